This design comes from an exercise in tuning for small area and few clock cycles per item on the open sky130 flow, not from production work.
Function was checked by simulation only, so behaviour that the tests miss may differ from the original.
Runs are listed by start time; runs that overlapped did not see each other's results, and the first one shown may already differ from the original design.
Some runs may be left out. An edit can pass the tests and still lose a function that they never use.
Power is estimated from default activity; no workload was simulated. The flow treats the clock pin as an ideal source, which a real chip does not have.

--- flow/design.v ---
`default_nettype none
package dither_pkg;
  typedef logic [15:0] rgb565_t;  
  typedef logic [8-1:0] gray_t;
  typedef logic signed [11-1:0] err_t;  
  typedef logic [11-1:0] hcount_t;
  typedef logic [10-1:0] vcount_t;
  typedef enum logic [1:0] {
    avg   = 2'd0,  
    red   = 2'd1,
    green = 2'd2,
    blue  = 2'd3
  } gray_sel_t;
  typedef struct packed {
    gray_t   gray;
    hcount_t hcount;
    vcount_t vcount;
  } gray_beat_t;
  typedef struct packed {
    logic    dot;  
    gray_t   gray;
    hcount_t hcount;
    vcount_t vcount;
  } dot_beat_t;
endpackage
`default_nettype wire
`timescale 1ns/1ps
`default_nettype none
module pipe_stage #(
  parameter int width = 8  
) (
  input  wire           clk_pixel,
  input  wire           rst_n,
  input  wire           in_valid,
  output logic          in_ready,
  input  wire [width-1:0] in_data,
  output logic          out_valid,
  input  wire           out_ready,
  output logic [width-1:0] out_data
);
  logic take;  
  logic give;  
  assign give = out_valid && out_ready;
  assign in_ready = !out_valid || out_ready;
  assign take = in_valid && in_ready;
  always_ff @(posedge clk_pixel or negedge rst_n) begin
    if (!rst_n) begin
      out_valid <= 1'b0;
    end else if (take) begin
      out_valid <= 1'b1;  
    end else if (give) begin
      out_valid <= 1'b0;  
    end
  end
  always_ff @(posedge clk_pixel) begin
    if (take) begin
      out_data <= in_data;
    end
  end
endmodule
`default_nettype wire
`timescale 1ns/1ps
`default_nettype none
module gray_convert (
  input  wire            clk_pixel,
  input  wire            rst_n,
  input  wire            in_valid,
  output logic           in_ready,
  input  dither_pkg::rgb565_t        in_pixel,
  input  dither_pkg::hcount_t        in_hcount,
  input  dither_pkg::vcount_t        in_vcount,
  input  dither_pkg::gray_sel_t      gray_sel,  
  output logic           g_valid,
  input  wire            g_ready,
  output dither_pkg::gray_t          g_gray,
  output dither_pkg::hcount_t        g_hcount,
  output dither_pkg::vcount_t        g_vcount
);
  dither_pkg::gray_t              red8;       
  dither_pkg::gray_t              green8;
  dither_pkg::gray_t              blue8;
  logic [8+1:0] chan_sum;   
  logic [8+1:0] avg_full;   
  dither_pkg::gray_t              gray_next;
  dither_pkg::gray_beat_t         beat_in;
  dither_pkg::gray_beat_t         beat_out;
  assign red8   = {in_pixel[15:11], 3'b000};
  assign green8 = {in_pixel[10:5], 2'b00};
  assign blue8  = {in_pixel[4:0], 3'b000};
  assign chan_sum = {2'b00, red8} + {2'b00, green8} + {2'b00, blue8};
  assign avg_full = (chan_sum >> 2) + (chan_sum >> 4) + (chan_sum >> 6);
  always_comb begin
    case (gray_sel)
      dither_pkg::avg:     gray_next = avg_full[8-1:0];  
      dither_pkg::red:     gray_next = red8;
      dither_pkg::green:   gray_next = green8;
      dither_pkg::blue:    gray_next = blue8;
      default: gray_next = avg_full[8-1:0];
    endcase
  end
  always_comb begin
    beat_in.gray   = gray_next;
    beat_in.hcount = in_hcount;  
    beat_in.vcount = in_vcount;
  end
  pipe_stage #(
    .width(8 + 11 + 10)
  ) gray_stage (
    .clk_pixel(clk_pixel),
    .rst_n(rst_n),
    .in_valid(in_valid),
    .in_ready(in_ready),
    .in_data(beat_in),
    .out_valid(g_valid),
    .out_ready(g_ready),
    .out_data(beat_out)
  );
  assign g_gray   = beat_out.gray;
  assign g_hcount = beat_out.hcount;
  assign g_vcount = beat_out.vcount;
endmodule
`default_nettype wire
`timescale 1ns/1ps
`default_nettype none
module error_line_buffer #(
  parameter int line_width = 320  
) (
  input  wire          clk_pixel,
  input  dither_pkg::hcount_t      rd_col,
  output dither_pkg::err_t         rd_err,
  input  wire          wr_en,
  input  dither_pkg::hcount_t      wr_col,
  input  dither_pkg::err_t         wr_err
);
  localparam int col_w = (line_width > 1) ? $clog2(line_width) : 1;
  dither_pkg::err_t             err_row [line_width];  
  logic [col_w-1:0] rd_idx;
  logic [col_w-1:0] wr_idx;
  assign rd_idx = rd_col[col_w-1:0];
  assign wr_idx = wr_col[col_w-1:0];
  assign rd_err = err_row[rd_idx];
  always_ff @(posedge clk_pixel) begin
    if (wr_en) begin
      err_row[wr_idx] <= wr_err;  
    end
  end
endmodule
`default_nettype wire
`timescale 1ns/1ps
`default_nettype none
module diffusion_core #(
  parameter int line_width = 320
) (
  input  wire          clk_pixel,
  input  wire          rst_n,
  input  wire          g_valid,
  output logic         g_ready,
  input  dither_pkg::gray_t        g_gray,
  input  dither_pkg::hcount_t      g_hcount,
  input  dither_pkg::vcount_t      g_vcount,
  input  dither_pkg::gray_t        threshold,  
  output logic         out_valid,
  input  wire          out_ready,
  output logic         out_dot,
  output dither_pkg::gray_t        out_gray,
  output dither_pkg::hcount_t      out_hcount,
  output dither_pkg::vcount_t      out_vcount
);
  localparam dither_pkg::err_t gray_full_e = dither_pkg::err_t'(255);
  logic                      accept;
  dither_pkg::err_t                      right_carry;  
  dither_pkg::err_t                      carry_term;
  dither_pkg::err_t                      up_err;       
  dither_pkg::err_t                      up_term;
  logic signed [11+1:0]  sum_wide;     
  dither_pkg::err_t                      sum_sat;
  dither_pkg::err_t                      thr_ext;
  logic                      dot;
  dither_pkg::err_t                      err_new;
  dither_pkg::err_t                      right_share;
  dither_pkg::err_t                      down_share;
  dither_pkg::dot_beat_t                 beat_in;
  dither_pkg::dot_beat_t                 beat_out;
  assign accept = g_valid && g_ready;
  assign carry_term = (g_hcount == '0) ? '0 : right_carry;
  assign up_term    = (g_vcount == '0) ? '0 : up_err;
  assign sum_wide = $signed({{(11-8+2){1'b0}}, g_gray}) + carry_term + up_term;
  always_comb begin
    if (sum_wide > $signed({3'b000, {(11-1){1'b1}}})) begin
      sum_sat = {1'b0, {(11-1){1'b1}}};
    end else if (sum_wide < $signed({3'b111, {(11-1){1'b0}}})) begin
      sum_sat = {1'b1, {(11-1){1'b0}}};
    end else begin
      sum_sat = sum_wide[11-1:0];
    end
  end
  assign thr_ext = {{(11-8){1'b0}}, threshold};  
  assign dot     = (sum_sat >= thr_ext);
  assign err_new = dot ? (sum_sat - gray_full_e) : sum_sat;
  assign right_share = err_new >>> 1;
  assign down_share  = err_new - right_share;
  always_ff @(posedge clk_pixel or negedge rst_n) begin
    if (!rst_n) begin
      right_carry <= '0;
    end else if (accept) begin
      right_carry <= right_share;
    end
  end
  error_line_buffer #(
    .line_width(line_width)
  ) err_buf (
    .clk_pixel(clk_pixel),
    .rd_col(g_hcount),
    .rd_err(up_err),
    .wr_en(accept),        
    .wr_col(g_hcount),
    .wr_err(down_share)
  );
  always_comb begin
    beat_in.dot    = dot;
    beat_in.gray   = g_gray;
    beat_in.hcount = g_hcount;
    beat_in.vcount = g_vcount;
  end
  pipe_stage #(
    .width(1 + 8 + 11 + 10)
  ) dot_stage (
    .clk_pixel(clk_pixel),
    .rst_n(rst_n),
    .in_valid(g_valid),
    .in_ready(g_ready),
    .in_data(beat_in),
    .out_valid(out_valid),
    .out_ready(out_ready),
    .out_data(beat_out)
  );
  assign out_dot    = beat_out.dot;
  assign out_gray   = beat_out.gray;
  assign out_hcount = beat_out.hcount;
  assign out_vcount = beat_out.vcount;
endmodule
`default_nettype wire
`timescale 1ns/1ps
`default_nettype none
module dither_top #(
  parameter int line_width = 320
) (
  input  wire            clk_pixel,
  input  wire            rst_n,
  input  wire            in_valid,
  output logic           in_ready,
  input  dither_pkg::rgb565_t        in_pixel,
  input  dither_pkg::hcount_t        in_hcount,
  input  dither_pkg::vcount_t        in_vcount,
  input  dither_pkg::gray_sel_t      gray_sel,   
  input  dither_pkg::gray_t          threshold,  
  output logic           out_valid,
  input  wire            out_ready,
  output logic           out_dot,
  output dither_pkg::gray_t          out_gray,
  output dither_pkg::hcount_t        out_hcount,
  output dither_pkg::vcount_t        out_vcount
);
  logic    g_valid;
  logic    g_ready;
  dither_pkg::gray_t   g_gray;
  dither_pkg::hcount_t g_hcount;
  dither_pkg::vcount_t g_vcount;
  gray_convert gray_conv (
    .clk_pixel(clk_pixel),
    .rst_n(rst_n),
    .in_valid(in_valid),
    .in_ready(in_ready),
    .in_pixel(in_pixel),
    .in_hcount(in_hcount),
    .in_vcount(in_vcount),
    .gray_sel(gray_sel),
    .g_valid(g_valid),
    .g_ready(g_ready),
    .g_gray(g_gray),
    .g_hcount(g_hcount),
    .g_vcount(g_vcount)
  );
  diffusion_core #(
    .line_width(line_width)
  ) diffuse (
    .clk_pixel(clk_pixel),
    .rst_n(rst_n),
    .g_valid(g_valid),
    .g_ready(g_ready),
    .g_gray(g_gray),
    .g_hcount(g_hcount),
    .g_vcount(g_vcount),
    .threshold(threshold),
    .out_valid(out_valid),
    .out_ready(out_ready),
    .out_dot(out_dot),
    .out_gray(out_gray),
    .out_hcount(out_hcount),
    .out_vcount(out_vcount)
  );
endmodule
`default_nettype wire
--- flow/run.sh ---
#!/bin/bash
# synth_recipe.tcl (not shown) runs the flow's synth.tcl, then flattens the netlist and writes it again
# the make line also repeats each setting of config.mk as NAME=value (left out here)
make -C /OpenROAD-flow-scripts/flow DESIGN_CONFIG=/design/flow/config.mk WORK_HOME=/design/flow/orfs CLKGATE_MAP_FILE= SYNTH_SCRIPT=/design/flow/synth_recipe.tcl finish
--- flow/config.mk ---
export PLATFORM = sky130hd
export DESIGN_NAME = dither_top
export DESIGN_NICKNAME = dither_top
export VERILOG_FILES = /design/flow/design.v
export SDC_FILE = /design/flow/constraint.sdc
export NUM_CORES = 4
export LEC_CHECK = 0
export CAP_MARGIN = 20
export CORE_MARGIN = 2
export CORE_UTILIZATION = 45
export PLACE_DENSITY = 0.6
export SLEW_MARGIN = 20
--- flow/constraint.sdc ---
create_clock -name core_clock -period 12.0 [get_ports {clk_pixel}]
set_input_delay 2.4000 -clock core_clock [delete_from_list [all_inputs] [get_ports {clk_pixel}]]
set_output_delay 2.4000 -clock core_clock [all_outputs]
set_load 0.01 [all_outputs]
==> impl_metrics.env, run 1 <==
export IMPL_nets=6689
export IMPL_hold_viol=0
export IMPL_final_antenna_net_count=0
export IMPL_place_area_mm2=0.150
export IMPL_hp_class="flip-flop to flip-flop"
export IMPL_min_from="gray_conv.gray_stage.out_data[3]"
export IMPL_cp_end_kind="flip-flop"
export IMPL_wirelength_um=354000
export IMPL_post_route_drc_count=0
export IMPL_tightestPinTransition_ns=1.15
export IMPL_synthSimpleGateAreaFrac_pct=1.61
export IMPL_core_mm2=0.312
export IMPL_row_count=205
export IMPL_yosys_cell_types_count=68
export IMPL_cts_sinks=3600
export IMPL_gp_congestion=0.873
export IMPL_rsz0062_at_grt="false"
export IMPL_drt_iter0_drc=7636
export IMPL_die_x_um=563
export IMPL_yosys_area_top_type="edfxtp_1"
export IMPL_track_usage_pct=22.4
export IMPL_first_global_vias=66926
export IMPL_synth_top_area_share_pct=76.4
export IMPL_antenna_found_initial=11
export IMPL_port_buffers=82
export IMPL_syn_avg_cell_area_um2=23.3
export IMPL_slowest_delay_ns=0.57
export IMPL_cts_hold_buf=0
export IMPL_postCtsResizedCells=0
export IMPL_yosysWarnings=5
export IMPL_routed_via_density=5.98
export IMPL_grt_ovfl_total=0
export IMPL_synth_comb_area_leader="multiplexers"
export IMPL_syn_inst=6027
export IMPL_cts_made_buffers=369
export IMPL_fmax_ghz=0.0897
export IMPL_fin_crit_ns=11.14
export IMPL_synthTopCellsByArea="edfxtp_1 76%, mux4_2 18%, nor2_1 0.95%"
export IMPL_start_util_pct=45.2
export IMPL_start_kind="flip-flop"
export IMPL_path_max_fanout=128
export IMPL_clock_latency_ns=0.94
export IMPL_grt_max_degree=161
export IMPL_final_area_mm2=0.162
export IMPL_htreeDepth=5
export IMPL_fill_cells=23845
export IMPL_cts_setup_buffers=0
export IMPL_required_ns=12.62
export IMPL_ys_ff_latch=3600
export IMPL_wl_per_cell_um=32.1
export IMPL_syn_num_nets=6145
export IMPL_areaGrowthSynthToFinish_pct=15.0
export IMPL_drv_cap=0
export IMPL_die_y_um=563
export IMPL_grt_pass1_wl_um=505000
export IMPL_critPathArrivalTime_ns=11.76
export IMPL_cts_root_buf="clkbuf_16"
export IMPL_async_flop_share_pct=0.333
export IMPL_hpwlAfterDp_um=215000
export IMPL_synth_compound_area_share_pct=0.909
export IMPL_ctsLongestPathBuffers=4
export IMPL_path_clk_slew_ns=0.06
export IMPL_finalCritPeriodShare_pct=92.9
export IMPL_finClkSkew_ns=0.0638
export IMPL_outcome="complete, no violations"
export IMPL_synth_area_mm2=0.141
export IMPL_io_pins=83
export IMPL_synth_edff_count=3579
export IMPL_synth_fa_ha_area_share_pct=0.649
export IMPL_drive_above_1_share_pct=32.8
export IMPL_drv_slew=0
export IMPL_cts_tree="done"
export IMPL_worst_setup_path_type="flip-flop to flip-flop"
export IMPL_max_slew_margin_pct=22.9
export IMPL_slowest_stage="mux4_2"
export IMPL_critPathMostFrequentCell="a21oi_2"
export IMPL_synth_top_flop_cell="edfxtp_1"
export IMPL_vias=65985
export IMPL_dieArea_mm2=0.317
export IMPL_synth_xor_xnor_area_share_pct=0.249
export IMPL_setup_viol=0
export IMPL_drtPass1Iterations=6
export IMPL_synthMuxAreaShare_pct=18.6
export IMPL_ys_seq_area_share_pct=76.7
-- worst paths after layout --
path | cells after the start | slack (ns) | end
hold reg to reg | 0 | 0.45 | diffuse.dot_stage.out_data[3]
hold / removal | 0 | 0.45 | diffuse.dot_stage.out_data[3]
min in group asynchronous | 1 | 1.93 | diffuse.right_carry[5]
max in group asynchronous | 1 | 9.57 | diffuse.right_carry[0]
setup reg to reg | 37 | 0.86 | diffuse.err_buf.err_row[299][10]
setup / recovery | 37 | 0.86 | diffuse.err_buf.err_row[299][10]
-- state kept, by name (all words and copies together) (netlist names), named ones only --
| register | cells |
|---|---|
| diffuse.right_carry | 10 |
| gray_conv.gray_stage.out_valid | 1 |
| diffuse.dot_stage.out_data | 30 |
| gray_conv.gray_stage.out_data | 29 |
| diffuse.err_buf.err_row | 3520 |
| diffuse.dot_stage.out_valid | 1 |
-- per-stage QoR --
step	std cells	hold slack [ns]	utilization, %	setup WS, ns	TNS (ns)
6_report	11028	0.447	51.9	0.857	0
5_1_grt	11025	0.460	51.9	0.286	0
4_1_cts	11022	0.448	51.9	0.749	0
3_5_place_dp	10338	0.434	48.1	0.790	0
3_3_place_gp	10338	0.430	48.0	0.755	0
2_1_floorplan	6027	0.424	-	-1.26	-1947.72
-- cell usage in the layout (no fill, tap or decap), types with 18 or more instances in the layout --
| cell type | instances |
|---|---|
| edfxtp_1 | 3579 |
| mux4_2 | 1135 |
| clkbuf_16 | 374 |
| buf_4 | 353 |
| nor2_1 | 272 |
| nor2_2 | 82 |
| clkdlybuf4s50_1 | 82 |
| clkinv_2 | 74 |
| clkbuf_1 | 74 |
| clkinv_1 | 73 |
| buf_12 | 71 |
| nand2_1 | 61 |
| inv_1 | 59 |
| ha_1 | 56 |
| mux2i_1 | 45 |
| a21oi_1 | 42 |
| bufinv_16 | 34 |
| xnor2_1 | 26 |
| o22ai_1 | 23 |
| a21o_1 | 22 |
| nand3_1 | 20 |
| clkinvlp_4 | 18 |
-- cells in the mapped netlist, types with 7 or more instances --
| library cell | number |
|---|---|
| o22ai_1 | 23 |
| mux4_2 | 1135 |
| a21oi_1 | 46 |
| buf_1 | 40 |
| and3_1 | 7 |
| edfxtp_1 | 3579 |
| o21bai_1 | 8 |
| buf_4 | 13 |
| nand2_1 | 76 |
| mux2i_1 | 45 |
| buf_6 | 13 |
| xor2_1 | 10 |
| clkbuf_1 | 168 |
| dfrtp_1 | 12 |
| mux2_2 | 16 |
| xnor2_1 | 30 |
| o21ai_0 | 24 |
| nor2b_1 | 11 |
| nor3_1 | 8 |
| dfxtp_1 | 9 |
| nand2b_1 | 10 |
| and2_1 | 12 |
| nand3_1 | 25 |
| nor2_1 | 356 |
| fa_1 | 10 |
| ha_1 | 57 |
| nor3b_1 | 9 |
| buf_2 | 99 |
| a22oi_1 | 17 |
| a21o_1 | 22 |
| inv_1 | 61 |
-- area by class of cell --
type                    instances  area, µm²  area share, %
flip-flops and latches       3600     108000           66.7
multi-input cells            2031      31500           19.5
clock buffers                 453       9710           6.00
well taps                    4140       5180           3.20
repair buffers                507       4920           3.04
clock inverters               231       2300           1.42
inverters                      62        240          0.148
diodes                          4       10.0        0.00618
-- cells by family (layout without fill, tap and decap cells) --
family | Yosys count | in the layout
multiplexers | 1196 | 1196
flip-flops | 3600 | 3600
AND/OR/NAND/NOR | 537 | 537
XOR/XNOR | 40 | 40
AO/OA/AOI/OAI | 191 | 191
other | 0 | 4
adder cells (fa/ha/maj) | 67 | 67
buffers and inverters | 396 | 1253
-- worst max-delay path: cells and delay by family, from the launching register on --
kind	cells	cell delay, ns
flip-flops	1	0.52
multiplexers	2	1.11
adder cells (fa/ha/maj)	4	1.55
AND/OR/NAND/NOR	7	1.35
buffers and inverters	6	1.52
AO/OA/AOI/OAI	18	4.46
-- routing by layer --
layer | track usage, % | part of all wire [%] | vias to the layer above | wire [µm]
met5 | 0 | 0.0056 | - | 20
met4 | 5.89 | 2.7 | 2 | 9450
li1 | - | - | 26808 | -
met1 | 31.9 | 41 | 36059 | 145000
met3 | 3.40 | 7.3 | 451 | 25700
met2 | 36.4 | 49 | 2665 | 174000
Testbench counts, summed over its fixed seeds: cycles 460,812, items 460,800.
Power of run 1 is not shown: default switching activity piles up to over one toggle a cycle in this logic, so the estimate is an artifact.
==> run 2: changes to the inputs <==
==> flow/design.v (replaced) <==
`default_nettype none
package dither_pkg;
  typedef logic [15:0] rgb565_t;  
  typedef logic [8-1:0] gray_t;
  typedef logic signed [11-1:0] err_t;  
  typedef logic [11-1:0] hcount_t;
  typedef logic [10-1:0] vcount_t;
  typedef enum logic [1:0] {
    avg   = 2'd0,  
    red   = 2'd1,
    green = 2'd2,
    blue  = 2'd3
  } gray_sel_t;
  typedef struct packed {
    gray_t   gray;
    hcount_t hcount;
    vcount_t vcount;
  } gray_beat_t;
  typedef struct packed {
    logic    dot;  
    gray_t   gray;
    hcount_t hcount;
    vcount_t vcount;
  } dot_beat_t;
endpackage
`default_nettype wire
`timescale 1ns/1ps
`default_nettype none
module pipe_stage #(
  parameter int width = 8  
) (
  input  wire           clk_pixel,
  input  wire           rst_n,
  input  wire           in_valid,
  output logic          in_ready,
  input  wire [width-1:0] in_data,
  output logic          out_valid,
  input  wire           out_ready,
  output logic [width-1:0] out_data
);
  logic take;  
  logic give;  
  assign give = out_valid && out_ready;
  assign in_ready = !out_valid || out_ready;
  assign take = in_valid && in_ready;
  always_ff @(posedge clk_pixel or negedge rst_n) begin
    if (!rst_n) begin
      out_valid <= 1'b0;
    end else if (take) begin
      out_valid <= 1'b1;  
    end else if (give) begin
      out_valid <= 1'b0;  
    end
  end
  always_ff @(posedge clk_pixel) begin
    if (take) begin
      out_data <= in_data;
    end
  end
endmodule
`default_nettype wire
`timescale 1ns/1ps
`default_nettype none
module gray_convert (
  input  dither_pkg::rgb565_t        in_pixel,
  input  dither_pkg::gray_sel_t      gray_sel,
  output dither_pkg::gray_t          gray
);
  dither_pkg::gray_t  red8;       
  dither_pkg::gray_t  green8;
  dither_pkg::gray_t  blue8;
  logic [8+1:0] chan_sum;   
  logic [8+1:0] avg_full;
  assign red8   = {in_pixel[15:11], 3'b000};
  assign green8 = {in_pixel[10:5], 2'b00};
  assign blue8  = {in_pixel[4:0], 3'b000};
  assign chan_sum = {2'b00, red8} + {2'b00, green8} + {2'b00, blue8};
  assign avg_full = (chan_sum >> 2) + (chan_sum >> 4) + (chan_sum >> 6);
  always_comb begin
    case (gray_sel)
      dither_pkg::avg:     gray = avg_full[8-1:0];  
      dither_pkg::red:     gray = red8;
      dither_pkg::green:   gray = green8;
      dither_pkg::blue:    gray = blue8;
      default: gray = avg_full[8-1:0];
    endcase
  end
endmodule
`default_nettype wire
`timescale 1ns/1ps
`default_nettype none
module error_line_buffer #(
  parameter int line_width = 320,  
  parameter int ring_len   = 64,            
  parameter int share_w    = 8              
) (
  input  wire                      clk_pixel,
  input  wire [$clog2(line_width/ring_len)-1:0] ring_sel,  
  output logic [share_w-1:0]       rd_share,   
  input  wire                      wr_en,
  input  wire [share_w-1:0]        wr_share
);
  localparam int ring_count = line_width / ring_len;
  localparam int ring_bits  = ring_len * share_w;
  logic [share_w-1:0] tap [ring_count];
  for (genvar j = 0; j < ring_count; j++) begin : g_ring
    logic [ring_bits-1:0] ring;  
    assign tap[j] = ring[ring_bits-1 -: share_w];
    always_ff @(posedge clk_pixel) begin
      ring <= {ring[ring_bits-share_w-1:0],
               (wr_en && ring_sel == j) ? wr_share : tap[j]};
    end
  end
  assign rd_share = tap[ring_sel];
endmodule
`default_nettype wire
`timescale 1ns/1ps
`default_nettype none
module diffusion_core (
  input  dither_pkg::gray_t        gray,
  input  wire                      first_col,   
  input  wire                      first_row,   
  input  wire signed [7:0]         right_in,    
  input  wire signed [7:0]         down_in,     
  input  dither_pkg::gray_t        threshold,
  output logic                     dot,
  output logic signed [7:0]        right_out,
  output logic signed [7:0]        down_out
);
  logic signed [9:0] carry_term;
  logic signed [9:0] up_term;
  logic signed [9:0] sum;
  logic signed [8:0] err;
  assign carry_term = first_col ? 10'sd0 : 10'(right_in);
  assign up_term    = first_row ? 10'sd0 : 10'(down_in);
  assign sum = $signed({2'b00, gray}) + carry_term + up_term;
  assign dot = (sum >= $signed({2'b00, threshold}));
  assign err = dot ? 9'(sum - 10'sd255) : 9'(sum);
  assign right_out = 8'(err >>> 1);
  assign down_out  = 8'((err + 9'sd1) >>> 1);
endmodule
`default_nettype wire
`timescale 1ns/1ps
`default_nettype none
module dither_top #(
  parameter int line_width = 320
) (
  input  wire            clk_pixel,
  input  wire            rst_n,
  input  wire            in_valid,
  output logic           in_ready,
  input  dither_pkg::rgb565_t        in_pixel,
  input  dither_pkg::hcount_t        in_hcount,
  input  dither_pkg::vcount_t        in_vcount,
  input  dither_pkg::gray_sel_t      gray_sel,   
  input  dither_pkg::gray_t          threshold,  
  output logic           out_valid,
  input  wire            out_ready,
  output logic           out_dot,
  output dither_pkg::gray_t          out_gray,
  output dither_pkg::hcount_t        out_hcount,
  output dither_pkg::vcount_t        out_vcount
);
  localparam int ring_len = 64;  
  localparam int phase_w  = $clog2(ring_len);
  localparam int sel_w    = $clog2(line_width / ring_len);
  logic               stage_ready;
  logic               phase_ok;
  logic               accept;
  logic [phase_w-1:0] idle_phase;  
  logic               started;     
  dither_pkg::gray_t  gray;
  logic               dot;
  logic signed [7:0]  right_carry;
  logic signed [7:0]  right_share;
  logic signed [7:0]  down_share;
  logic signed [7:0]  up_share;
  dither_pkg::dot_beat_t beat_in;
  dither_pkg::dot_beat_t beat_out;
  assign phase_ok = (idle_phase == '0);
  assign in_ready = stage_ready && phase_ok;
  assign accept   = in_valid && in_ready;
  always_ff @(posedge clk_pixel or negedge rst_n) begin
    if (!rst_n) begin
      idle_phase <= '0;
      started    <= 1'b0;
    end else begin
      if (accept) begin
        started <= 1'b1;
      end
      if (!accept && started) begin
        idle_phase <= idle_phase + 1'b1;
      end
    end
  end
  gray_convert gray_conv (
    .in_pixel(in_pixel),
    .gray_sel(gray_sel),
    .gray(gray)
  );
  error_line_buffer #(
    .line_width(line_width),
    .ring_len(ring_len),
    .share_w(8)
  ) err_buf (
    .clk_pixel(clk_pixel),
    .ring_sel(in_hcount[phase_w +: sel_w]),
    .rd_share(up_share),
    .wr_en(accept),
    .wr_share(down_share)
  );
  diffusion_core diffuse (
    .gray(gray),
    .first_col(in_hcount == '0),
    .first_row(in_vcount == '0),
    .right_in(right_carry),
    .down_in(up_share),
    .threshold(threshold),
    .dot(dot),
    .right_out(right_share),
    .down_out(down_share)
  );
  always_ff @(posedge clk_pixel) begin
    if (accept) begin
      right_carry <= right_share;
    end
  end
  always_comb begin
    beat_in.dot    = dot;
    beat_in.gray   = gray;
    beat_in.hcount = in_hcount;
    beat_in.vcount = in_vcount;
  end
  pipe_stage #(
    .width(1 + 8 + 11 + 10)
  ) dot_stage (
    .clk_pixel(clk_pixel),
    .rst_n(rst_n),
    .in_valid(in_valid && phase_ok),
    .in_ready(stage_ready),
    .in_data(beat_in),
    .out_valid(out_valid),
    .out_ready(out_ready),
    .out_data(beat_out)
  );
  assign out_dot    = beat_out.dot;
  assign out_gray   = beat_out.gray;
  assign out_hcount = beat_out.hcount;
  assign out_vcount = beat_out.vcount;
endmodule
`default_nettype wire
==> run 2 against run 1 <==
Effect of this change:
- core utilization grew 1.9 points
- global-route usage shrank 12 points
- non-clock buffer count shrank 420
- final cell count shrank 53%
- sequential share of layout area grew 12 points
- synthesized cell count shrank 49%
- critical endpoint is now err_buf.g_ring[1].ring[5]
- largest cell class unchanged
==> impl_metrics.env, run 2 <==
export IMPL_outcome="complete, no violations"
export IMPL_syn_num_nets=3180
export IMPL_drive_above_1_share_pct=11.3
export IMPL_grt_max_degree=31
export IMPL_drv_cap=0
export IMPL_syn_inst=3072
export IMPL_track_usage_pct=10.7
export IMPL_path_max_fanout=11
export IMPL_ff2ff_setup_slack_ns=5.71
export IMPL_cts_made_buffers=220
export IMPL_largest_registers="err_buf.g_ring.ring x2560, dot_stage.out_data x30, right_carry x8"
export IMPL_vias=20354
export IMPL_routed_via_density=3.93
export IMPL_ys_seq_area_share_pct=94.0
export IMPL_synthTopCellsByArea="dfxtp_1 92%, edfxtp_1 2.0%, ha_1 0.89%"
export IMPL_port_buffers=82
export IMPL_setup_viol=0
export IMPL_final_antenna_net_count=0
export IMPL_synth_area_mm2=0.0559
export IMPL_critPathArrivalTime_ns=11.58
export IMPL_fin_hold_ws_ns=0.291
export IMPL_nets=3470
export IMPL_drtPass1Iterations=4
export IMPL_synth_most_common_cell="dfxtp_1"
export IMPL_grt_ovfl_total=0
export IMPL_critPathMostFrequentCell="ha_1"
export IMPL_rsz0062_at_grt="false"
export IMPL_min_to="err_buf.g_ring[3].ring[66]"
export IMPL_wl_per_cell_um=12.6
export IMPL_cts_setup_buffers=0
export IMPL_slowest_delay_ns=0.55
export IMPL_antenna_found_initial=5
export IMPL_drt_iter0_drc=958
export IMPL_hpwlAfterDp_um=34900
export IMPL_io_pins=83
export IMPL_ir_drop_mv=0.173
export IMPL_cts_root_buf="clkbuf_16"
export IMPL_yosysWarnings=5
export IMPL_finClkSkew_ns=0.0377
export IMPL_first_global_vias=20426
export IMPL_p_leak_uw=0.0267
export IMPL_synth_top_flop_cell="dfxtp_1"
export IMPL_required_ns=12.69
export IMPL_gp_congestion=0.774
export IMPL_cp_end_kind="flip-flop"
export IMPL_fmax_ghz=0.0918
export IMPL_yosys_area_top_type="dfxtp_1"
export IMPL_ctsLongestPathBuffers=3
export IMPL_timing_rr_end="err_buf.g_ring[1].ring[5]"
export IMPL_synth_edff_count=38
export IMPL_ys_ff_latch=2606
export IMPL_syn_avg_cell_area_um2=18.2
export IMPL_yosys_cell_types_count=57
export IMPL_final_common_cell="dfxtp_1"
export IMPL_worst_setup_path_type="input port to flip-flop"
export IMPL_path_clk_slew_ns=0.06
export IMPL_hold_viol=0
export IMPL_synthTopCellsByCount="2560 x dfxtp_1, 53 x nand2_1, 48 x inv_1"
export IMPL_fill_cells=9707
export IMPL_min_from="err_buf.g_ring[3].ring[58]"
export IMPL_slowest_stage="fa_1"
export IMPL_grt_pass1_wl_um=107000
export IMPL_postCtsResizedCells=0
export IMPL_wirelength_um=65600
export IMPL_clock_latency_ns=0.81
export IMPL_rr_worst_depth=25
export IMPL_start_kind="input port"
export IMPL_row_count=129
export IMPL_die_x_um=357
export IMPL_fin_crit_ns=10.89
export IMPL_setup_tns_ns=0
export IMPL_start_util_pct=45.3
export IMPL_cts_tree="done"
export IMPL_dieArea_mm2=0.127
export IMPL_min_path_cells=0
export IMPL_areaGrowthSynthToFinish_pct=18.8
export IMPL_htreeDepth=4
export IMPL_powerDensity_mw_per_mm2=255
export IMPL_reg2reg_from="err_buf.g_ring[0].ring[505]"
export IMPL_cts_hold_buf=0
export IMPL_async_flop_share_pct=0.307
export IMPL_max_slew_margin_pct=32.7
export IMPL_hp_class="flip-flop to flip-flop"
export IMPL_drv_slew=0
export IMPL_tightestPinTransition_ns=1.01
export IMPL_finalCritPeriodShare_pct=90.7
export IMPL_largest_register="err_buf.g_ring.ring"
export IMPL_cts_sinks=2606
export IMPL_post_route_drc_count=0
export IMPL_die_y_um=357
export IMPL_core_mm2=0.123
export IMPL_final_cell_mix="2560 x dfxtp_1, 224 x clkbuf_16, 82 x clkdlybuf4s50_1"
export IMPL_synth_top_area_share_pct=91.6
export IMPL_largest_reg_flops=2560
## run 2: changes by cell type after synthesis, moves of 23 or more
cell / change
mux4_2: -1129
nand2_1: -23
buf_1: -40
dfxtp_1: +2551
edfxtp_1: -3541
buf_2: -99
mux2i_1: -41
clkbuf_1: -151
nor2_1: -331
## run 2: power breakdown
group	switching [µW]	internal [µW]	total [µW]	leakage [µW]
registers	0	8690	8690	0.0210
clock network	2970	4210	7180	0.00379
logic	662	391	1050	0.00187
## run 2: cell families after synthesis
group | count (synthesis) | synth area share [%]
DFF | 2606 | 94.0
and+or+nand+nor | 158 | 1.43
AOI/OAI and AO/OA | 123 | 1.38
buffers and inverters | 68 | 0.483
adders and majority gates | 57 | 1.50
xor gates and xnor gates | 35 | 0.548
muxes | 25 | 0.615
## run 2: through the flow
| stage | area [µm²] | worst slack [ns] | util, % | total power (µW) | std cells |
|---|---|---|---|---|---|
| after detailed placement | 58700 | 0.245 | 47.6 | 9940 | 4777 |
| final | 66400 | 1.11 | 53.8 | 16900 | 5183 |
| after CTS | 66400 | 1.10 | 53.8 | 17100 | 5181 |
| after global routing | 66400 | 0.400 | 53.8 | 17600 | 5181 |
| after floorplan | 55900 | 1.81 | - | 9660 | 3072 |
| after global placement | 58700 | 0.326 | 47.6 | 9940 | 4777 |
## run 2: layout make-up
cell class / count / area, µm² / share of cell area (%)
Multi-Input combinational cell: 398 / 3070 / 4.61
Clock buffer: 327 / 6630 / 9.98
Antenna cell: 2 / 5.00 / 0.00753
Tap cell: 1637 / 2050 / 3.08
Sequential cell: 2606 / 52600 / 79.2
Inverter: 49 / 184 / 0.277
Clock inverter: 77 / 1060 / 1.59
Timing Repair Buffer: 87 / 858 / 1.29
## run 2: worst max-delay path by stage
stage / start / endpoint / slack [ns] / depth (start not counted)
global route: in_pixel[6] / err_buf.g_ring[2].ring[5] / 0.40 / 37
global placement: in_pixel[6] / err_buf.g_ring[4].ring[5] / 0.33 / 36
CTS: in_pixel[6] / err_buf.g_ring[1].ring[5] / 1.10 / 37
floorplan: in_pixel[6] / err_buf.g_ring[1].ring[7] / 1.81 / 34
finish: in_pixel[6] / err_buf.g_ring[1].ring[5] / 1.11 / 37
detailed placement: in_pixel[6] / err_buf.g_ring[1].ring[5] / 0.25 / 37
## run 2: critical path: cells and delay by family
kind / cells / cell delay [ns]
and+or+nand+nor: 4 / 0.41
buffers and inverters: 4 / 0.66
adders and majority gates: 9 / 3.35
muxes: 2 / 0.59
AOI/OAI and AO/OA: 14 / 3.08
xor gates and xnor gates: 4 / 1.07
## run 2: routing by layer
layer	GRT usage, %	vias up	routed length [µm]
met2	13.7	355	24300
li1	-	10359	-
met4	4.95	2	1960
met5	0	-	8
met1	15.9	9479	35400
met3	3.73	159	3870
Testbench counts for the RTL of run 2, summed over its fixed seeds: cycles 460,806, items 460,800.
==> run 3: changes to the inputs <==
--- a/flow/config.mk
+++ b/flow/config.mk
@@ -9,4 +9,7 @@
 export CORE_MARGIN = 2
 export CORE_UTILIZATION = 45
+export CTS_BUF_LIST = sky130_fd_sc_hd__clkbuf_16
+export CTS_CLUSTER_DIAMETER = 60
+export CTS_CLUSTER_SIZE = 30
 export PLACE_DENSITY = 0.6
 export SLEW_MARGIN = 20
==> run 3 against run 2 <==
Effect of this change:
- setup slack worse by 0.10 ns
- sequential power about the same
- first-iteration DRC count up 17%
- total power down 16%
- sequential share of layout area up 5.1 points
- critical path depth unchanged
- combinational power about the same
- flip-flop and latch count unchanged
- die area unchanged
- critical path type unchanged
- critical endpoint unchanged
- largest cell class unchanged
- highest routed layer unchanged
==> impl_metrics.env, run 3 <==
export IMPL_areaGrowthSynthToFinish_pct=11.6
export IMPL_htreeDepth=3
export IMPL_ys_ff_latch=2606
export IMPL_grt_max_degree=32
export IMPL_drt_iter0_drc=1120
export IMPL_routed_via_density=3.95
export IMPL_drtPass1Iterations=4
export IMPL_place_area_mm2=0.0587
export IMPL_tightestPinTransition_ns=0.996
export IMPL_endpoint="err_buf.g_ring[1].ring[5]"
export IMPL_yosys_cell_types_count=57
export IMPL_largest_registers="err_buf.g_ring.ring x2560, dot_stage.out_data x30, right_carry x8"
export IMPL_syn_avg_cell_area_um2=18.2
export IMPL_setup_viol=0
export IMPL_port_buffers=82
export IMPL_finalCritPeriodShare_pct=91.6
export IMPL_grt_ovfl_total=0
export IMPL_cts_tree="done"
export IMPL_final_cell_mix="2560 x dfxtp_1, 111 x clkbuf_16, 82 x clkdlybuf4s50_1"
export IMPL_cts_setup_buffers=0
export IMPL_timing_rr_end="err_buf.g_ring[1].ring[5]"
export IMPL_die_y_um=357
export IMPL_dp_slack_ns=0.245
export IMPL_rsz0062_at_grt="false"
export IMPL_outcome="complete, no violations"
export IMPL_synth_most_common_cell="dfxtp_1"
export IMPL_io_pins=83
export IMPL_wirelength_um=61900
export IMPL_critPathArrivalTime_ns=11.60
export IMPL_grt_pass1_wl_um=100000
export IMPL_wl_per_cell_um=12.5
export IMPL_die_x_um=357
export IMPL_critPathMostFrequentCell="ha_1"
export IMPL_ff2ff_setup_slack_ns=5.69
export IMPL_ys_seq_area_share_pct=94.0
export IMPL_synth_area_mm2=0.0559
export IMPL_synthTopCellsByArea="dfxtp_1 92%, edfxtp_1 2.0%, ha_1 0.89%"
export IMPL_fin_ws_ns=1.01
export IMPL_cts_sinks=2606
export IMPL_syn_inst=3072
export IMPL_drv_cap=0
export IMPL_track_usage_pct=9.85
export IMPL_setup_tns_ns=0
export IMPL_cts_root_buf="clkbuf_16"
export IMPL_hpwlAfterDp_um=34900
export IMPL_fin_hold_ws_ns=0.314
export IMPL_critPathLaunch="in_pixel[6]"
export IMPL_post_route_drc_count=0
export IMPL_drv_slew=0
export IMPL_vias=19561
export IMPL_reg2reg_from="err_buf.g_ring[0].ring[505]"
export IMPL_synth_top_area_share_pct=91.6
export IMPL_ir_drop_mv=0.179
export IMPL_cts_made_buffers=111
export IMPL_postCtsResizedCells=0
export IMPL_synthTopCellsByCount="2560 x dfxtp_1, 53 x nand2_1, 48 x inv_1"
export IMPL_syn_num_nets=3180
export IMPL_drive_above_1_share_pct=6.24
export IMPL_first_global_vias=18963
export IMPL_async_flop_share_pct=0.307
export IMPL_hold_viol=0
export IMPL_p_leak_uw=0.0247
export IMPL_powerDensity_mw_per_mm2=228
export IMPL_core_mm2=0.123
export IMPL_slowest_delay_ns=0.55
export IMPL_yosysWarnings=5
export IMPL_cp_end_kind="flip-flop"
export IMPL_start_util_pct=45.3
export IMPL_final_common_cell="dfxtp_1"
export IMPL_final_antenna_net_count=0
export IMPL_required_ns=12.61
export IMPL_hp_class="flip-flop to flip-flop"
export IMPL_synth_top_flop_cell="dfxtp_1"
export IMPL_fin_crit_ns=10.99
export IMPL_dieArea_mm2=0.127
export IMPL_row_count=129
export IMPL_final_util_pct=50.6
export IMPL_path_max_fanout=11
export IMPL_synth_edff_count=38
export IMPL_gp_congestion=0.774
export IMPL_finClkSkew_ns=0.0244
export IMPL_final_area_mm2=0.0624
export IMPL_max_slew_margin_pct=33.4
export IMPL_clock_latency_ns=0.72
export IMPL_rr_worst_depth=25
export IMPL_worst_setup_path_type="input port to flip-flop"
export IMPL_antenna_found_initial=4
export IMPL_largest_register="err_buf.g_ring.ring"
export IMPL_ctsLongestPathBuffers=3
export IMPL_yosys_area_top_type="dfxtp_1"
export IMPL_slowest_stage="fa_1"
export IMPL_fmax_ghz=0.0910
export IMPL_nets=3361
export IMPL_start_kind="input port"
export IMPL_largest_reg_flops=2560
export IMPL_cts_hold_buf=0
export IMPL_path_clk_slew_ns=0.10
export IMPL_min_from="err_buf.g_ring[1].ring[260]"
[run 3: cell types whose count changed in the layout (fill, tap and decap cells not counted), moves of 5 or more]
cell | before | now
clkbuf_8 | 64 | 0
inv_8 | 0 | 5
clkinv_2 | 33 | 10
inv_1 | 48 | 53
clkbuf_1 | 39 | 0
bufinv_16 | 17 | 6
clkbuf_16 | 224 | 111
[run 3: cell families after synthesis]
kind of cell	Yosys count	synth area share, %
fa+ha+maj	57	1.50
buf+inv	68	0.483
flops	2606	94.0
simple gates	158	1.43
compound gates	123	1.38
mux	25	0.615
xor+xnor	35	0.548
[run 3: report_power, final]
group          internal [µW]  leakage (µW)  switching [µW]  total, µW
combinational            391       0.00187             666       1060
sequential              8680        0.0210               0       8680
clock                   1920       0.00179            2580       4500
total                  11000        0.0247            3250      14200
[run 3: worst max-delay path, delay by kind of cell]
family | cells | cell delay (ns)
mux | 2 | 0.59
buf+inv | 4 | 0.66
xor+xnor | 4 | 1.07
compound gates | 14 | 3.08
simple gates | 4 | 0.41
fa+ha+maj | 9 | 3.35
[run 3: worst min-delay path by stage]
| stage | endpoint | slack [ns] | depth (start not counted) |
|---|---|---|---|
| after detailed placement | err_buf.g_ring[0].ring[236] | 0.31 | 0 |
| after global placement | err_buf.g_ring[0].ring[170] | 0.31 | 0 |
| after global routing | err_buf.g_ring[2].ring[229] | 0.32 | 0 |
| after floorplan | err_buf.g_ring[0].ring[100] | 0.31 | 0 |
| after CTS | err_buf.g_ring[1].ring[268] | 0.32 | 0 |
| final | err_buf.g_ring[1].ring[268] | 0.31 | 0 |
[run 3: final cells by class]
| type | instances | area [µm²] |
|---|---|---|
| diodes | 2 | 5.00 |
| clock buffers | 111 | 2780 |
| clock inverters | 68 | 890 |
| fillers | 10082 | 61100 |
| inverters | 49 | 184 |
| multi-input cells | 398 | 3070 |
| flip-flops and latches | 2606 | 52600 |
| well taps | 1637 | 2050 |
| repair buffers | 87 | 858 |
[run 3: through the flow]
step / std cells / total power, µW
2_1_floorplan: 3072 / 9660
3_3_place_gp: 4777 / 9940
3_5_place_dp: 4777 / 9940
4_1_cts: 4956 / 14400
5_1_grt: 4956 / 14900
6_report: 4958 / 14200
[run 3: routing by layer]
metal	part of all wire, %	GRT usage (%)	wire [µm]	vias up
met2	36	12.7	22300	276
met3	5.3	2.47	3300	104
li1	-	-	-	10018
met5	0.013	0	8	-
met4	2.5	3.66	1540	2
met1	56	15.7	34800	9161
==> run 4: changes to the inputs <==
--- a/flow/config.mk
+++ b/flow/config.mk
@@ -9,7 +9,7 @@
 export CORE_MARGIN = 2
 export CORE_UTILIZATION = 45
-export CTS_BUF_LIST = sky130_fd_sc_hd__clkbuf_16
-export CTS_CLUSTER_DIAMETER = 60
-export CTS_CLUSTER_SIZE = 30
+export CTS_BUF_LIST = sky130_fd_sc_hd__clkbuf_8
+export CTS_CLUSTER_DIAMETER = 50
+export CTS_CLUSTER_SIZE = 18
 export PLACE_DENSITY = 0.6
 export SLEW_MARGIN = 20
==> run 4 against run 3 <==
Effect of this change:
- still clean on timing, DRC and antenna
- register-to-register slack about the same
- first-iteration DRC count increased by 1.5%
- via count increased by 1.3%
- count of clock-buffer cells in the layout increased by 70
- core utilization decreased by 0.63 points
- combinational power about the same
- critical path type unchanged
==> impl_metrics.env, run 4 <==
export IMPL_gp_congestion=0.774
export IMPL_fill_cells=10183
export IMPL_clock_latency_ns=0.85
export IMPL_syn_inst=3072
export IMPL_first_global_vias=19617
export IMPL_cts_sinks=2606
export IMPL_core_mm2=0.123
export IMPL_powerDensity_mw_per_mm2=221
export IMPL_port_buffers=82
export IMPL_synth_area_mm2=0.0559
export IMPL_drive_above_1_share_pct=7.46
export IMPL_start_kind="input port"
export IMPL_tightestPinTransition_ns=1.01
export IMPL_ctsLongestPathBuffers=3
export IMPL_routed_via_density=3.96
export IMPL_cts_hold_buf=0
export IMPL_ys_ff_latch=2606
export IMPL_track_usage_pct=10.2
export IMPL_start_util_pct=45.3
export IMPL_final_cell_mix="2560 x dfxtp_1, 181 x clkbuf_8, 82 x clkdlybuf4s50_1"
export IMPL_final_antenna_net_count=0
export IMPL_htreeDepth=4
export IMPL_cts_setup_buffers=0
export IMPL_synth_top_flop_cell="dfxtp_1"
export IMPL_rsz0062_at_grt="false"
export IMPL_die_y_um=357
export IMPL_slowest_delay_ns=0.55
export IMPL_nets=3423
export IMPL_cts_tree="done"
export IMPL_yosys_area_top_type="dfxtp_1"
export IMPL_rr_worst_depth=25
export IMPL_fin_crit_ns=10.84
export IMPL_critPathMostFrequentCell="ha_1"
export IMPL_worst_setup_path_type="input port to flip-flop"
export IMPL_async_flop_share_pct=0.307
export IMPL_cts_root_buf="clkbuf_8"
export IMPL_finalCritPeriodShare_pct=90.4
export IMPL_hpwlAfterDp_um=34900
export IMPL_syn_num_nets=3180
export IMPL_final_common_cell="dfxtp_1"
export IMPL_cp_end_kind="flip-flop"
export IMPL_path_clk_slew_ns=0.10
export IMPL_grt_max_degree=31
export IMPL_grtUsageMet3_pct=3.17
export IMPL_row_count=129
export IMPL_drt_iter0_drc=1137
export IMPL_outcome="complete, no violations"
export IMPL_postCtsResizedCells=0
export IMPL_cts_made_buffers=173
export IMPL_drv_slew=0
export IMPL_grt_ovfl_total=0
export IMPL_max_slew_margin_pct=32.2
export IMPL_largest_registers="err_buf.g_ring.ring x2560, dot_stage.out_data x30, right_carry x8"
export IMPL_wl_per_cell_um=12.5
export IMPL_largest_reg_flops=2560
export IMPL_ys_seq_area_share_pct=94.0
export IMPL_synth_edff_count=38
export IMPL_grt_pass1_wl_um=102000
export IMPL_grtUsageMet1_pct=15.6
export IMPL_slowest_stage="fa_1"
export IMPL_dp_cells=4777
export IMPL_io_pins=83
export IMPL_vias=19822
export IMPL_antenna_found_initial=7
export IMPL_post_route_drc_count=0
export IMPL_critPathArrivalTime_ns=11.60
export IMPL_p_leak_uw=0.0244
export IMPL_dieArea_mm2=0.127
export IMPL_setup_tns_ns=0
export IMPL_drtPass1Iterations=4
export IMPL_min_path_cells=0
export IMPL_required_ns=12.76
export IMPL_synth_top_area_share_pct=91.6
export IMPL_die_x_um=357
export IMPL_synth_most_common_cell="dfxtp_1"
export IMPL_wirelength_um=62800
export IMPL_fin_cells=5005
export IMPL_areaGrowthSynthToFinish_pct=10.2
export IMPL_setup_viol=0
export IMPL_ir_drop_mv=0.146
export IMPL_hp_class="flip-flop to flip-flop"
export IMPL_fmax_ghz=0.0922
export IMPL_yosys_cell_types_count=57
export IMPL_finClkSkew_ns=0.0281
export IMPL_synthTopCellsByArea="dfxtp_1 92%, edfxtp_1 2.0%, ha_1 0.89%"
export IMPL_synthTopCellsByCount="2560 x dfxtp_1, 53 x nand2_1, 48 x inv_1"
export IMPL_busiest_layer="met1"
export IMPL_hold_viol=0
export IMPL_syn_avg_cell_area_um2=18.2
export IMPL_yosysWarnings=5
export IMPL_drv_cap=0
export IMPL_use_met2_pct=12.7
export IMPL_finalPower_uw=13600
export IMPL_largest_register="err_buf.g_ring.ring"
export IMPL_path_max_fanout=11
-- run 4: cell types whose count changed in the layout (fill, tap and decap cells not counted), sizes merged --
| cell | before | now |
|---|---|---|
| clkbuf | 111 | 181 |
| clkinv | 29 | 9 |
| bufinv | 6 | 1 |
| clkinvlp | 5 | 3 |
| diode | 2 | 4 |
| inv | 77 | 79 |
-- run 4: routing by layer --
metal  wire length, µm  vias up  part of all wire, %
met5                13        -                0.021
met1             34500     9227                   55
met4              1960        2                  3.1
li1                  -    10093                    -
met2             22400      355                   36
met3              3870      145                  6.2
-- run 4: through the flow --
stage	hold slack, ns	setup slack (ns)	cell area (µm²)	utilization (%)
detailed placement	0.312	0.245	58700	47.6
global route	0.294	0.482	61600	49.9
finish	0.305	1.16	61600	49.9
floorplan	0.310	1.81	55900	-
global placement	0.310	0.326	58700	47.6
CTS	0.304	1.20	61600	49.9
-- run 4: final timing paths --
check | from | to | slack, ns
worst max-delay path | in_pixel[6] | err_buf.g_ring[1].ring[5] | 1.16
worst min-delay path | err_buf.g_ring[3].ring[169] | err_buf.g_ring[3].ring[177] | 0.30
worst max register to register | err_buf.g_ring[0].ring[505] | err_buf.g_ring[1].ring[5] | 5.68
worst min register to register | err_buf.g_ring[3].ring[169] | err_buf.g_ring[3].ring[177] | 0.30
max in group asynchronous | rst_n | dot_stage.out_valid | 9.93
min in group asynchronous | rst_n | idle_phase[1] | 1.79
-- run 4: cell type report --
type | count | area [µm²] | share of cell area, %
Antenna cell | 4 | 10.0 | 0.0162
Clock buffer | 181 | 2490 | 4.04
Clock inverter | 43 | 398 | 0.645
Inverter | 49 | 184 | 0.298
Multi-Input combinational cell | 398 | 3070 | 4.97
Sequential cell | 2606 | 52600 | 85.3
Tap cell | 1637 | 2050 | 3.32
Timing Repair Buffer | 87 | 858 | 1.39
-- run 4: cells by family (layout without fill, tap and decap cells) --
logic type,Yosys count,count (layout),share of synthesized area [%]
AOI/OAI and AO/OA,123,123,1.38
xor gates and xnor gates,35,35,0.548
adders and majority gates,57,57,1.50
buffers and inverters,68,360,0.483
DFF,2606,2606,94.0
muxes,25,25,0.615
other,0,4,0
and+or+nand+nor,158,158,1.43
-- run 4: critical path, delay by kind of cell --
family	cells	cell delay, ns
buffers and inverters	4	0.66
AO/OA/AOI/OAI	14	3.09
adder cells (fa/ha/maj)	9	3.35
AND/OR/NAND/NOR	4	0.42
XOR/XNOR	4	1.07
multiplexers	2	0.60
-- run 4: report_power, final --
group	internal, µW	total [µW]	switching (µW)	leakage [µW]
logic	391	1050	664	0.00187
registers	8680	8680	0	0.0210
clock network	1440	3900	2450	0.00153
total	10500	13600	3120	0.0244
==> run 5: changes to the inputs <==
==> flow/flow/run.sh (new file) <==
#!/bin/bash
# Standard layout, with the clock tree built without dummy loads and the
# ports buffered with the smallest buffer.
set -euo pipefail
bash standard.sh \
  'CTS_ARGS=-sink_clustering_enable -repair_clock_nets -sink_clustering_size 18 -sink_clustering_max_diameter 50 -buf_list sky130_fd_sc_hd__clkbuf_8 -dont_use_dummy_load' \
  'BUFFER_PORTS_ARGS=-buffer_cell sky130_fd_sc_hd__buf_1' \
  finish > standard_flow.log 2>&1
==> flow/standard.sh (new file) <==
#!/bin/bash
# synth_recipe.tcl (not shown) runs the flow's synth.tcl, then flattens the netlist and writes it again
# the make line also repeats each setting of config.mk as NAME=value (left out here)
make -C /OpenROAD-flow-scripts/flow DESIGN_CONFIG=/design/flow/config.mk WORK_HOME=/design/flow/orfs CLKGATE_MAP_FILE= SYNTH_SCRIPT=/design/flow/synth_recipe.tcl "${@:-finish}"
removed: flow/run.sh
==> run 5 against run 4 <==
Effect of this change:
- still clean on timing, DRC and antenna
- global-route usage shrank 0.19 points
- clock power down 7.9%
- total power down 2.3%
- fmax increased by 2.7%
- sequential power is essentially flat
- die area did not move
- final cell count decreased by 1.0%
- largest cell class unchanged
==> impl_metrics.env, run 5 <==
export IMPL_final_cell_mix="2560 x dfxtp_1, 174 x clkbuf_8, 82 x buf_1"
export IMPL_first_global_vias=19420
export IMPL_ys_seq_area_share_pct=94.0
export IMPL_post_route_drc_count=0
export IMPL_setup_viol=0
export IMPL_port_buffers=82
export IMPL_drv_slew=0
export IMPL_final_antenna_net_count=0
export IMPL_path_max_fanout=11
export IMPL_p_leak_uw=0.0239
export IMPL_synth_edff_count=38
export IMPL_cts_root_buf="clkbuf_8"
export IMPL_die_y_um=357
export IMPL_critPathMostFrequentCell="ha_1"
export IMPL_ctsLongestPathBuffers=3
export IMPL_final_area_mm2=0.0606
export IMPL_core_mm2=0.123
export IMPL_wirelength_um=61500
export IMPL_cts_setup_buffers=0
export IMPL_p_switching_uw=2950
export IMPL_cts_made_buffers=174
export IMPL_hold_viol=0
export IMPL_p_comb_share_pct=7.8
export IMPL_cts_sinks=2606
export IMPL_grt_pass1_wl_um=101000
export IMPL_rsz0062_at_grt="false"
export IMPL_synth_most_common_cell="dfxtp_1"
export IMPL_place_area_mm2=0.0582
export IMPL_ir_drop_mv=0.123
export IMPL_synth_area_mm2=0.0559
export IMPL_drv_cap=0
export IMPL_worst_setup_path_type="input port to flip-flop"
export IMPL_io_pins=83
export IMPL_hpwlAfterDp_um=34300
export IMPL_synth_top_flop_cell="dfxtp_1"
export IMPL_track_usage_pct=10.0
export IMPL_power_frac_seq_pct=65.2
export IMPL_path_clk_slew_ns=0.10
export IMPL_final_common_cell="dfxtp_1"
export IMPL_largest_registers="err_buf.g_ring.ring x2560, dot_stage.out_data x30, right_carry x8"
export IMPL_syn_num_nets=3180
export IMPL_fin_hold_ws_ns=0.223
export IMPL_start_kind="input port"
export IMPL_slowest_stage="or4_1"
export IMPL_synth_top_area_share_pct=91.6
export IMPL_critPathArrivalTime_ns=11.31
export IMPL_tightestPinTransition_ns=0.757
export IMPL_fill_cells=10315
export IMPL_yosys_cell_types_count=57
export IMPL_largest_register="err_buf.g_ring.ring"
export IMPL_outcome="complete, no violations"
export IMPL_syn_inst=3072
export IMPL_antenna_found_initial=5
export IMPL_largest_reg_flops=2560
export IMPL_cp_end_kind="flip-flop"
export IMPL_powerDensity_mw_per_mm2=220
export IMPL_fin_crit_ns=10.55
export IMPL_cts_tree="done"
export IMPL_p_sw_share_pct=22.2
export IMPL_synthTopCellsByArea="dfxtp_1 92%, edfxtp_1 2.0%, ha_1 0.89%"
export IMPL_finClkSkew_ns=0.0999
export IMPL_postCtsResizedCells=0
export IMPL_gp_congestion=0.748
export IMPL_synthTopCellsByCount="2560 x dfxtp_1, 53 x nand2_1, 48 x inv_1"
export IMPL_cts_hold_buf=0
export IMPL_areaGrowthSynthToFinish_pct=8.43
export IMPL_dieArea_mm2=0.127
export IMPL_hp_class="flip-flop to flip-flop"
export IMPL_syn_avg_cell_area_um2=18.2
export IMPL_grt_max_degree=31
export IMPL_die_x_um=357
export IMPL_vias=19739
export IMPL_required_ns=12.75
export IMPL_ys_ff_latch=2606
export IMPL_async_flop_share_pct=0.307
export IMPL_clock_latency_ns=0.85
export IMPL_finalPower_uw=13300
export IMPL_drive_above_1_share_pct=6.40
export IMPL_final_util_pct=49.1
export IMPL_slowest_delay_ns=0.56
export IMPL_drtPass1Iterations=6
export IMPL_start_util_pct=45.3
export IMPL_fmax_ghz=0.0947
export IMPL_grt_ovfl_total=0
export IMPL_yosys_area_top_type="dfxtp_1"
export IMPL_row_count=129
export IMPL_nets=3425
export IMPL_wl_per_cell_um=12.4
export IMPL_drt_iter0_drc=1102
export IMPL_yosysWarnings=5
export IMPL_max_slew_margin_pct=49.3
export IMPL_setup_tns_ns=0
export IMPL_htreeDepth=4
export IMPL_finalCritPeriodShare_pct=88.0
export IMPL_intPower_uw=10400
export IMPL_p_clk_share_pct=27.0
export IMPL_routed_via_density=3.98
[run 5: cell counts after synthesis]
No cell type changed its count.
[run 5: path summary, 6_finish.rpt]
kind	from	to	slack, ns	cells past startpoint
setup / recovery	in_pixel[6]	err_buf.g_ring[3].ring[7]	1.45	36
hold / removal	err_buf.g_ring[2].ring[112]	err_buf.g_ring[2].ring[120]	0.22	0
setup reg to reg	err_buf.g_ring[0].ring[505]	err_buf.g_ring[3].ring[7]	5.79	24
hold reg to reg	err_buf.g_ring[2].ring[112]	err_buf.g_ring[2].ring[120]	0.22	0
max in group asynchronous	rst_n	idle_phase[2]	10.23	1
min in group asynchronous	rst_n	idle_phase[1]	1.44	1
[run 5: kinds of logic (layout without fill, tap and decap cells)]
logic type,after synthesis,in the layout,synth area share [%]
AOI/OAI and AO/OA,123,123,1.38
xor gates and xnor gates,35,35,0.548
adders and majority gates,57,57,1.50
buffers and inverters,68,311,0.483
DFF,2606,2606,94.0
muxes,25,25,0.615
other,0,2,0
and+or+nand+nor,158,158,1.43
[run 5: cell type report]
cell class / instances / area (µm²) / area share, %
Sequential cell: 2606 / 52600 / 86.7
Multi-Input combinational cell: 398 / 3070 / 5.06
Clock buffer: 174 / 2390 / 3.95
Tap cell: 1637 / 2050 / 3.38
Timing Repair Buffer: 88 / 353 / 0.582
Inverter: 49 / 184 / 0.303
Antenna cell: 2 / 5.00 / 0.00825
[run 5: critical path, delay by kind of cell]
kind	cells	cell delay, ns
adder cells (fa/ha/maj)	9	3.36
AO/OA/AOI/OAI	15	3.18
XOR/XNOR	4	1.02
AND/OR/NAND/NOR	3	0.74
buffers and inverters	4	0.32
multiplexers	1	0.26
[run 5: metal layers]
| metal | global-route usage, % | up-vias | wire length (µm) |
|---|---|---|---|
| met5 | 0 | - | 12 |
| met4 | 4.78 | 2 | 1930 |
| met3 | 3.16 | 159 | 3570 |
| met2 | 12.7 | 319 | 21900 |
| met1 | 15.1 | 9212 | 34100 |
| li1 | - | 10047 | - |
[run 5: metrics by stage]
stage | std cells | worst slack [ns]
2_1_floorplan | 3072 | 1.81
3_3_place_gp | 4778 | 0.674
3_5_place_dp | 4778 | 0.578
4_1_cts | 4952 | 1.54
5_1_grt | 4953 | 0.883
6_report | 4954 | 1.45
[run 5: power by group through the flow]
stage | Clock [µW] | Sequential (µW) | Combinational [µW]
6_report | 3590 | 8680 | 1040
3_3_place_gp | 0 | 8880 | 1050
3_5_place_dp | 0 | 8880 | 1040
4_1_cts | 3790 | 8680 | 1050
5_1_grt | 4100 | 8690 | 1180
2_1_floorplan | 0 | 8880 | 779
==> run 6: changes to the inputs <==
==> flow/flow/run.sh (replaced) <==
#!/bin/bash
# Standard layout, with the clock tree built without dummy loads and the
# ports buffered with the smallest buffer.
set -euo pipefail
bash standard.sh \
  'CTS_ARGS=-sink_clustering_enable -repair_clock_nets -sink_clustering_size 34 -sink_clustering_max_diameter 80 -buf_list sky130_fd_sc_hd__clkbuf_16 -dont_use_dummy_load' \
  'BUFFER_PORTS_ARGS=-buffer_cell sky130_fd_sc_hd__buf_1' \
  finish > standard_flow.log 2>&1
--- a/flow/config.mk
+++ b/flow/config.mk
@@ -9,7 +9,4 @@
 export CORE_MARGIN = 2
 export CORE_UTILIZATION = 45
-export CTS_BUF_LIST = sky130_fd_sc_hd__clkbuf_8
-export CTS_CLUSTER_DIAMETER = 50
-export CTS_CLUSTER_SIZE = 18
 export PLACE_DENSITY = 0.6
 export SLEW_MARGIN = 20
==> run 6 against run 5 <==
Effect of this change:
- still clean
- sequential share of layout area is 0.18 points higher
- core utilization is 0.099 points lower
- critical path depth is 1 higher
- total power is 0.20% higher
- highest routed layer unchanged
==> impl_metrics.env, run 6 <==
export IMPL_cts_made_buffers=91
export IMPL_first_global_vias=18516
export IMPL_hp_class="flip-flop to flip-flop"
export IMPL_syn_num_nets=3180
export IMPL_io_pins=83
export IMPL_synth_edff_count=38
export IMPL_largest_reg_flops=2560
export IMPL_yosys_cell_types_count=57
export IMPL_ctsLongestPathBuffers=3
export IMPL_final_common_cell="dfxtp_1"
export IMPL_synth_top_area_share_pct=91.6
export IMPL_p_leak_uw=0.0238
export IMPL_finalCritPeriodShare_pct=89.4
export IMPL_final_cell_mix="2560 x dfxtp_1, 91 x clkbuf_16, 82 x buf_1"
export IMPL_clock_latency_ns=0.70
export IMPL_hold_viol=0
export IMPL_synth_area_mm2=0.0559
export IMPL_path_max_fanout=11
export IMPL_fmax_ghz=0.0932
export IMPL_path_clk_slew_ns=0.12
export IMPL_cts_root_buf="clkbuf_16"
export IMPL_ir_drop_mv=0.143
export IMPL_vias=19273
export IMPL_required_ns=12.56
export IMPL_post_route_drc_count=0
export IMPL_drive_above_1_share_pct=3.99
export IMPL_syn_avg_cell_area_um2=18.2
export IMPL_tightestPinTransition_ns=0.777
export IMPL_ys_seq_area_share_pct=94.0
export IMPL_grt_pass1_wl_um=98100
export IMPL_cts_setup_buffers=0
export IMPL_finClkSkew_ns=0.0921
export IMPL_critPathMostFrequentCell="ha_1"
export IMPL_yosysWarnings=5
export IMPL_min_from="err_buf.g_ring[2].ring[187]"
export IMPL_row_count=129
export IMPL_fill_cells=10273
export IMPL_yosys_area_top_type="dfxtp_1"
export IMPL_ys_ff_latch=2606
export IMPL_final_antenna_net_count=0
export IMPL_powerDensity_mw_per_mm2=220
export IMPL_fin_crit_ns=10.73
export IMPL_cts_hold_buf=0
export IMPL_drt_iter0_drc=1184
export IMPL_antenna_found_initial=4
export IMPL_cp_end_kind="flip-flop"
export IMPL_core_mm2=0.123
export IMPL_grt_max_degree=35
export IMPL_reg2reg_from="err_buf.g_ring[0].ring[506]"
export IMPL_setup_viol=0
export IMPL_synthTopCellsByArea="dfxtp_1 92%, edfxtp_1 2.0%, ha_1 0.89%"
export IMPL_cts_tree="done"
export IMPL_syn_inst=3072
export IMPL_antenna_cells=0
export IMPL_fin_hold_ws_ns=0.244
export IMPL_largest_registers="err_buf.g_ring.ring x2560, dot_stage.out_data x30, right_carry x8"
export IMPL_synthTopCellsByCount="2560 x dfxtp_1, 53 x nand2_1, 48 x inv_1"
export IMPL_areaGrowthSynthToFinish_pct=8.22
export IMPL_timing_rr_end="err_buf.g_ring[3].ring[5]"
export IMPL_start_kind="input port"
export IMPL_max_slew_margin_pct=47.9
export IMPL_port_buffers=82
export IMPL_ff2ff_setup_slack_ns=5.82
export IMPL_start_util_pct=45.3
export IMPL_postCtsResizedCells=0
export IMPL_dieArea_mm2=0.127
export IMPL_outcome="complete, no violations"
export IMPL_nets=3342
export IMPL_wirelength_um=60400
export IMPL_drv_cap=0
export IMPL_htreeDepth=3
export IMPL_worst_setup_path_type="input port to flip-flop"
export IMPL_grt_ovfl_total=0
export IMPL_wl_per_cell_um=12.4
export IMPL_largest_register="err_buf.g_ring.ring"
export IMPL_setup_tns_ns=0
export IMPL_min_to="err_buf.g_ring[2].ring[195]"
export IMPL_rr_worst_depth=24
export IMPL_synth_top_flop_cell="dfxtp_1"
export IMPL_routed_via_density=3.96
export IMPL_slowest_delay_ns=0.55
export IMPL_slowest_stage="fa_1"
export IMPL_track_usage_pct=9.60
export IMPL_die_y_um=357
export IMPL_cts_sinks=2606
export IMPL_synth_most_common_cell="dfxtp_1"
export IMPL_min_path_cells=0
export IMPL_hpwlAfterDp_um=34300
export IMPL_async_flop_share_pct=0.307
export IMPL_gp_congestion=0.748
export IMPL_drtPass1Iterations=4
export IMPL_rsz0062_at_grt="false"
export IMPL_die_x_um=357
export IMPL_critPathArrivalTime_ns=11.29
export IMPL_drv_slew=0
-- run 6: cell counts after synthesis --
Identical to the previous run, type by type.
-- run 6: area by class of cell --
class | count | area [µm²] | share of cell area, %
tap | 1637 | 2050 | 3.38
multi-input combinational | 398 | 3070 | 5.07
inverter | 49 | 184 | 0.304
clock buffer | 91 | 2280 | 3.76
sequential | 2606 | 52600 | 86.9
timing repair buffer | 88 | 353 | 0.583
-- run 6: stage by stage --
step | worst slack [ns] | std cells | util (%) | power, µW | instance area, µm²
finish | 1.27 | 4869 | 49.0 | 13300 | 60500
CTS | 1.27 | 4869 | 49.0 | 13500 | 60500
detailed placement | 0.578 | 4778 | 47.2 | 9930 | 58200
floorplan | 1.81 | 3072 | - | 9660 | 55900
global placement | 0.674 | 4778 | 47.2 | 9930 | 58200
global route | 0.632 | 4869 | 49.0 | 13900 | 60500
-- run 6: worst max-delay path, delay by kind of cell --
kind	cells	cell delay [ns]
simple gates	4	0.42
mux	2	0.57
fa+ha+maj	9	3.35
compound gates	14	3.10
buf+inv	4	0.32
xor+xnor	4	1.11
-- run 6: cell families (layout without fill, tap and decap cells) --
group           after synthesis  count (layout)  synth area share (%)
compound gates              123             123                  1.38
xor+xnor                     35              35                 0.548
fa+ha+maj                    57              57                  1.50
buf+inv                      68             228                 0.483
flops                      2606            2606                  94.0
mux                          25              25                 0.615
simple gates                158             158                  1.43
-- run 6: how the worst max path moves through the flow --
stage / from / end / slack, ns / cells past startpoint
after floorplan: in_pixel[6] / err_buf.g_ring[1].ring[7] / 1.81 / 34
after global placement: in_pixel[6] / err_buf.g_ring[3].ring[5] / 0.67 / 36
after detailed placement: in_pixel[6] / err_buf.g_ring[3].ring[5] / 0.58 / 37
after CTS: in_pixel[6] / err_buf.g_ring[3].ring[5] / 1.27 / 37
after global routing: in_pixel[6] / err_buf.g_ring[4].ring[5] / 0.63 / 36
final: in_pixel[6] / err_buf.g_ring[3].ring[5] / 1.27 / 37
-- run 6: routing by layer --
metal	GRT usage [%]	vias up	part of all wire, %	routed length [µm]
met1	15.3	9002	56	34100
li1	-	9892	-	-
met5	0	-	0.043	26
met3	2.15	110	5.3	3210
met4	3.54	4	2.6	1590
met2	12.6	265	36	21500
-- run 6: power by group --
part / switching (µW) / internal (µW)
Sequential: 0 / 8690
Clock: 2240 / 1370
Combinational: 662 / 379
==> run 7: changes to the inputs <==
==> flow/flow/run.sh (replaced) <==
#!/bin/bash
# Standard layout, with the clock tree built without dummy loads and the
# ports buffered with the smallest buffer.
set -euo pipefail
bash standard.sh \
  'CTS_ARGS=-sink_clustering_enable -repair_clock_nets -sink_clustering_size 20 -sink_clustering_max_diameter 60 -buf_list sky130_fd_sc_hd__clkbuf_8 -dont_use_dummy_load' \
  'BUFFER_PORTS_ARGS=-buffer_cell sky130_fd_sc_hd__buf_1' \
  finish > standard_flow.log 2>&1
--- a/flow/config.mk
+++ b/flow/config.mk
@@ -8,5 +8,5 @@
 export CAP_MARGIN = 20
 export CORE_MARGIN = 2
-export CORE_UTILIZATION = 45
-export PLACE_DENSITY = 0.6
+export CORE_UTILIZATION = 60
+export PLACE_DENSITY = 0.7
 export SLEW_MARGIN = 20
==> run 7 against run 6 <==
Effect of this change:
- still clean on timing, DRC and antenna
- sequential power about the same
- largest power group unchanged
- flip-flop and latch count unchanged
- critical path type unchanged
- area after synthesis unchanged
- hold slack got worse by 0.0026 ns
==> impl_metrics.env, run 7 <==
export IMPL_max_slew_margin_pct=31.6
export IMPL_postCtsResizedCells=0
export IMPL_reg2reg_from="err_buf.g_ring[0].ring[505]"
export IMPL_intPower_uw=10200
export IMPL_synth_area_mm2=0.0559
export IMPL_wirelength_um=66600
export IMPL_drv_slew=0
export IMPL_hpwlAfterDp_um=38600
export IMPL_yosys_area_top_type="dfxtp_1"
export IMPL_row_count=111
export IMPL_cts_setup_buffers=0
export IMPL_wl_per_cell_um=14.7
export IMPL_post_route_drc_count=0
export IMPL_final_util_pct=65.0
export IMPL_antenna_found_initial=2
export IMPL_drt_iter0_drc=836
export IMPL_cp_top_family="adder cells"
export IMPL_setup_viol=0
export IMPL_ff2ff_setup_slack_ns=5.36
export IMPL_start_kind="input port"
export IMPL_cts_sinks=2606
export IMPL_io_pins=83
export IMPL_final_common_cell="dfxtp_1"
export IMPL_drtPass1Iterations=5
export IMPL_track_usage_pct=14.4
export IMPL_path_clk_slew_ns=0.10
export IMPL_setup_tns_ns=0
export IMPL_largest_registers="err_buf.g_ring.ring x2560, dot_stage.out_data x30, right_carry x8"
export IMPL_p_clk_share_pct=25.8
export IMPL_async_flop_share_pct=0.307
export IMPL_outcome="complete, no violations"
export IMPL_fill_cells=6183
export IMPL_p_sw_share_pct=22.5
export IMPL_gp_congestion=0.796
export IMPL_first_global_vias=20262
export IMPL_rr_worst_depth=25
export IMPL_grt_max_degree=31
export IMPL_timing_rr_end="err_buf.g_ring[2].ring[7]"
export IMPL_final_cell_mix="2560 x dfxtp_1, 153 x clkbuf_8, 82 x buf_1"
export IMPL_yosysWarnings=5
export IMPL_synthTopCellsByArea="dfxtp_1 92%, edfxtp_1 2.0%, ha_1 0.89%"
export IMPL_ys_seq_area_share_pct=94.0
export IMPL_fmax_ghz=0.0920
export IMPL_syn_num_nets=3180
export IMPL_power_frac_seq_pct=65.9
export IMPL_critPathMostFrequentCell="ha_1"
export IMPL_routed_via_density=4.33
export IMPL_finClkSkew_ns=0.120
export IMPL_syn_avg_cell_area_um2=18.2
export IMPL_p_leak_uw=0.0238
export IMPL_synth_top_area_share_pct=91.6
export IMPL_synth_most_common_cell="dfxtp_1"
export IMPL_cts_hold_buf=0
export IMPL_ctsLongestPathBuffers=3
export IMPL_die_x_um=309
export IMPL_powerDensity_mw_per_mm2=220
export IMPL_worst_setup_path_type="input port to flip-flop"
export IMPL_rsz0062_at_grt="false"
export IMPL_core_mm2=0.0921
export IMPL_grt_ovfl_total=0
export IMPL_slowest_delay_ns=0.57
export IMPL_slowest_stage="fa_1"
export IMPL_p_switching_uw=2970
export IMPL_drv_cap=0
export IMPL_yosys_cell_types_count=57
export IMPL_htreeDepth=4
export IMPL_path_max_fanout=11
export IMPL_critPathArrivalTime_ns=11.53
export IMPL_ys_ff_latch=2606
export IMPL_nets=3403
export IMPL_synth_edff_count=38
export IMPL_fin_crit_ns=10.87
export IMPL_port_buffers=82
export IMPL_drive_above_1_share_pct=5.77
export IMPL_vias=19657
export IMPL_required_ns=12.66
export IMPL_largest_reg_flops=2560
export IMPL_grt_pass1_wl_um=107000
export IMPL_hold_viol=0
export IMPL_cts_root_buf="clkbuf_8"
export IMPL_tightestPinTransition_ns=1.03
export IMPL_crit_buf_inv=4
export IMPL_final_antenna_net_count=0
export IMPL_finalCritPeriodShare_pct=90.6
export IMPL_min_path_cells=0
export IMPL_hp_class="flip-flop to flip-flop"
export IMPL_start_util_pct=60.7
export IMPL_syn_inst=3072
export IMPL_synthTopCellsByCount="2560 x dfxtp_1, 53 x nand2_1, 48 x inv_1"
export IMPL_synth_top_flop_cell="dfxtp_1"
export IMPL_min_from="err_buf.g_ring[4].ring[474]"
export IMPL_die_y_um=309
export IMPL_ir_drop_mv=0.183
export IMPL_p_comb_share_pct=8.3
export IMPL_min_to="err_buf.g_ring[4].ring[482]"
export IMPL_cts_made_buffers=153
export IMPL_dieArea_mm2=0.0957
export IMPL_clock_latency_ns=0.83
export IMPL_cts_tree="done"
export IMPL_largest_register="err_buf.g_ring.ring"
export IMPL_cp_end_kind="flip-flop"
export IMPL_areaGrowthSynthToFinish_pct=7.03
## run 7: cell counts after synthesis
No cell type changed its count.
## run 7: worst register-to-register path: stages (launching register included)
cell and delay, ns:
dfxtp_1 0.49, nand2b_1 0.16, o311ai_0 0.13, o21ai_0 0.11, o2111ai_1 0.31, fa_1 0.62, inv_1 0.04, ha_1 0.24
fa_1 0.43, a211oi_1 0.46, o21ai_0 0.21, nor2b_1 0.17, buf_4 0.17, ha_1 0.20, a211oi_1 0.19, o21ai_0 0.12
a221o_1 0.46, o21ai_4 0.27, inv_2 0.12, xnor2_1 0.16, ha_1 0.24, o2111ai_1 0.13, o2bb2ai_1 0.18, o21ai_1 0.25
or4_1 0.57, nand3_1 0.10
## run 7: kinds of logic (layout without fill, tap and decap cells)
group / after synthesis / after routing / synth area share, %
AOI/OAI and AO/OA: 123 / 123 / 1.38
xor gates and xnor gates: 35 / 35 / 0.548
adders and majority gates: 57 / 57 / 1.50
buffers and inverters: 68 / 289 / 0.483
DFF: 2606 / 2606 / 94.0
muxes: 25 / 25 / 0.615
other: 0 / 1 / 0
and+or+nand+nor: 158 / 158 / 1.43
## run 7: how the worst max path moves through the flow
| stage | start | endpoint | slack (ns) | cells after the start |
|---|---|---|---|---|
| finish | in_pixel[6] | err_buf.g_ring[2].ring[7] | 1.13 | 36 |
| global route | in_pixel[6] | err_buf.g_ring[2].ring[7] | 0.35 | 36 |
| CTS | in_pixel[6] | err_buf.g_ring[2].ring[7] | 1.01 | 36 |
| detailed placement | in_pixel[6] | err_buf.g_ring[2].ring[5] | 0.18 | 37 |
| global placement | in_pixel[6] | err_buf.g_ring[3].ring[5] | 0.12 | 37 |
| floorplan | in_pixel[6] | err_buf.g_ring[1].ring[7] | 1.81 | 34 |
## run 7: layout make-up
type	instances	area, µm²	share of cell area (%)
tap	1243	1560	2.60
timing repair buffer	87	345	0.577
sequential	2606	52600	87.9
multi-input combinational	398	3070	5.13
clock buffer	153	2110	3.52
inverter	49	184	0.307
antenna	1	2.50	0.00418
## run 7: layer usage
layer	vias up	wire, µm	share of wire (%)	global-route usage (%)
li1	9997	-	-	-
met1	9231	35200	53	21.4
met2	298	26800	40	20.4
met3	131	2890	4.3	3.54
met4	0	1640	2.5	5.46
met5	-	0	0	0
## run 7: metrics by stage
stage,total power [µW],worst slack [ns],hold slack (ns),area [µm²],cells
2_1_floorplan,9660,1.81,0.310,55900,3072
3_3_place_gp,10000,0.115,0.310,57700,4383
3_5_place_dp,10000,0.175,0.312,57700,4383
4_1_cts,13300,1.01,0.250,59900,4536
5_1_grt,13800,0.355,0.248,59900,4537
6_report,13200,1.13,0.242,59900,4537
## run 7: power groups by stage
stage,Combinational (µW),Clock (µW),Sequential (µW)
global placement,1120,0,8880
CTS,1130,3540,8690
finish,1100,3400,8680
global route,1240,3840,8690
floorplan,779,0,8880
detailed placement,1120,0,8880
==> run 8: changes to the inputs <==
--- a/flow/design.v
+++ b/flow/design.v
@@ -131,12 +131,12 @@
   logic signed [9:0] up_term;
   logic signed [9:0] sum;
-  logic signed [8:0] err;
+  logic        [9:0] sum_dot;  
   assign carry_term = first_col ? 10'sd0 : 10'(right_in);
   assign up_term    = first_row ? 10'sd0 : 10'(down_in);
   assign sum = $signed({2'b00, gray}) + carry_term + up_term;
-  assign dot = (sum >= $signed({2'b00, threshold}));
-  assign err = dot ? 9'(sum - 10'sd255) : 9'(sum);
-  assign right_out = 8'(err >>> 1);
-  assign down_out  = 8'((err + 9'sd1) >>> 1);
+  assign dot = !sum[9] && (sum[8] || (sum[7:0] >= threshold));
+  assign sum_dot = sum + 10'(dot);
+  assign right_out = {sum_dot[8] ^ dot, sum_dot[7:1]};
+  assign down_out  = right_out + 8'(sum_dot[0]);
 endmodule
 `default_nettype wire
@@ -162,5 +162,5 @@
   output dither_pkg::vcount_t        out_vcount
 );
-  localparam int ring_len = 64;  
+  localparam int ring_len = 32;  
   localparam int phase_w  = $clog2(ring_len);
   localparam int sel_w    = $clog2(line_width / ring_len);
==> run 8 against run 7 <==
Effect of this change:
- critical path type unchanged
- sequential share of layout area shrank 1.2 points
- global-route usage grew 1.2 points
- still clean
- count of clock-buffer cells in the layout shrank 1
- flip-flop and latch count shrank 1
==> impl_metrics.env, run 8 <==
export IMPL_p_sw_share_pct=22.9
export IMPL_largest_reg_flops=2560
export IMPL_first_global_vias=20924
export IMPL_synthMuxAreaShare_pct=1.63
export IMPL_final_antenna_net_count=0
export IMPL_syn_num_nets=3250
export IMPL_wirelength_um=74000
export IMPL_cp_top_family="adder cells"
export IMPL_synth_area_mm2=0.0567
export IMPL_rr_worst_depth=25
export IMPL_syn_inst=3138
export IMPL_final_common_cell="dfxtp_1"
export IMPL_largest_registers="err_buf.g_ring.ring x2560, dot_stage.out_data x30, right_carry x8"
export IMPL_cts_sinks=2605
export IMPL_worst_setup_path_type="input port to flip-flop"
export IMPL_grt_ovfl_total=0
export IMPL_start_kind="input port"
export IMPL_largest_register="err_buf.g_ring.ring"
export IMPL_intPower_uw=10200
export IMPL_drive_above_1_share_pct=7.71
export IMPL_ys_ff_latch=2605
export IMPL_rsz0062_at_grt="false"
export IMPL_p_switching_uw=3050
export IMPL_multi_input_area_mm2=0.00385
export IMPL_p_leak_uw=0.0242
export IMPL_tightestPinTransition_ns=0.981
export IMPL_synth_comb_area_leader="multiplexers"
export IMPL_core_mm2=0.0935
export IMPL_p_clk_share_pct=25.6
export IMPL_fin_crit_ns=11.27
export IMPL_cp_end_kind="flip-flop"
export IMPL_gp_congestion=0.863
export IMPL_synth_xor_xnor_area_share_pct=0.547
export IMPL_synthTopCellsByCount="2560 x dfxtp_1, 65 x mux2_2, 50 x inv_1"
export IMPL_power_frac_seq_pct=65.3
export IMPL_htreeDepth=4
export IMPL_antenna_found_initial=13
export IMPL_async_flop_share_pct=0.269
export IMPL_cts_tree="done"
export IMPL_hpwlAfterDp_um=46300
export IMPL_path_max_fanout=10
export IMPL_critPathMostFrequentCell="ha_1"
export IMPL_post_route_drc_count=0
export IMPL_ys_seq_area_share_pct=92.7
export IMPL_outcome="complete, no violations"
export IMPL_io_pins=83
export IMPL_synthSimpleGateAreaFrac_pct=1.46
export IMPL_die_x_um=311
export IMPL_ff2ff_setup_slack_ns=4.87
export IMPL_finalPower_uw=13300
export IMPL_synth_fa_ha_area_share_pct=1.57
export IMPL_port_buffers=82
export IMPL_drtPass1Iterations=6
export IMPL_path_clk_slew_ns=0.10
export IMPL_start_util_pct=60.6
export IMPL_wl_per_cell_um=16.0
export IMPL_yosysWarnings=5
export IMPL_max_slew_margin_pct=34.6
export IMPL_endpoint="err_buf.g_ring[1].ring[7]"
export IMPL_synth_top_area_share_pct=90.4
export IMPL_routed_via_density=4.46
export IMPL_critPathArrivalTime_ns=12.01
export IMPL_place_area_mm2=0.0586
export IMPL_ctsLongestPathBuffers=3
export IMPL_slowest_stage="fa_1"
export IMPL_row_count=112
export IMPL_synth_top_flop_cell="dfxtp_1"
export IMPL_finalCritPeriodShare_pct=93.9
export IMPL_synth_most_common_cell="dfxtp_1"
export IMPL_cts_made_buffers=152
export IMPL_ir_drop_mv=0.181
export IMPL_slowest_delay_ns=0.55
export IMPL_cts_hold_buf=0
export IMPL_reg2reg_from="err_buf.g_ring[6].ring[249]"
export IMPL_finClkSkew_ns=0.0768
export IMPL_required_ns=12.75
export IMPL_seq_area_mm2=0.0526
export IMPL_die_y_um=311
export IMPL_timing_rr_end="err_buf.g_ring[1].ring[7]"
export IMPL_drv_cap=0
export IMPL_vias=20588
export IMPL_path_depth=41
export IMPL_drv_slew=0
export IMPL_syn_avg_cell_area_um2=18.1
export IMPL_hold_viol=0
export IMPL_critPathLaunch="in_pixel[6]"
export IMPL_yosys_area_top_type="dfxtp_1"
export IMPL_clock_latency_ns=0.82
export IMPL_final_area_mm2=0.0607
export IMPL_grt_max_degree=35
export IMPL_p_comb_share_pct=9.2
export IMPL_fmax_ghz=0.0888
export IMPL_yosys_cell_types_count=66
export IMPL_areaGrowthSynthToFinish_pct=7.06
export IMPL_track_usage_pct=15.6
export IMPL_hp_class="flip-flop to flip-flop"
export IMPL_powerDensity_mw_per_mm2=219
export IMPL_setup_viol=0
export IMPL_synth_compound_area_share_pct=1.55
export IMPL_synth_edff_count=38
export IMPL_grt_pass1_wl_um=115000
export IMPL_dieArea_mm2=0.0970
export IMPL_drt_iter0_drc=1104
export IMPL_final_cell_mix="2560 x dfxtp_1, 152 x clkbuf_8, 79 x buf_1"
export IMPL_synthTopCellsByArea="dfxtp_1 90%, edfxtp_1 2.0%, mux2_2 1.3%"
export IMPL_crit_buf_inv=5
export IMPL_fin_hold_ws_ns=0.253
export IMPL_nets=3474
export IMPL_fill_cells=6316
export IMPL_cts_root_buf="clkbuf_8"
## run 8: changes by cell type after synthesis, sizes merged, moves of 7 or more
cell     change
mux2        +50
o311ai       -7
nor2b        +7
nand3        -9
nand2       -21
nor2        +26
o2111ai     -10
a21oi       +18
o21ai       -32
## run 8: cell families after synthesis
logic type	count (synthesis)
buffers and inverters	75
AO/OA/AOI/OAI	128
adder cells (fa/ha/maj)	61
multiplexers	78
XOR/XNOR	32
AND/OR/NAND/NOR	159
flip-flops	2605
## run 8: worst min-delay path by stage
stage,slack [ns],from,depth (start not counted),end
global placement,0.31,err_buf.g_ring[8].ring[185],0,err_buf.g_ring[8].ring[193]
detailed placement,0.31,err_buf.g_ring[0].ring[32],0,err_buf.g_ring[0].ring[40]
floorplan,0.31,err_buf.g_ring[0].ring[92],0,err_buf.g_ring[0].ring[100]
global route,0.24,err_buf.g_ring[4].ring[59],0,err_buf.g_ring[4].ring[67]
finish,0.25,err_buf.g_ring[4].ring[59],0,err_buf.g_ring[4].ring[67]
CTS,0.25,err_buf.g_ring[1].ring[48],0,err_buf.g_ring[1].ring[56]
## run 8: per-stage QoR
| step | util [%] | setup WS, ns | instances | TNS [ns] |
|---|---|---|---|---|
| after detailed placement | 62.7 | -0.127 | 4462 | -1.18 |
| after CTS | 64.9 | 0.730 | 4614 | 0 |
| after global placement | 62.6 | 0.234 | 4461 | 0 |
| after global routing | 64.9 | 0.124 | 4617 | 0 |
| final | 64.9 | 0.733 | 4620 | 0 |
| after floorplan | - | 1.39 | 3138 | 0 |
## run 8: per-layer routing
layer  wire, µm  vias up  global-route usage (%)
li1           -    10264                       -
met1      37700     9771                    22.9
met2      29600      365                    21.7
met3       3850      180                    4.14
met4       2800        8                    7.14
met5         50        -                       0
## run 8: power groups by stage
| stage | registers, µW | clock network, µW | logic (µW) |
|---|---|---|---|
| after floorplan | 8880 | 0 | 755 |
| after global placement | 8880 | 0 | 1170 |
| after detailed placement | 8880 | 0 | 1200 |
| after CTS | 8680 | 3540 | 1210 |
| after global routing | 8680 | 3840 | 1330 |
| final | 8680 | 3400 | 1220 |
## run 8: final cells by class
| type | instances | area share [%] |
|---|---|---|
| timing repair buffer | 94 | 0.668 |
| tap | 1254 | 2.59 |
| multi-input combinational | 458 | 6.34 |
| inverter | 51 | 0.315 |
| sequential | 2605 | 86.6 |
| antenna | 6 | 0.0247 |
| clock buffer | 152 | 3.45 |
## run 8: repair_timing
item	CTS	global route
setup buffers	0	0
gates resized for setup	0	1
setup endpoints to repair	0	10
Testbench counts for the RTL of run 8, summed over its fixed seeds: cycles 460,806, items 460,800.
==> run 9: changes to the inputs <==
==> flow/flow/run.sh (replaced) <==
#!/bin/bash
# Standard layout, with the clock tree built without dummy loads and the
# ports buffered with the smallest buffer.
set -euo pipefail
bash standard.sh \
  'CTS_ARGS=-sink_clustering_enable -repair_clock_nets -sink_clustering_size 32 -sink_clustering_max_diameter 50 -buf_list sky130_fd_sc_hd__clkbuf_16 -dont_use_dummy_load' \
  'BUFFER_PORTS_ARGS=-buffer_cell sky130_fd_sc_hd__buf_1' \
  finish > standard_flow.log 2>&1
--- a/flow/config.mk
+++ b/flow/config.mk
@@ -8,5 +8,5 @@
 export CAP_MARGIN = 20
 export CORE_MARGIN = 2
-export CORE_UTILIZATION = 60
-export PLACE_DENSITY = 0.7
+export CORE_UTILIZATION = 70
+export PLACE_DENSITY = 0.8
 export SLEW_MARGIN = 20
==> run 9 against run 8 <==
Effect of this change:
- count of clock-buffer cells in the layout shrank 20
- final cell count shrank 4.7%
- via count grew 4.0%
- critical endpoint is now err_buf.g_ring[0].ring[7]
- flip-flop and latch count is the same
- setup slack gained 0.045 ns
- synthesized cell count is the same
- still clean on timing, DRC and antenna
- highest routed layer unchanged
==> impl_metrics.env, run 9 <==
export IMPL_critPathMostFrequentCell="ha_1"
export IMPL_cts_tree="done"
export IMPL_ctsLongestPathBuffers=3
export IMPL_final_common_cell="dfxtp_1"
export IMPL_hold_viol=0
export IMPL_start_kind="input port"
export IMPL_cts_root_buf="clkbuf_16"
export IMPL_hpwlAfterDp_um=54000
export IMPL_slowest_delay_ns=0.56
export IMPL_drive_above_1_share_pct=7.12
export IMPL_yosysWarnings=5
export IMPL_fin_crit_ns=11.22
export IMPL_die_y_um=289
export IMPL_row_count=104
export IMPL_finalCritPeriodShare_pct=93.5
export IMPL_tightestPinTransition_ns=1.17
export IMPL_ys_ff_latch=2605
export IMPL_cts_sinks=2605
export IMPL_syn_avg_cell_area_um2=18.1
export IMPL_fin_hold_ws_ns=0.246
export IMPL_wl_per_cell_um=21.7
export IMPL_fmax_ghz=0.0891
export IMPL_largest_registers="err_buf.g_ring.ring x2560, dot_stage.out_data x30, right_carry x8"
export IMPL_max_slew_margin_pct=21.4
export IMPL_start_util_pct=70.6
export IMPL_first_global_vias=23390
export IMPL_syn_num_nets=3250
export IMPL_synth_edff_count=38
export IMPL_io_pins=83
export IMPL_largest_reg_flops=2560
export IMPL_dieArea_mm2=0.0833
export IMPL_htreeDepth=4
export IMPL_path_clk_slew_ns=0.11
export IMPL_core_mm2=0.0803
export IMPL_port_buffers=82
export IMPL_fill_cells=4007
export IMPL_yosys_cell_types_count=66
export IMPL_synthTopCellsByArea="dfxtp_1 90%, edfxtp_1 2.0%, mux2_2 1.3%"
export IMPL_drtPass1Iterations=6
export IMPL_largest_register="err_buf.g_ring.ring"
export IMPL_yosys_area_top_type="dfxtp_1"
export IMPL_gp_congestion=0.905
export IMPL_final_antenna_net_count=0
export IMPL_hp_class="flip-flop to flip-flop"
export IMPL_grt_ovfl_total=0
export IMPL_synth_top_area_share_pct=90.4
export IMPL_ys_seq_area_share_pct=92.7
export IMPL_rsz0062_at_grt="false"
export IMPL_path_max_fanout=10
export IMPL_powerDensity_mw_per_mm2=232
export IMPL_clock_latency_ns=0.76
export IMPL_p_leak_uw=0.0247
export IMPL_async_flop_share_pct=0.269
export IMPL_ir_drop_mv=0.195
export IMPL_antenna_found_initial=20
export IMPL_wirelength_um=95500
export IMPL_routed_via_density=4.86
export IMPL_nets=3455
export IMPL_critPathArrivalTime_ns=11.84
export IMPL_synthTopCellsByCount="2560 x dfxtp_1, 65 x mux2_2, 50 x inv_1"
export IMPL_vias=21408
export IMPL_synth_top_flop_cell="dfxtp_1"
export IMPL_finalPower_uw=14300
export IMPL_worst_setup_path_type="input port to flip-flop"
export IMPL_syn_inst=3138
export IMPL_cts_setup_buffers=0
export IMPL_cp_end_kind="flip-flop"
export IMPL_finClkSkew_ns=0.0928
export IMPL_required_ns=12.62
export IMPL_grt_max_degree=37
export IMPL_post_route_drc_count=0
export IMPL_setup_viol=0
export IMPL_die_x_um=289
export IMPL_grt_pass1_wl_um=141000
export IMPL_areaGrowthSynthToFinish_pct=8.76
export IMPL_drv_cap=0
export IMPL_drt_iter0_drc=1241
export IMPL_outcome="complete, no violations"
export IMPL_cts_made_buffers=132
export IMPL_synth_area_mm2=0.0567
export IMPL_ff2ff_setup_slack_ns=4.63
export IMPL_slowest_stage="fa_1"
export IMPL_synth_most_common_cell="dfxtp_1"
export IMPL_drv_slew=0
export IMPL_track_usage_pct=23.5
export IMPL_final_cell_mix="2560 x dfxtp_1, 132 x clkbuf_16, 80 x buf_1"
run 9: metal layers:
| metal | share of wire, % | track usage [%] | vias to the layer above |
|---|---|---|---|
| li1 | - | - | 10256 |
| met1 | 42 | 29.6 | 10397 |
| met2 | 50 | 40.9 | 546 |
| met3 | 4.2 | 3.73 | 207 |
| met4 | 3.4 | 9.27 | 2 |
| met5 | 0.010 | 0 | - |
run 9: layout make-up:
type	instances	area (µm²)	share of cell area (%)
well taps	1060	1330	2.15
repair buffers	95	408	0.662
inverters	51	191	0.311
clock buffers	132	3300	5.36
multi-input cells	458	3850	6.25
diodes	2	5.00	0.00812
flip-flops and latches	2605	52600	85.3
run 9: repair_timing:
item | CTS | global route
gates resized for setup | 0 | 1
endpoints found under the setup margin | 0 | 2
hold buffers | 0 | 0
run 9: cell families (layout without fill, tap and decap cells):
group | Yosys count | count (layout) | synth area share [%]
AO/OA/AOI/OAI | 128 | 128 | 1.55
XOR/XNOR | 32 | 32 | 0.547
adder cells (fa/ha/maj) | 61 | 61 | 1.57
buffers and inverters | 75 | 278 | 0.501
flip-flops | 2605 | 2605 | 92.7
multiplexers | 78 | 78 | 1.63
other | 0 | 2 | 0
AND/OR/NAND/NOR | 159 | 159 | 1.46
run 9: power by group:
group	internal (µW)	leakage, µW	switching (µW)
logic	406	0.00203	773
clock network	1970	0.00163	2470
registers	8680	0.0210	0
total	11100	0.0247	3250
run 9: critical path: cells and delay by family:
| kind | cells | cell delay, ns |
|---|---|---|
| xor gates and xnor gates | 4 | 1.40 |
| and+or+nand+nor | 10 | 1.68 |
| muxes | 2 | 0.81 |
| AOI/OAI and AO/OA | 9 | 1.89 |
| adders and majority gates | 9 | 3.44 |
| buffers and inverters | 3 | 0.23 |
run 9: final timing paths:
check / start / endpoint / depth (start not counted)
max: in_pixel[6] / err_buf.g_ring[0].ring[7] / 37
min reg2reg: err_buf.g_ring[8].ring[70] / err_buf.g_ring[8].ring[78] / 0
min: err_buf.g_ring[8].ring[70] / err_buf.g_ring[8].ring[78] / 0
max in group asynchronous: rst_n / idle_phase[1] / 1
max reg2reg: err_buf.g_ring[7].ring[249] / err_buf.g_ring[3].ring[6] / 25
min in group asynchronous: rst_n / idle_phase[4] / 1
run 9: per-stage QoR:
stage / utilization (%) / setup WS, ns / area (µm²) / std cells / setup TNS (ns)
2_1_floorplan: - / 1.39 / 56700 / 3138 / 0
3_3_place_gp: 72.6 / 0.125 / 58300 / 4269 / 0
3_5_place_dp: 72.6 / -0.0157 / 58300 / 4269 / -0.0567
4_1_cts: 76.8 / 0.691 / 61600 / 4401 / 0
5_1_grt: 76.8 / 0.123 / 61600 / 4401 / 0
6_report: 76.8 / 0.778 / 61700 / 4403 / 0
==> run 10: changes to the inputs <==
--- a/flow/design.v
+++ b/flow/design.v
@@ -92,25 +92,19 @@
 module error_line_buffer #(
   parameter int line_width = 320,  
-  parameter int ring_len   = 64,            
   parameter int share_w    = 8              
 ) (
   input  wire                      clk_pixel,
-  input  wire [$clog2(line_width/ring_len)-1:0] ring_sel,  
   output logic [share_w-1:0]       rd_share,   
   input  wire                      wr_en,
   input  wire [share_w-1:0]        wr_share
 );
-  localparam int ring_count = line_width / ring_len;
-  localparam int ring_bits  = ring_len * share_w;
-  logic [share_w-1:0] tap [ring_count];
-  for (genvar j = 0; j < ring_count; j++) begin : g_ring
-    logic [ring_bits-1:0] ring;  
-    assign tap[j] = ring[ring_bits-1 -: share_w];
-    always_ff @(posedge clk_pixel) begin
-      ring <= {ring[ring_bits-share_w-1:0],
-               (wr_en && ring_sel == j) ? wr_share : tap[j]};
-    end
-  end
-  assign rd_share = tap[ring_sel];
+  localparam int line_bits = line_width * share_w;
+  logic [line_bits-1:0] line;  
+  assign rd_share = line[line_bits-1 -: share_w];
+  always_ff @(posedge clk_pixel) begin
+    if (wr_en) begin
+      line <= {line[line_bits-share_w-1:0], wr_share};
+    end
+  end
 endmodule
 `default_nettype wire
@@ -131,12 +125,12 @@
   logic signed [9:0] up_term;
   logic signed [9:0] sum;
-  logic        [9:0] sum_dot;  
+  logic signed [8:0] err;
   assign carry_term = first_col ? 10'sd0 : 10'(right_in);
   assign up_term    = first_row ? 10'sd0 : 10'(down_in);
   assign sum = $signed({2'b00, gray}) + carry_term + up_term;
-  assign dot = !sum[9] && (sum[8] || (sum[7:0] >= threshold));
-  assign sum_dot = sum + 10'(dot);
-  assign right_out = {sum_dot[8] ^ dot, sum_dot[7:1]};
-  assign down_out  = right_out + 8'(sum_dot[0]);
+  assign dot = (sum >= $signed({2'b00, threshold}));
+  assign err = dot ? 9'(sum - 10'sd255) : 9'(sum);
+  assign right_out = 8'(err >>> 1);
+  assign down_out  = 8'((err + 9'sd1) >>> 1);
 endmodule
 `default_nettype wire
@@ -162,12 +156,6 @@
   output dither_pkg::vcount_t        out_vcount
 );
-  localparam int ring_len = 32;  
-  localparam int phase_w  = $clog2(ring_len);
-  localparam int sel_w    = $clog2(line_width / ring_len);
   logic               stage_ready;
-  logic               phase_ok;
   logic               accept;
-  logic [phase_w-1:0] idle_phase;  
-  logic               started;     
   dither_pkg::gray_t  gray;
   logic               dot;
@@ -178,20 +166,6 @@
   dither_pkg::dot_beat_t beat_in;
   dither_pkg::dot_beat_t beat_out;
-  assign phase_ok = (idle_phase == '0);
-  assign in_ready = stage_ready && phase_ok;
+  assign in_ready = stage_ready;
   assign accept   = in_valid && in_ready;
-  always_ff @(posedge clk_pixel or negedge rst_n) begin
-    if (!rst_n) begin
-      idle_phase <= '0;
-      started    <= 1'b0;
-    end else begin
-      if (accept) begin
-        started <= 1'b1;
-      end
-      if (!accept && started) begin
-        idle_phase <= idle_phase + 1'b1;
-      end
-    end
-  end
   gray_convert gray_conv (
     .in_pixel(in_pixel),
@@ -201,9 +175,7 @@
   error_line_buffer #(
     .line_width(line_width),
-    .ring_len(ring_len),
     .share_w(8)
   ) err_buf (
     .clk_pixel(clk_pixel),
-    .ring_sel(in_hcount[phase_w +: sel_w]),
     .rd_share(up_share),
     .wr_en(accept),
@@ -237,5 +209,5 @@
     .clk_pixel(clk_pixel),
     .rst_n(rst_n),
-    .in_valid(in_valid && phase_ok),
+    .in_valid(in_valid),
     .in_ready(stage_ready),
     .in_data(beat_in),
==> flow/run.sh (new file) <==
#!/bin/bash
# synth_recipe.tcl (not shown) runs the flow's synth.tcl, then flattens the netlist and writes it again
# the make line also repeats each setting of config.mk as NAME=value (left out here)
make -C /OpenROAD-flow-scripts/flow DESIGN_CONFIG=/design/flow/config.mk WORK_HOME=/design/flow/orfs CLKGATE_MAP_FILE= SYNTH_SCRIPT=/design/flow/synth_recipe.tcl finish
--- a/flow/config.mk
+++ b/flow/config.mk
@@ -8,5 +8,8 @@
 export CAP_MARGIN = 20
 export CORE_MARGIN = 2
-export CORE_UTILIZATION = 70
-export PLACE_DENSITY = 0.8
+export CORE_UTILIZATION = 45
+export CTS_BUF_LIST = sky130_fd_sc_hd__clkbuf_8
+export CTS_CLUSTER_DIAMETER = 50
+export CTS_CLUSTER_SIZE = 18
+export PLACE_DENSITY = 0.6
 export SLEW_MARGIN = 20
removed: flow/flow/run.sh
removed: flow/standard.sh
==> run 10 against run 9 <==
Effect of this change:
- via count increased by 23%
- global-route usage is 13 points lower
- core utilization down 27 points
- first-iteration DRC count up 97%
- hold slack better by 0.16 ns
- sequential power is 26% higher
- largest cell class unchanged
- largest power group unchanged
- highest routed layer is now met4
==> impl_metrics.env, run 10 <==
export IMPL_hp_class="flip-flop to flip-flop"
export IMPL_ys_ff_latch=2599
export IMPL_port_buffers=82
export IMPL_drv_slew=0
export IMPL_syn_avg_cell_area_um2=27.9
export IMPL_ys_seq_area_share_pct=97.3
export IMPL_syn_inst=2871
export IMPL_tightestPinTransition_ns=1.07
export IMPL_synth_top_area_share_pct=97.2
export IMPL_finalPower_uw=17100
export IMPL_synth_area_mm2=0.0802
export IMPL_worst_setup_path_type="input port to flip-flop"
export IMPL_synth_edff_count=2598
export IMPL_start_util_pct=45.4
export IMPL_htreeDepth=4
export IMPL_max_slew_margin_pct=28.4
export IMPL_largest_reg_flops=2560
export IMPL_yosys_cell_types_count=44
export IMPL_yosysWarnings=4
export IMPL_largest_register="err_buf.line"
export IMPL_finClkSkew_ns=0.0450
export IMPL_met2RoutedLength_um=39200
export IMPL_areaGrowthSynthToFinish_pct=9.55
export IMPL_drive_above_1_share_pct=9.30
export IMPL_critPathMostFrequentCell="ha_1"
export IMPL_die_x_um=426
export IMPL_gp_congestion=0.793
export IMPL_fin_crit_ns=10.37
export IMPL_syn_num_nets=2977
export IMPL_vias=26266
export IMPL_cts_made_buffers=188
export IMPL_grt_pass1_wl_um=150000
export IMPL_grt_max_degree=206
export IMPL_rsz0062_at_grt="false"
export IMPL_path_clk_slew_ns=0.09
export IMPL_fmax_ghz=0.0964
export IMPL_hpwlAfterDp_um=40900
export IMPL_nets=3265
export IMPL_powerDensity_mw_per_mm2=195
export IMPL_postCtsResizedCells=0
export IMPL_path_max_fanout=10
export IMPL_wl_met3_um=3690
export IMPL_setup_viol=0
export IMPL_cts_hold_buf=0
export IMPL_cp_end_kind="flip-flop"
export IMPL_crit_buf_inv=3
export IMPL_cts_sinks=2599
export IMPL_track_usage_pct=10.3
export IMPL_synthTopCellsByCount="2598 x edfxtp_1, 43 x inv_1, 38 x ha_1"
export IMPL_wl_met1_um=49000
export IMPL_critPathArrivalTime_ns=11.01
export IMPL_cts_root_buf="clkbuf_8"
export IMPL_yosys_area_top_type="edfxtp_1"
export IMPL_row_count=154
export IMPL_required_ns=12.64
export IMPL_post_route_drc_count=0
export IMPL_drt_iter0_drc=2439
export IMPL_dieArea_mm2=0.182
export IMPL_final_antenna_net_count=0
export IMPL_core_mm2=0.177
export IMPL_p_leak_uw=0.0282
export IMPL_final_cell_mix="2598 x edfxtp_1, 190 x clkbuf_8, 82 x clkdlybuf4s50_1"
export IMPL_cp_top_family="adder cells"
export IMPL_wirelength_um=94400
export IMPL_slowest_stage="fa_1"
export IMPL_start_kind="input port"
export IMPL_seq_area_mm2=0.0780
export IMPL_finalCritPeriodShare_pct=86.4
export IMPL_slowest_delay_ns=0.54
export IMPL_synthTopCellsByArea="edfxtp_1 97%, ha_1 0.59%, fa_1 0.42%"
export IMPL_routed_via_density=4.69
export IMPL_fill_cells=13452
export IMPL_maxUsedRoutingLayer="met4"
export IMPL_multi_input_area_mm2=0.00202
export IMPL_grt_ovfl_total=0
export IMPL_final_common_cell="edfxtp_1"
export IMPL_antenna_found_initial=2
export IMPL_largest_registers="err_buf.line x2560, dot_stage.out_data x30, right_carry x8"
export IMPL_drv_cap=0
export IMPL_cts_tree="done"
export IMPL_cts_setup_buffers=0
export IMPL_synth_most_common_cell="edfxtp_1"
export IMPL_die_y_um=426
export IMPL_ctsLongestPathBuffers=3
export IMPL_outcome="complete, no violations"
export IMPL_first_global_vias=26394
export IMPL_clock_latency_ns=0.91
export IMPL_synth_top_flop_cell="edfxtp_1"
export IMPL_io_pins=83
export IMPL_wl_per_cell_um=16.9
export IMPL_drtPass1Iterations=5
export IMPL_setup_tns_ns=0
export IMPL_ir_drop_mv=0.196
export IMPL_async_flop_share_pct=0.0385
export IMPL_hold_viol=0
==> run 10: changes by cell type in the layout (fill, tap and decap cells not counted), sizes merged, moves of 39 or more <==
| cell | before | now |
|---|---|---|
| buf | 93 | 20 |
| clkdlybuf4s50 | 0 | 82 |
| mux2 | 65 | 3 |
| edfxtp | 38 | 2598 |
| clkinv | 0 | 39 |
| clkbuf | 134 | 190 |
| dfxtp | 2560 | 0 |
==> run 10: cell families after synthesis <==
kind of cell / after synthesis / share of synthesized area (%)
AO/OA/AOI/OAI: 51 / 0.455
XOR/XNOR: 30 / 0.327
multiplexers: 10 / 0.212
buffers and inverters: 47 / 0.229
flip-flops: 2599 / 97.3
AND/OR/NAND/NOR: 79 / 0.496
adder cells (fa/ha/maj): 55 / 1.02
==> run 10: cell type report <==
cell class	instances	area share, %
inverters	43	0.184
flip-flops and latches	2599	88.8
repair buffers	102	1.28
clock buffers	190	2.98
diodes	2	0.00569
clock inverters	98	1.14
well taps	2340	3.33
multi-input cells	225	2.30
==> run 10: final timing paths <==
check                                   start  cells past startpoint  slack (ns)                   to
hold reg to reg            err_buf.line[2482]                      0        0.40   err_buf.line[2490]
hold / removal             err_buf.line[2482]                      0        0.40   err_buf.line[2490]
min in group asynchronous               rst_n                      1        1.63  dot_stage.out_valid
max in group asynchronous               rst_n                      1       10.28  dot_stage.out_valid
setup reg to reg           err_buf.line[2553]                     20        6.93      err_buf.line[7]
setup / recovery                  in_pixel[6]                     36        1.63      err_buf.line[7]
==> run 10: routing by layer <==
metal | global-route usage (%) | up-vias
li1 | - | 12061
met1 | 16.5 | 13649
met2 | 13.6 | 350
met3 | 2.53 | 206
met4 | 3.69 | 0
met5 | 0 | -
==> run 10: stage by stage <==
step	instance area [µm²]	hold slack, ns	setup WS [ns]	util, %	cells
finish	87900	0.405	1.63	49.7	5599
global route	87900	0.403	1.24	49.7	5599
CTS	87900	0.391	1.72	49.7	5597
detailed placement	84300	0.405	0.709	47.7	5309
global placement	84300	0.401	0.711	47.7	5309
floorplan	80200	0.400	-8.90	-	2871
==> run 10: worst reg2reg max path: cells and delay by family (launching register included) <==
kind                     cells  cell delay, ns
multiplexers                 1            0.37
flip-flops                   1            0.35
AND/OR/NAND/NOR              5            0.84
AO/OA/AOI/OAI                6            1.16
buffers and inverters        1            0.04
XOR/XNOR                     2            0.39
adder cells (fa/ha/maj)      5            1.67
==> run 10: power breakdown <==
part           switching [µW]  internal, µW
logic                    1080           681
clock network            2700          1780
registers                 163         10700
Testbench counts for the RTL of run 10, summed over its fixed seeds: cycles 460,806, items 460,800.
==> run 11: changes to the inputs <==
==> flow/design.v: back to that of run 8 <==
==> flow/flow/run.sh (new file) <==
#!/bin/bash
# Standard layout, with the clock tree built without dummy loads and the
# ports buffered with the smallest buffer.
set -euo pipefail
bash standard.sh \
  'CTS_ARGS=-sink_clustering_enable -repair_clock_nets -sink_clustering_size 20 -sink_clustering_max_diameter 50 -buf_list sky130_fd_sc_hd__clkbuf_8 -dont_use_dummy_load' \
  'BUFFER_PORTS_ARGS=-buffer_cell sky130_fd_sc_hd__buf_1' \
  finish > standard_flow.log 2>&1
==> flow/standard.sh (new file) <==
#!/bin/bash
# synth_recipe.tcl (not shown) runs the flow's synth.tcl, then flattens the netlist and writes it again
# the make line also repeats each setting of config.mk as NAME=value (left out here)
make -C /OpenROAD-flow-scripts/flow DESIGN_CONFIG=/design/flow/config.mk WORK_HOME=/design/flow/orfs CLKGATE_MAP_FILE= SYNTH_SCRIPT=/design/flow/synth_recipe.tcl "${@:-finish}"
==> flow/config.mk (replaced) <==
export PLATFORM = sky130hd
export DESIGN_NAME = dither_top
export DESIGN_NICKNAME = dither_top
export VERILOG_FILES = /design/flow/design.v
export SDC_FILE = /design/flow/constraint.sdc
export NUM_CORES = 4
export LEC_CHECK = 0
export CAP_MARGIN = 20
export CORE_MARGIN = 2
export CORE_UTILIZATION = 70
export PLACE_DENSITY = 0.8
export SLEW_MARGIN = 20
removed: flow/run.sh
==> run 11 against run 10 <==
Effect of this change:
- final cell count decreased by 21%
- clock power decreased by 24%
- highest routed layer is now met5
- design area decreased by 31%
- synthesized cell count increased by 9.3%
- first-iteration DRC count decreased by 53%
- register-to-register slack got worse by 2.3 ns
- fmax decreased by 7.4%
- via count decreased by 20%
- largest cell class unchanged
- critical path depth increased by 3
==> impl_metrics.env, run 11 <==
export IMPL_track_usage_pct=19.9
export IMPL_slowest_stage="xor2_1"
export IMPL_ctsLongestPathBuffers=3
export IMPL_cp_top_family="adder cells"
export IMPL_largest_register="err_buf.g_ring.ring"
export IMPL_grt_ovfl_total=0
export IMPL_p_leak_uw=0.0242
export IMPL_areaGrowthSynthToFinish_pct=6.62
export IMPL_syn_avg_cell_area_um2=18.1
export IMPL_dp_cells=4269
export IMPL_wl_met3_um=3690
export IMPL_tightestPinTransition_ns=1.14
export IMPL_cts_tree="done"
export IMPL_power_frac_seq_pct=65.5
export IMPL_routed_via_density=4.73
export IMPL_postCtsResizedCells=0
export IMPL_finClkSkew_ns=0.110
export IMPL_fmax_ghz=0.0893
export IMPL_largest_registers="err_buf.g_ring.ring x2560, dot_stage.out_data x30, right_carry x8"
export IMPL_cts_root_buf="clkbuf_8"
export IMPL_synth_compound_area_share_pct=1.55
export IMPL_synth_edff_count=38
export IMPL_start_util_pct=70.6
export IMPL_synthMuxAreaShare_pct=1.63
export IMPL_cts_made_buffers=152
export IMPL_rr_worst_depth=24
export IMPL_path_clk_slew_ns=0.11
export IMPL_required_ns=12.72
export IMPL_synthSimpleGateAreaFrac_pct=1.46
export IMPL_final_util_pct=75.3
export IMPL_dp_slack_ns=-0.0157
export IMPL_synthTopCellsByArea="dfxtp_1 90%, edfxtp_1 2.0%, mux2_2 1.3%"
export IMPL_synth_xor_xnor_area_share_pct=0.547
export IMPL_final_cell_mix="2560 x dfxtp_1, 152 x clkbuf_8, 80 x buf_1"
export IMPL_synth_top_area_share_pct=90.4
export IMPL_drt_iter0_drc=1153
export IMPL_path_depth=39
export IMPL_row_count=104
export IMPL_fin_ws_ns=0.805
export IMPL_path_max_fanout=10
export IMPL_intPower_uw=10200
export IMPL_start_kind="input port"
export IMPL_async_flop_share_pct=0.269
export IMPL_clock_latency_ns=0.83
export IMPL_synth_comb_area_leader="multiplexers"
export IMPL_final_area_mm2=0.0604
export IMPL_port_buffers=82
export IMPL_die_y_um=289
export IMPL_p_comb_share_pct=8.7
export IMPL_post_route_drc_count=0
export IMPL_gp_congestion=0.905
export IMPL_first_global_vias=21903
export IMPL_ys_ff_latch=2605
export IMPL_synth_most_common_cell="dfxtp_1"
export IMPL_drv_cap=0
export IMPL_slowest_delay_ns=0.78
export IMPL_p_clk_share_pct=25.7
export IMPL_dieArea_mm2=0.0833
export IMPL_rsz0062_at_grt="false"
export IMPL_syn_inst=3138
export IMPL_drv_slew=0
export IMPL_p_switching_uw=3010
export IMPL_outcome="complete, no violations"
export IMPL_wirelength_um=81700
export IMPL_min_path_cells=0
export IMPL_met2RoutedLength_um=37900
export IMPL_hold_viol=0
export IMPL_drive_above_1_share_pct=7.65
export IMPL_fin_crit_ns=11.20
export IMPL_hp_class="flip-flop to flip-flop"
export IMPL_nets=3475
export IMPL_powerDensity_mw_per_mm2=219
export IMPL_cts_sinks=2605
export IMPL_setup_viol=0
export IMPL_wl_met1_um=37400
export IMPL_antenna_found_initial=8
export IMPL_yosysWarnings=5
export IMPL_fill_cells=4215
export IMPL_grt_max_degree=37
export IMPL_vias=20931
export IMPL_synthTopCellsByCount="2560 x dfxtp_1, 65 x mux2_2, 50 x inv_1"
export IMPL_maxUsedRoutingLayer="met5"
export IMPL_crit_buf_inv=5
export IMPL_grt_pass1_wl_um=122000
export IMPL_synth_area_mm2=0.0567
export IMPL_fin_cells=4428
export IMPL_place_area_mm2=0.0583
export IMPL_core_mm2=0.0803
export IMPL_timing_rr_end="err_buf.g_ring[3].ring[5]"
export IMPL_reg2reg_from="err_buf.g_ring[3].ring[249]"
export IMPL_yosys_cell_types_count=66
export IMPL_yosys_area_top_type="dfxtp_1"
export IMPL_critPathArrivalTime_ns=11.91
export IMPL_cts_setup_buffers=0
export IMPL_cts_hold_buf=0
export IMPL_min_from="err_buf.g_ring[0].ring[86]"
export IMPL_synth_fa_ha_area_share_pct=1.57
export IMPL_ff2ff_setup_slack_ns=4.66
export IMPL_ys_seq_area_share_pct=92.7
export IMPL_p_sw_share_pct=22.8
export IMPL_min_to="err_buf.g_ring[0].ring[94]"
export IMPL_final_common_cell="dfxtp_1"
export IMPL_hpwlAfterDp_um=54000
export IMPL_final_antenna_net_count=0
export IMPL_syn_num_nets=3250
export IMPL_seq_area_mm2=0.0526
export IMPL_wl_per_cell_um=18.5
export IMPL_drtPass1Iterations=8
export IMPL_finalCritPeriodShare_pct=93.3
export IMPL_worst_setup_path_type="input port to flip-flop"
export IMPL_multi_input_area_mm2=0.00384
export IMPL_setup_tns_ns=0
export IMPL_max_slew_margin_pct=23.7
export IMPL_htreeDepth=4
export IMPL_cp_end_kind="flip-flop"
export IMPL_io_pins=83
export IMPL_die_x_um=289
export IMPL_synth_top_flop_cell="dfxtp_1"
export IMPL_largest_reg_flops=2560
export IMPL_ir_drop_mv=0.161
## run 11: cell count changes in the layout (fill, tap and decap cells not counted), moves of 34 or more
cell	delta
buf_1	+80
clkbuf_8	-38
clkdlybuf4s50_1	-82
dfxtp_1	+2560
edfxtp_1	-2560
mux2_2	+63
nor2_1	+34
## run 11: cell type report
class / count / share of cell area (%)
flip-flops and latches: 2605 / 87.0
diodes: 7 / 0.0290
clock buffers: 152 / 3.46
inverters: 51 / 0.317
multi-input cells: 458 / 6.35
well taps: 1060 / 2.19
repair buffers: 95 / 0.675
## run 11: power groups by stage
stage                     clock (µW)  sequential, µW  combinational, µW
final                           3410            8680               1150
after global routing            3780            8680               1260
after CTS                       3500            8680               1140
after detailed placement           0            8880               1130
after global placement             0            8880               1100
after floorplan                    0            8880                755
## run 11: worst max path at each step
| stage | startpoint | end | slack [ns] |
|---|---|---|---|
| global route | in_pixel[6] | err_buf.g_ring[9].ring[5] | 0.09 |
| detailed placement | in_pixel[6] | err_buf.g_ring[7].ring[5] | -0.02 |
| floorplan | in_pixel[6] | err_buf.g_ring[0].ring[6] | 1.39 |
| global placement | in_pixel[6] | err_buf.g_ring[2].ring[5] | 0.13 |
| CTS | in_pixel[6] | err_buf.g_ring[3].ring[5] | 0.81 |
| finish | in_pixel[6] | err_buf.g_ring[3].ring[5] | 0.80 |
## run 11: per-layer routing
layer	GRT usage, %	vias to the layer above
met5	0	-
met4	7.98	4
met3	4.15	192
met2	32.2	460
met1	26.5	9991
li1	-	10284
## run 11: cell families (layout without fill, tap and decap cells)
| logic type | count (synthesis) | count (layout) |
|---|---|---|
| DFF | 2605 | 2605 |
| and+or+nand+nor | 159 | 159 |
| AOI/OAI and AO/OA | 128 | 128 |
| muxes | 78 | 78 |
| buffers and inverters | 75 | 298 |
| adders and majority gates | 61 | 61 |
| xor gates and xnor gates | 32 | 32 |
| other | 0 | 7 |
## run 11: through the flow
stage | hold slack [ns] | power, µW
2_1_floorplan | 0.310 | 9630
3_3_place_gp | 0.310 | 9980
3_5_place_dp | 0.312 | 10000
4_1_cts | 0.253 | 13300
5_1_grt | 0.259 | 13700
6_report | 0.271 | 13200
Testbench counts for the RTL of run 11, summed over its fixed seeds: cycles 460,806, items 460,800.
==> run 12: changes to the inputs <==
--- a/flow/design.v
+++ b/flow/design.v
@@ -131,12 +131,16 @@
   logic signed [9:0] up_term;
   logic signed [9:0] sum;
-  logic        [9:0] sum_dot;  
   assign carry_term = first_col ? 10'sd0 : 10'(right_in);
   assign up_term    = first_row ? 10'sd0 : 10'(down_in);
   assign sum = $signed({2'b00, gray}) + carry_term + up_term;
   assign dot = !sum[9] && (sum[8] || (sum[7:0] >= threshold));
-  assign sum_dot = sum + 10'(dot);
-  assign right_out = {sum_dot[8] ^ dot, sum_dot[7:1]};
-  assign down_out  = right_out + 8'(sum_dot[0]);
+  logic [7:0] half0;  
+  logic [7:0] half1;  
+  logic [7:0] half2;  
+  assign half0 = sum[8:1];
+  assign half1 = sum[8:1] + 8'(sum[0]);
+  assign half2 = sum[8:1] + 8'd1;
+  assign right_out = dot ? (half1 ^ 8'h80) : half0;
+  assign down_out  = dot ? (half2 ^ 8'h80) : half1;
 endmodule
 `default_nettype wire
==> run 12 against run 11 <==
Effect of this change:
- global-route usage fell by 0.10 points
- clock power barely moved
- count of clock-buffer cells in the layout rose by 1
==> impl_metrics.env, run 12 <==
export IMPL_outcome="complete, no violations"
export IMPL_finalCritPeriodShare_pct=85.7
export IMPL_slowest_delay_ns=0.64
export IMPL_place_area_mm2=0.0581
export IMPL_max_slew_margin_pct=29.2
export IMPL_core_mm2=0.0802
export IMPL_synth_most_common_cell="dfxtp_1"
export IMPL_critPathLaunch="in_pixel[11]"
export IMPL_setup_viol=0
export IMPL_first_global_vias=21823
export IMPL_htreeDepth=4
export IMPL_ir_drop_mv=0.148
export IMPL_io_pins=83
export IMPL_timing_rr_end="err_buf.g_ring[1].ring[4]"
export IMPL_grt_max_degree=31
export IMPL_finClkSkew_ns=0.110
export IMPL_met2RoutedLength_um=38200
export IMPL_synth_area_mm2=0.0565
export IMPL_routed_via_density=4.66
export IMPL_powerDensity_mw_per_mm2=225
export IMPL_p_leak_uw=0.0241
export IMPL_largest_reg_flops=2560
export IMPL_wl_met1_um=36500
export IMPL_worst_setup_path_type="input port to flip-flop"
export IMPL_wl_met3_um=3080
export IMPL_antenna_found_initial=6
export IMPL_synth_edff_count=38
export IMPL_final_area_mm2=0.0602
export IMPL_die_x_um=288
export IMPL_hold_viol=0
export IMPL_synth_top_flop_cell="dfxtp_1"
export IMPL_syn_num_nets=3297
export IMPL_drtPass1Iterations=5
export IMPL_maxUsedRoutingLayer="met4"
export IMPL_drt_iter0_drc=941
export IMPL_start_kind="input port"
export IMPL_endpoint="err_buf.g_ring[1].ring[4]"
export IMPL_cts_root_buf="clkbuf_8"
export IMPL_rr_worst_depth=18
export IMPL_rsz0062_at_grt="false"
export IMPL_slowest_stage="xnor2_1"
export IMPL_die_y_um=288
export IMPL_cp_end_kind="flip-flop"
export IMPL_wirelength_um=80300
export IMPL_critPathMostFrequentCell="inv_1"
export IMPL_synthTopCellsByArea="dfxtp_1 91%, edfxtp_1 2.0%, ha_1 0.93%"
export IMPL_drive_above_1_share_pct=5.64
export IMPL_ys_ff_latch=2605
export IMPL_clock_latency_ns=0.81
export IMPL_path_clk_slew_ns=0.11
export IMPL_grt_ovfl_total=0
export IMPL_drv_slew=0
export IMPL_dieArea_mm2=0.0830
export IMPL_gp_congestion=0.868
export IMPL_row_count=104
export IMPL_final_antenna_net_count=0
export IMPL_fin_crit_ns=10.29
export IMPL_async_flop_share_pct=0.269
export IMPL_synth_top_area_share_pct=90.8
export IMPL_reg2reg_from="err_buf.g_ring[2].ring[252]"
export IMPL_yosys_area_top_type="dfxtp_1"
export IMPL_fmax_ghz=0.0972
export IMPL_hp_class="flip-flop to flip-flop"
export IMPL_tightestPinTransition_ns=1.06
export IMPL_fin_hold_ws_ns=0.262
export IMPL_ctsLongestPathBuffers=3
export IMPL_postCtsResizedCells=0
export IMPL_drv_cap=0
export IMPL_cts_sinks=2605
export IMPL_largest_register="err_buf.g_ring.ring"
export IMPL_vias=20819
export IMPL_hpwlAfterDp_um=53200
export IMPL_grt_pass1_wl_um=122000
export IMPL_synthTopCellsByCount="2560 x dfxtp_1, 73 x a21oi_1, 73 x nor2_1"
export IMPL_nets=3519
export IMPL_cts_setup_buffers=0
export IMPL_yosys_cell_types_count=56
export IMPL_cts_tree="done"
export IMPL_required_ns=12.61
export IMPL_syn_inst=3187
export IMPL_cts_hold_buf=0
export IMPL_wl_per_cell_um=18.0
export IMPL_start_util_pct=70.4
export IMPL_areaGrowthSynthToFinish_pct=6.61
export IMPL_post_route_drc_count=0
export IMPL_path_max_fanout=14
export IMPL_fill_cells=4272
export IMPL_syn_avg_cell_area_um2=17.7
export IMPL_final_cell_mix="2560 x dfxtp_1, 153 x clkbuf_8, 82 x buf_1"
export IMPL_final_common_cell="dfxtp_1"
export IMPL_critPathArrivalTime_ns=10.90
export IMPL_yosysWarnings=5
export IMPL_port_buffers=82
export IMPL_setup_tns_ns=0
export IMPL_ff2ff_setup_slack_ns=5.72
export IMPL_ys_seq_area_share_pct=93.1
export IMPL_track_usage_pct=19.8
export IMPL_largest_registers="err_buf.g_ring.ring x2560, dot_stage.out_data x30, right_carry x8"
export IMPL_cts_made_buffers=153
run 12: how the worst min path moves through the flow:
stage | end | slack, ns | start | cells past startpoint
detailed placement | err_buf.g_ring[0].ring[163] | 0.31 | err_buf.g_ring[0].ring[155] | 0
floorplan | err_buf.g_ring[0].ring[100] | 0.31 | err_buf.g_ring[0].ring[92] | 0
finish | err_buf.g_ring[8].ring[43] | 0.26 | err_buf.g_ring[8].ring[35] | 0
global route | err_buf.g_ring[9].ring[19] | 0.26 | err_buf.g_ring[9].ring[11] | 0
CTS | err_buf.g_ring[8].ring[43] | 0.26 | err_buf.g_ring[8].ring[35] | 0
global placement | err_buf.g_ring[4].ring[239] | 0.31 | err_buf.g_ring[4].ring[231] | 0
run 12: final cells by class:
class / instances / area, µm² / share of cell area (%)
Sequential cell: 2605 / 52600 / 87.3
Multi-Input combinational cell: 485 / 3530 / 5.86
Clock buffer: 153 / 2110 / 3.50
Tap cell: 1060 / 1330 / 2.20
Timing Repair Buffer: 94 / 398 / 0.661
Inverter: 70 / 263 / 0.436
Antenna cell: 5 / 12.5 / 0.0208
run 12: metrics by stage:
stage	util, %	setup WS (ns)	instances	power [µW]
global placement	72.4	1.07	4314	10300
global route	75.1	1.18	4468	14100
detailed placement	72.5	0.990	4314	10300
floorplan	-	2.07	3187	9950
finish	75.1	1.71	4472	13600
CTS	75.1	1.83	4467	13600
run 12: kinds of logic after synthesis:
family	synth area share, %
and+or+nand+nor	1.51
adders and majority gates	1.53
DFF	93.1
buffers and inverters	0.671
muxes	0.891
xor gates and xnor gates	0.581
AOI/OAI and AO/OA	1.72
run 12: report_power, final:
group,switching (µW),internal (µW)
registers,61.1,8850
logic,806,442
clock network,2260,1150
run 12: per-layer routing:
metal,up-vias,global-route usage (%)
met5,-,0
met4,0,7.59
met3,180,3.53
met2,388,32.7
met1,9891,26.3
li1,10360,-
run 12: critical path: cells and delay by family:
kind,cells,cell delay (ns)
buffers and inverters,7,0.52
adders and majority gates,9,3.49
muxes,2,0.53
and+or+nand+nor,4,0.46
xor gates and xnor gates,4,1.60
AOI/OAI and AO/OA,8,1.90
Testbench counts for the RTL of run 12, summed over its fixed seeds: cycles 460,806, items 460,800.
==> run 13: changes to the inputs <==
==> flow/flow/run.sh (replaced) <==
#!/bin/bash
# Standard layout, with the clock tree built without dummy loads and the
# ports buffered with the smallest buffer.
set -euo pipefail
bash standard.sh \
  'CTS_ARGS=-sink_clustering_enable -repair_clock_nets -sink_clustering_size 22 -sink_clustering_max_diameter 40 -buf_list sky130_fd_sc_hd__clkbuf_8 -dont_use_dummy_load' \
  'BUFFER_PORTS_ARGS=-buffer_cell sky130_fd_sc_hd__buf_1' \
  finish > standard_flow.log 2>&1
==> run 13 against run 12 <==
Effect of this change:
- global-route usage up 0.44 points
- largest power group unchanged
- first-iteration DRC count up 8.3%
- total power up 0.98%
- critical endpoint is now err_buf.g_ring[8].ring[4]
- register-to-register slack worse by 0.02 ns
- routed wire length up 1.8%
- die area unchanged
- sequential share of layout area down 0.28 points
- still clean on timing, DRC and antenna
- synthesized cell count unchanged
- highest routed layer is now met5
==> impl_metrics.env, run 13 <==
export IMPL_hold_viol=0
export IMPL_slowest_delay_ns=0.65
export IMPL_cts_tree="done"
export IMPL_nets=3533
export IMPL_finalCritPeriodShare_pct=85.9
export IMPL_die_x_um=288
export IMPL_final_cell_mix="2560 x dfxtp_1, 167 x clkbuf_8, 82 x buf_1"
export IMPL_die_y_um=288
export IMPL_async_flop_share_pct=0.269
export IMPL_grt_max_degree=31
export IMPL_cp_end_kind="flip-flop"
export IMPL_ys_ff_latch=2605
export IMPL_antenna_found_initial=11
export IMPL_drt_iter0_drc=1019
export IMPL_cts_root_buf="clkbuf_8"
export IMPL_start_util_pct=70.4
export IMPL_outcome="complete, no violations"
export IMPL_dp_cells=4314
export IMPL_rsz0062_at_grt="false"
export IMPL_wl_per_cell_um=18.2
export IMPL_synth_top_flop_cell="dfxtp_1"
export IMPL_cts_made_buffers=167
export IMPL_required_ns=12.62
export IMPL_worst_setup_path_type="input port to flip-flop"
export IMPL_synthTopCellsByCount="2560 x dfxtp_1, 73 x a21oi_1, 73 x nor2_1"
export IMPL_drive_above_1_share_pct=6.02
export IMPL_grt_ovfl_total=0
export IMPL_critPathArrivalTime_ns=10.93
export IMPL_hp_class="flip-flop to flip-flop"
export IMPL_io_pins=83
export IMPL_synthTopCellsByArea="dfxtp_1 91%, edfxtp_1 2.0%, ha_1 0.93%"
export IMPL_ir_drop_mv=0.175
export IMPL_yosys_area_top_type="dfxtp_1"
export IMPL_syn_inst=3187
export IMPL_cts_sinks=2605
export IMPL_routed_via_density=4.65
export IMPL_slowest_stage="xnor2_1"
export IMPL_setup_tns_ns=0
export IMPL_final_common_cell="dfxtp_1"
export IMPL_powerDensity_mw_per_mm2=227
export IMPL_syn_avg_cell_area_um2=17.7
export IMPL_grt_pass1_wl_um=124000
export IMPL_track_usage_pct=20.2
export IMPL_post_route_drc_count=0
export IMPL_cts_hold_buf=0
export IMPL_final_antenna_net_count=0
export IMPL_synth_top_area_share_pct=90.8
export IMPL_vias=20863
export IMPL_port_buffers=82
export IMPL_path_max_fanout=14
export IMPL_yosys_cell_types_count=56
export IMPL_largest_reg_flops=2560
export IMPL_synth_edff_count=38
export IMPL_syn_num_nets=3297
export IMPL_drv_slew=0
export IMPL_wirelength_um=81800
export IMPL_areaGrowthSynthToFinish_pct=6.95
export IMPL_postCtsResizedCells=0
export IMPL_synth_most_common_cell="dfxtp_1"
export IMPL_ctsLongestPathBuffers=3
export IMPL_ys_seq_area_share_pct=93.1
export IMPL_finClkSkew_ns=0.120
export IMPL_htreeDepth=4
export IMPL_clock_latency_ns=0.83
export IMPL_synth_area_mm2=0.0565
export IMPL_tightestPinTransition_ns=1.08
export IMPL_cts_setup_buffers=0
export IMPL_core_mm2=0.0802
export IMPL_start_kind="input port"
export IMPL_p_leak_uw=0.0242
export IMPL_yosysWarnings=5
export IMPL_dieArea_mm2=0.0830
export IMPL_drv_cap=0
export IMPL_critPathMostFrequentCell="inv_1"
export IMPL_hpwlAfterDp_um=53200
export IMPL_setup_viol=0
export IMPL_fmax_ghz=0.0971
export IMPL_fin_crit_ns=10.30
export IMPL_fin_cells=4486
export IMPL_max_slew_margin_pct=28.0
export IMPL_first_global_vias=22160
export IMPL_path_clk_slew_ns=0.11
export IMPL_gp_congestion=0.868
export IMPL_largest_registers="err_buf.g_ring.ring x2560, dot_stage.out_data x30, right_carry x8"
export IMPL_largest_register="err_buf.g_ring.ring"
export IMPL_row_count=104
export IMPL_drtPass1Iterations=5
## run 13: area by class of cell
| class | count | area [µm²] |
|---|---|---|
| fill | 4225 | 19800 |
| multi-input combinational | 485 | 3530 |
| inverter | 70 | 263 |
| antenna | 5 | 12.5 |
| timing repair buffer | 94 | 398 |
| tap | 1060 | 1330 |
| sequential | 2605 | 52600 |
| clock buffer | 167 | 2300 |
## run 13: critical path: cells and delay by family
kind                       cells  cell delay (ns)
xor gates and xnor gates       4             1.60
buffers and inverters          7             0.53
and+or+nand+nor                5             0.55
adders and majority gates      9             3.50
muxes                          2             0.53
AOI/OAI and AO/OA              8             1.81
## run 13: path summary, 6_finish.rpt
kind                                             start                           to  slack (ns)  cells after the start
hold / removal             err_buf.g_ring[7].ring[168]  err_buf.g_ring[7].ring[176]        0.22                      0
max in group asynchronous                        rst_n                idle_phase[2]       10.18                      1
setup reg to reg           err_buf.g_ring[6].ring[252]    err_buf.g_ring[8].ring[4]        5.70                     19
setup / recovery                          in_pixel[11]    err_buf.g_ring[8].ring[4]        1.70                     35
min in group asynchronous                        rst_n          dot_stage.out_valid        1.51                      1
hold reg to reg            err_buf.g_ring[7].ring[168]  err_buf.g_ring[7].ring[176]        0.22                      0
## run 13: logic make-up after synthesis
family                   after synthesis  synth area share [%]
flip-flops                          2605                  93.1
XOR/XNOR                              34                 0.581
adder cells (fa/ha/maj)               59                  1.53
AO/OA/AOI/OAI                        159                  1.72
AND/OR/NAND/NOR                      192                  1.51
multiplexers                          41                 0.891
buffers and inverters                 97                 0.671
## run 13: per-layer routing
layer  part of all wire, %  vias up  routed length [µm]  GRT usage, %
li1                      -    10389                   -             -
met1                    45     9891               36800          26.3
met2                    48      401               39400          33.8
met3                   3.9      180                3210          3.69
met4                   3.0        2                2440          8.11
met5                 0.013        -                  11             0
## run 13: power by group
part	switching, µW	internal (µW)
logic	805	443
clock network	2290	1250
registers	61.5	8850
total	3160	10500
## run 13: through the flow
| stage | setup slack, ns | instance area, µm² | utilization (%) | power (µW) | hold slack [ns] |
|---|---|---|---|---|---|
| 2_1_floorplan | 2.07 | 56500 | - | 9950 | 0.310 |
| 3_3_place_gp | 1.07 | 58100 | 72.4 | 10300 | 0.310 |
| 3_5_place_dp | 0.990 | 58100 | 72.5 | 10300 | 0.312 |
| 4_1_cts | 1.84 | 60400 | 75.3 | 13800 | 0.221 |
| 5_1_grt | 1.16 | 60400 | 75.3 | 14200 | 0.227 |
| 6_report | 1.70 | 60400 | 75.3 | 13700 | 0.224 |

-- afterwards: timing with drivers on the ports --
Ports are ideal in the flow. The routed layouts listed here were re-timed in OpenROAD. Step 1: set_driving_cell puts a clkbuf_16 on clk_pixel and a buf_2 on each other input, an assumption about the parent block. Step 2, shift: input delay + t, output delay - t, t = (earliest + latest rising clock arrival at the registers) / 2. This alone moves slack from input paths to output paths. a / b / c = no drivers / after step 1 / after step 2; a / b = the first two.
| run | t, ns | slack for setup (ns) | worst setup path at the end |
|---|---|---|---|
| run 1 | 1.011 | 0.857 / 0.857 / 0.857 | register to register |
| run 2 | 0.849 | 1.112 / 1.152 / 0.303 | input to register |
| run 3 | 0.770 | 1.011 / 1.051 / 0.281 | input to register |
| run 4 | 0.912 | 1.158 / 1.194 / 0.282 | input to register |
| run 5 | 0.874 | 1.445 / 1.489 / 0.615 | input to register |
| run 6 | 0.709 | 1.269 / 1.311 / 0.602 | input to register |
| run 7 | 0.837 | 1.132 / 1.164 / 0.327 | input to register |
| run 8 | 0.852 | 0.733 / 0.772 / -0.080 | input to register |
| run 9 | 0.765 | 0.778 / 0.800 / 0.035 | input to register |
| run 10 | 0.967 | 1.629 / 1.666 / 0.699 | input to register |
| run 11 | 0.842 | 0.805 / 0.834 / -0.008 | input to register |
| run 12 | 0.827 | 1.712 / 1.719 / 0.892 | input to register |
| run 13 | 0.846 | 1.696 / 1.709 / 0.864 | input to register |
Met with ideal ports but missed after step 2: setup timing in run 8 and run 11. The setup slack of run 10, which loses most, moves by +0.037 ns with the drivers and by -0.930 ns with both steps.
